From an optimization exercise on the open Yosys and OpenROAD flow, aimed at small area and a short achievable clock period; shortcuts taken in it are not production practice.
Only simulation tests tie the RTL to the original design; equivalence was not proved.
The runs stand in the order in which they began. Some may have run side by side, so a run need not build on the results above it, and the first need not be the original design.
The series may have gaps, and a smaller design here may also do less where the tests do not look.
Power figures rest on the tool's default switching activity, not on a simulated workload.

[flow/config.mk]
export PLATFORM = sky130hd
export DESIGN_NAME = smm_result_sorter
export DESIGN_NICKNAME = smm_result_sorter
export VERILOG_FILES = /design/flow/design.v
export SDC_FILE = /design/flow/constraint.sdc
export NUM_CORES = 4
export LEC_CHECK = 0
export CAP_MARGIN = 20
export CORE_MARGIN = 2
export CORE_UTILIZATION = 40
export SLEW_MARGIN = 20
[flow/constraint.sdc]
create_clock -name core_clock -period 7.0 [get_ports {clk}]
set_input_delay 1.4000 -clock core_clock [delete_from_list [all_inputs] [get_ports {clk}]]
set_output_delay 1.4000 -clock core_clock [all_outputs]
set_load 0.01 [all_outputs]
[flow/design.v]
module smm_result_sorter #(
    parameter int unsigned DEPTH = 48,
    parameter int unsigned IDX_W = 5,
    parameter int unsigned VAL_W = 9
) (
    input  logic             clk,
    input  logic             rst,
    input  logic             in_valid,
    input  logic [IDX_W-1:0] in_row,
    input  logic [IDX_W-1:0] in_col,
    input  logic [VAL_W-1:0] in_val,
    output logic             in_ready,
    output logic             out_valid,
    output logic             out_last,
    output logic [IDX_W-1:0] out_row,
    output logic [IDX_W-1:0] out_col,
    output logic [VAL_W-1:0] out_val,
    output logic             overflow
);
    localparam int unsigned KEY_W = 2 * IDX_W;
    localparam int unsigned CNT_W = $clog2(DEPTH + 1);
    localparam logic [1:0] StIdle  = 2'd0;
    localparam logic [1:0] StLoad  = 2'd1;
    localparam logic [1:0] StDrain = 2'd2;
    logic [1:0]       state_q;
    logic [KEY_W-1:0] key_q [DEPTH];
    logic [VAL_W-1:0] val_q [DEPTH];
    logic [CNT_W-1:0] count_q;
    logic [CNT_W-1:0] idx_q;
    logic             ovf_q;
    logic             p_valid_q;
    logic [KEY_W-1:0] p_key_q;
    logic [VAL_W-1:0] p_val_q;
    logic             draining;
    logic             take;
    logic             drain_last;
    logic             full;
    logic             match;
    logic             ins;
    logic             drop;
    logic [DEPTH-1:0] occ;
    logic [DEPTH-1:0] lt;
    logic [DEPTH-1:0] eq;
    logic [DEPTH-1:0] rsel;
    logic [DEPTH-1:0] s_w, s_p, s_h;
    logic [KEY_W-1:0] rd_key;
    logic [VAL_W-1:0] rd_val;
    logic [VAL_W:0]   sum_w;
    logic [VAL_W-1:0] sum;
    function automatic logic key_lt(input logic [KEY_W-1:0] a, input logic [KEY_W-1:0] b);
        logic l;
        l = 1'b0;
        for (int k = 0; k < KEY_W; k++) begin
            l = (!a[k] && b[k]) || (!(a[k] ^ b[k]) && l);
        end
        key_lt = l;
    endfunction
    assign draining   = (state_q == StDrain);
    assign in_ready   = !draining;
    assign take       = in_valid && !draining;
    assign drain_last = (idx_q + CNT_W'(1) == count_q);
    assign full       = (count_q == CNT_W'(DEPTH));
    always_comb begin
        for (int i = 0; i < DEPTH; i++) begin
            occ[i]  = p_valid_q && (CNT_W'(i) < count_q);
            lt[i]   = occ[i] && key_lt(key_q[i], p_key_q);
            eq[i]   = occ[i] && !(|(key_q[i] ^ p_key_q));
            rsel[i] = eq[i] || (draining && (idx_q == CNT_W'(i)));
        end
    end
    assign match = |eq;
    assign ins   = p_valid_q && !match && !full;
    assign drop  = p_valid_q && !match && full;
    always_comb begin
        rd_key = '0;
        rd_val = '0;
        for (int i = 0; i < DEPTH; i++) begin
            rd_key = rd_key | (key_q[i] & {KEY_W{rsel[i]}});
            rd_val = rd_val | (val_q[i] & {VAL_W{rsel[i]}});
        end
    end
    assign sum_w    = {1'b0, rd_val} + {1'b0, p_val_q};
    assign sum      = sum_w[VAL_W] ? {VAL_W{1'b1}} : sum_w[VAL_W-1:0];
    assign overflow = ovf_q || drop;
    always_ff @(posedge clk) begin
        if (rst) begin
            state_q <= StIdle;
        end else begin
            case (state_q)
                StIdle:  if (in_valid) state_q <= StLoad;
                StLoad:  if (!in_valid) state_q <= StDrain;
                StDrain: if (drain_last) state_q <= StIdle;
                default: state_q <= StIdle;
            endcase
        end
    end
    always_ff @(posedge clk) begin
        p_key_q <= {in_row, in_col};
        p_val_q <= in_val;
        if (rst) begin
            p_valid_q <= 1'b0;
        end else begin
            p_valid_q <= take;
        end
    end
    always_comb begin
        for (int j = 0; j < DEPTH; j++) begin
            s_w[j] = eq[j] || (ins && !lt[j] && (j == 0 || lt[j-1]));
            s_p[j] = ins && j != 0 && !lt[j == 0 ? 0 : j-1];
            s_h[j] = !(s_w[j] || s_p[j]);
        end
    end
    always_ff @(posedge clk) begin
        for (int j = 0; j < DEPTH; j++) begin
            key_q[j] <= (key_q[j] & {KEY_W{s_h[j]}})
                      | (key_q[j == 0 ? 0 : j-1] & {KEY_W{s_p[j]}})
                      | (p_key_q & {KEY_W{s_w[j]}});
            val_q[j] <= (val_q[j] & {VAL_W{s_h[j]}})
                      | (val_q[j == 0 ? 0 : j-1] & {VAL_W{s_p[j]}})
                      | (sum & {VAL_W{s_w[j]}});
        end
    end
    always_ff @(posedge clk) begin
        if (rst) begin
            count_q <= '0;
            idx_q   <= '0;
            ovf_q   <= 1'b0;
        end else begin
            if (state_q == StIdle && in_valid) begin
                ovf_q <= 1'b0;
            end else if (drop) begin
                ovf_q <= 1'b1;
            end
            if (draining) begin
                if (drain_last) begin
                    idx_q   <= '0;
                    count_q <= '0;
                end else begin
                    idx_q <= idx_q + CNT_W'(1);
                end
            end else if (ins) begin
                count_q <= count_q + CNT_W'(1);
            end
        end
    end
    always_ff @(posedge clk) begin
        if (rst || !draining) begin
            out_valid <= 1'b0;
            out_last  <= 1'b0;
            out_row   <= '0;
            out_col   <= '0;
            out_val   <= '0;
        end else begin
            out_valid <= 1'b1;
            out_last  <= drain_last;
            out_row   <= rd_key[KEY_W-1:IDX_W];
            out_col   <= rd_key[IDX_W-1:0];
            out_val   <= rd_val;
        end
    end
endmodule
[flow/run.sh]
#!/bin/bash
# synth_recipe.tcl (not shown) runs the flow's synth.tcl, then flattens the netlist and writes it again
# the make line also repeats each setting of config.mk as NAME=value (left out here)
make -C /OpenROAD-flow-scripts/flow DESIGN_CONFIG=/design/flow/config.mk WORK_HOME=/design/flow/orfs CLKGATE_MAP_FILE= SYNTH_SCRIPT=/design/flow/synth_recipe.tcl finish
==> results of run 1 <==
logic make-up after synthesis:
group | share of synthesized area
compound gates | 0.329
simple gates | 0.134
flops | 0.353
buf+inv | 0.0697
fa+ha+maj | 0.112
xor+xnor | 0.00268
what timing repair did:
action	CTS	global route
setup endpoints to repair	23	80
pin swaps	0	0
gates resized for setup	1	3
routing by layer:
layer	vias to the layer above	track usage
met5	-	0.00515
met2	5697	0.675
li1	24683	-
met4	44	0.315
met1	30385	0.658
met3	1416	0.256
power by group:
group | internal [mW] | switching [mW] | total, mW
Sequential | 6.41 | 2.03 | 8.45
Clock | 3.71 | 2.79 | 6.50
Combinational | 1.75 | 2.45 | 4.20
Total | 11.9 | 7.28 | 19.1
stage by stage:
stage	cell area, um^2	worst slack [ps]	hold slack (ps)	instances
final	65000	-38.5	476	8377
after global routing	65000	49.7	489	8349
after global placement	60900	-408	455	8135
after floorplan	55500	1230	424	6261
after CTS	65000	154	465	8349
after detailed placement	60900	-91.1	464	8137
sequential cells by signal, indices dropped and copies added (netlist names), named ones only:
register   count
out_row        5
p_key_q       10
out_valid      1
out_val        9
val_q        423
p_valid_q      1
key_q        470
state_q        2
p_val_q        9
out_col        5
idx_q          6
count_q        6
out_last       1
ovf_q          1
worst register-to-register path, cell delays in order, from the launching register on:
cell and delay (ps):
sky130_fd_sc_hd__dfxtp_1 650, sky130_fd_sc_hd__or2_2 540, sky130_fd_sc_hd__o21ai_0 820, sky130_fd_sc_hd__or3_1 280, sky130_fd_sc_hd__nand2_1 360, sky130_fd_sc_hd__a22o_1 320, sky130_fd_sc_hd__a221oi_1 970, sky130_fd_sc_hd__nand4_1 220
sky130_fd_sc_hd__or3_1 580, sky130_fd_sc_hd__ha_1 390, sky130_fd_sc_hd__nor2b_1 150, sky130_fd_sc_hd__a41o_1 220, sky130_fd_sc_hd__or2_2 370, sky130_fd_sc_hd__buf_4 180, sky130_fd_sc_hd__nor2_4 220, sky130_fd_sc_hd__clkinv_1 110
sky130_fd_sc_hd__buf_4 190, sky130_fd_sc_hd__a22o_1 210, sky130_fd_sc_hd__a21o_1 150
cell usage in the layout (no fill, tap or decap), types with 23 or more instances in the layout:
cell	n
sky130_fd_sc_hd__clkbuf_16	115
sky130_fd_sc_hd__a22o_1	88
sky130_fd_sc_hd__clkdlybuf4s50_1	44
sky130_fd_sc_hd__nor2_1	520
sky130_fd_sc_hd__a22oi_1	512
sky130_fd_sc_hd__nor2_4	31
sky130_fd_sc_hd__a21o_1	134
sky130_fd_sc_hd__ha_1	495
sky130_fd_sc_hd__o21ai_1	29
sky130_fd_sc_hd__buf_4	398
sky130_fd_sc_hd__o21a_1	32
sky130_fd_sc_hd__o211ai_1	33
sky130_fd_sc_hd__nand3_1	153
sky130_fd_sc_hd__inv_1	532
sky130_fd_sc_hd__clkbuf_1	23
sky130_fd_sc_hd__nor3_1	227
sky130_fd_sc_hd__a221o_1	552
sky130_fd_sc_hd__o2bb2ai_1	70
sky130_fd_sc_hd__clkbuf_8	32
sky130_fd_sc_hd__buf_12	54
sky130_fd_sc_hd__a21oi_1	145
sky130_fd_sc_hd__diode_2	28
sky130_fd_sc_hd__dfxtp_1	937
sky130_fd_sc_hd__a221oi_1	80
sky130_fd_sc_hd__nand4_1	113
sky130_fd_sc_hd__o21ai_0	277
sky130_fd_sc_hd__a222oi_1	49
sky130_fd_sc_hd__nand2_1	251
sky130_fd_sc_hd__a211oi_1	60
sky130_fd_sc_hd__nor4_1	28
worst paths after layout:
| path | endpoint | cells past startpoint | slack (ps) | from |
|---|---|---|---|---|
| max reg2reg | val_q[28][0]$_DFF_P_ | 18 | -40 | count_q[3]$_SDFFE_PP0P_ |
| min | val_q[37][0]$_DFF_P_ | 2 | 480 | val_q[36][0]$_DFF_P_ |
| min reg2reg | val_q[37][0]$_DFF_P_ | 2 | 480 | val_q[36][0]$_DFF_P_ |
| max | val_q[28][0]$_DFF_P_ | 18 | -40 | count_q[3]$_SDFFE_PP0P_ |
cell type report:
cell class	count	area share
antenna	28	0.00108
inverter	552	0.0319
tap	1794	0.0345
timing repair buffer	497	0.0694
sequential	968	0.301
clock buffer	170	0.0523
multi-input combinational	4326	0.500
clock inverter	42	0.00925
==> results.txt, run 1 <==
- The run finished, with violations left.
- The checks that failed were negative setup slack.
- The area fraction of the dominant cell type after synthesis is 0.342.
- The number of buffer cells added on primary ports is 44.
- The synthesized area is between 50000 and 60000 um^2.
- The highest-delay cell along the critical path is sky130_fd_sc_hd__a221oi_1.
- The detailed router finished its first iteration with 11995 violations.
- Power spread over the standard cell area amounts to 294 nW/um^2.
- The initial antenna violation count is between 40 and 50.
- The die covers 142000 um^2.
- The cell at the root of the clock tree is sky130_fd_sc_hd__clkbuf_16.
- The final period utilization is 1.01.
- The fraction of final layout cells with drive strength greater than 1 is 0.133.
- The clock net in this run drives a total of 968 sinks.
- The overall power of the completed layout is 19.1 mW.
- The fraction of synthesis flops using an asynchronous set or reset pin is 0.
- sky130_fd_sc_hd__dfxtp_1 is the most common cell in the netlist.
- The first global-routing pass estimated 498000 um of wire.
- The post-synthesis cell type with the largest combined area is sky130_fd_sc_hd__dfxtp_1.
- The number of setup violations in the final report is 7.
- The number of hold buffers added after CTS was 0.
- The top flip-flop cell by instance count after synthesis is sky130_fd_sc_hd__dfxtp_1.
- Dividing the detail-routed wire length by the instance count gives 45.1 um.
- Of all nets on the critical path, the largest fanout is 15.
- The number of max-capacitance violations reported is 0.
- Across every metal layer, demand over resource in global routing totals 0.514.
- The aggregate routed wire length is 378000 um.
- The latest clock arrival within the worst-skew pair is approximately 800 ps.
- For the worst setup path, the data required time is 7680 ps.
- The signal on the critical path passes through or2_2 > o21ai_0 > or3_1 > nand2_1 > a22o_1 > a221oi_1 > nand4_1 > or3_1 > ha_1 > nor2b_1 > a41o_1 > or2_2 > buf_4 > nor2_4 > clkinv_1 > buf_4 > a22o_1 > a21o_1.
- In the final routing, the length of wire on met1 measures between 100000 and 150000 um.
- In this run the worst hold path is classified as flop to flop.
- The area of the core is 137000 um^2.
- The total number of vias is roughly 62000.
- The detail route stage leaves a number of antenna-violating nets equal to 0.
- Compared with the post-synthesis result, the final layout area differs by 17.3%.
- The H-tree generated during clock tree synthesis spans 3 levels.
- The fraction of the yosys area taken by sequential cells is 0.353.
- The transition time of the tightest slew-check pin is 1400 ps.
- In this run, synthesis produced a sequential element count of a little under 1000.
- The worst pin sits at a relative slew slack of 0.0688.
- When the netlist entered floorplanning its net count stood at around 6800.
- The highest attainable clock frequency is 0.142 GHz.
- Routed signal wires occupy layers up through met5.
- The standard-cell row count is 136.
- The I/O pin count is 45.
- STA classifies the critical path endpoint as a flop.
- The fraction of the core area covered by cells at the end of the flow is 0.473.
- The final layout net count is between 6000 and 7000.
- The wire length on met2 is 140000 um.
- The category of the most critical setup path is flop to flop.
- The number of search-and-repair iterations in the first detailed-routing pass is 11.
- Entering global routing, the biggest net connects 152 pins.
- After synthesis, the cell types taking the most area are sky130_fd_sc_hd__dfxtp_1 (34%), sky130_fd_sc_hd__ha_1 (11%), sky130_fd_sc_hd__a221o_1 (10%).
- After synthesis, the mean cell area works out to 8.86 um^2.
- Measured along the x axis, the die boundary spans 376 um.
- The sum of overflow across all layers after global routing is 0.
- The longest clock path from root to sink contains 3 buffers.
- Counting every instance in the synthesized netlist gives roughly 6300.
- The post-layout minimum cycle time is just over 7000 ps.
- Detailed routing placed a total of 61900 um of wire on met3.
- The post-route DRC violation count is 0.
- Sorting the synthesized cells by how often they occur yields sky130_fd_sc_hd__dfxtp_1 (949), sky130_fd_sc_hd__a221o_1 (552), sky130_fd_sc_hd__inv_1 (542).
- IR analysis of the VDD net gives a maximum drop of between 0.2 and 0.25 mV.
- The detail-routed via count per cell is between 7 and 8.
- On the worst path, the slowest cell contributes a delay of 970 ps.
- The arrival time of data at the critical path endpoint is ~7700 ps.
- The final number of max-transition violations is 0.
- The number of unique standard cell types used by synthesis is 96.
- The effective utilization at floorplan is 0.403.
- After clock tree synthesis, the clock-pin slew on the worst setup and hold paths is 60 ps.
- The via count of the first global-routing pass is 54778.
- After filler insertion, the fill cell instance count of the layout stands at around 13000.
- At the end of routability-driven placement, the weighted congestion stood at between 1 and 1.5.
- The critical path startpoint category is a flop.
- Summed over all failing endpoints, the final setup total negative slack is -135 ps.
- Counting flops with a built-in enable in the synthesized netlist gives 19.
- TritonCTS built the clock tree.
- Post-CTS timing repair inserted 0 buffers for setup.
- Together, buffers and inverters on the worst path number 3.
- For the final database, setup skew stands at 58.7 ps.
- In this run, CTS created clock tree buffers numbering 113.
- The hold violation count in the final report is 0.
- The kind of cell with the highest combined delay along the critical path is simple AND/OR/NAND/NOR gates.
- The sequential cell area is ~20000 um^2.
- The half-perimeter wire length after detailed placement is 292000 um.
- The die is between 300 and 400 um tall.
- The worst setup margin is -38.5 ps.
- The total area of multi-input combinational cells is 32500 um^2.
- Setup repair after global routing left no endpoint under its margin.
- The total number of yosys warnings is 4.
- Summed over all cells, the static leakage comes to 25.6 nW.
==> inputs of run 2 (changes only) <==
--- a/flow/design.v
+++ b/flow/design.v
@@ -26,7 +26,8 @@
     logic [KEY_W-1:0] key_q [DEPTH];
     logic [VAL_W-1:0] val_q [DEPTH];
     logic [CNT_W-1:0] count_q;
-    logic [CNT_W-1:0] idx_q;
+    logic [7:0]       dlo_q;    
+    logic [5:0]       dhi_q;    
     logic             ovf_q;
     logic             p_valid_q;
     logic [KEY_W-1:0] p_key_q;
@@ -42,6 +43,9 @@
     logic [DEPTH-1:0] lt;
     logic [DEPTH-1:0] eq;
     logic [DEPTH-1:0] rsel;
+    logic [DEPTH-1:0] ltc, eqc, lt_d, eq_d, lt_q, eq_q;
+    logic             pk_lt, pk_eq;
+    logic [KEY_W-1:0] in_key;
     logic [DEPTH-1:0] s_w, s_p, s_h;
     logic [KEY_W-1:0] rd_key;
     logic [VAL_W-1:0] rd_val;
@@ -51,23 +55,32 @@
         logic l;
         l = 1'b0;
         for (int k = 0; k < KEY_W; k++) begin
-            l = (!a[k] && b[k]) || (!(a[k] ^ b[k]) && l);
+            l = (a[k] ^ b[k]) ? b[k] : l;
         end
         key_lt = l;
     endfunction
+    assign in_key     = {in_row, in_col};
     assign draining   = (state_q == StDrain);
     assign in_ready   = !draining;
     assign take       = in_valid && !draining;
-    assign drain_last = (idx_q + CNT_W'(1) == count_q);
+    assign drain_last = (count_q == CNT_W'(1));
     assign full       = (count_q == CNT_W'(DEPTH));
     always_comb begin
         for (int i = 0; i < DEPTH; i++) begin
-            occ[i]  = p_valid_q && (CNT_W'(i) < count_q);
-            lt[i]   = occ[i] && key_lt(key_q[i], p_key_q);
-            eq[i]   = occ[i] && !(|(key_q[i] ^ p_key_q));
-            rsel[i] = eq[i] || (draining && (idx_q == CNT_W'(i)));
+            occ[i]  = (CNT_W'(i) < count_q);
+            ltc[i]  = occ[i] && key_lt(key_q[i], in_key);
+            eqc[i]  = occ[i] && (key_q[i] == in_key);
+        end
+        pk_lt = key_lt(p_key_q, in_key);
+        pk_eq = (p_key_q == in_key);
+        for (int i = 0; i < DEPTH; i++) begin
+            lt_d[i] = (s_h[i] && ltc[i]) || (s_p[i] && ltc[i == 0 ? 0 : i-1]) || (s_w[i] && pk_lt);
+            eq_d[i] = (s_h[i] && eqc[i]) || (s_p[i] && eqc[i == 0 ? 0 : i-1]) || (s_w[i] && pk_eq);
+            rsel[i] = eq_q[i] || (dhi_q[i / 8] && dlo_q[i % 8]);
         end
     end
+    assign lt    = lt_q;
+    assign eq    = eq_q;
     assign match = |eq;
     assign ins   = p_valid_q && !match && !full;
     assign drop  = p_valid_q && !match && full;
@@ -95,12 +108,16 @@
         end
     end
     always_ff @(posedge clk) begin
-        p_key_q <= {in_row, in_col};
+        p_key_q <= in_key;
         p_val_q <= in_val;
-        if (rst) begin
+        if (rst || !take) begin
             p_valid_q <= 1'b0;
+            lt_q      <= '0;
+            eq_q      <= '0;
         end else begin
-            p_valid_q <= take;
+            p_valid_q <= 1'b1;
+            lt_q      <= lt_d;
+            eq_q      <= eq_d;
         end
     end
     always_comb begin
@@ -123,7 +140,6 @@
     always_ff @(posedge clk) begin
         if (rst) begin
             count_q <= '0;
-            idx_q   <= '0;
             ovf_q   <= 1'b0;
         end else begin
             if (state_q == StIdle && in_valid) begin
@@ -132,15 +148,22 @@
                 ovf_q <= 1'b1;
             end
             if (draining) begin
-                if (drain_last) begin
-                    idx_q   <= '0;
-                    count_q <= '0;
-                end else begin
-                    idx_q <= idx_q + CNT_W'(1);
-                end
+                count_q <= count_q - CNT_W'(1);
             end else if (ins) begin
                 count_q <= count_q + CNT_W'(1);
             end
+        end
+    end
+    always_ff @(posedge clk) begin
+        if (rst || (draining && drain_last)) begin
+            dlo_q <= 8'b1;
+            dhi_q <= '0;
+        end else if (draining) begin
+            dlo_q <= {dlo_q[6:0], dlo_q[7]};
+            if (dlo_q[7]) dhi_q <= {dhi_q[4:0], 1'b0};
+        end else if (state_q == StLoad && !in_valid) begin
+            dlo_q <= 8'b1;
+            dhi_q <= 6'b1;
         end
     end
     always_ff @(posedge clk) begin
==> run 2 against run 1 <==
Against the previous run:
- the run now finishes clean
- global-route usage is 4.5 points higher
- sequential share of layout area rose by 4.2 points
- cell count grew 1.4%
- critical path depth is 5 lower
- die area is 0.66% higher
- area after synthesis increased by 0.67%
- core utilization fell by 2.0 points
- setup slack better by 1100 ps
- highest routed layer unchanged
==> results.txt, run 2 <==
- The vertical die dimension was 378 um (+0.33%).
- The critical path required time is 7620 ps (-60 ps).
- The pin count of the biggest net entering global routing is 72 (-53%).
- The flip-flop count of the largest register after layout was 470 (unchanged).
- The detail-routed via count per cell is 7.65 (+3.0%).
- Among cell families on the critical path, the largest total delay comes from compound AO/OA/AOI/OAI gates.
- The power per cell area was 355 nW/um^2 (+21%).
- The global router's overall resource usage is 0.558 (+0.0445).
- The number of setup violations in the final report is 0 (-7).
- The largest registers in the layout are key_q: 470 flops, val_q: 423 flops.
- The count of hold-fix buffers inserted at cts came to 0 (unchanged).
- The number of buffers added for setup after CTS came to 0 (unchanged).
- The category of the most critical setup path is flop to flop.
- The final layout net count is 6576 (-5.7%).
- The internal power component is 13.2 mW (+11%).
- The fraction of final layout cells with drive strength greater than 1 is 0.0956 (-0.0374).
- The count of instances resized after the clock tree is built is 0 (-1).
- STA classifies the critical path endpoint as a flop.
- The share of the synthesized area in compound gates (AO/OA/AOI/OAI) came to 0.355 (+0.0262).
- The post-layout minimum cycle time is 5970 ps (-1070 ps).
- The number of synthesized flops with an enable pin came to 19 (unchanged).
- Setup repair after global routing left no endpoint under its margin.
- The simple-gate area share of the yosys netlist is 0.133 (-0.000915).
- The routed wirelength normalized by instance count is 48.6 um (+7.8%).
- The area fraction of the dominant cell type after synthesis is 0.377 (+0.0350).
- The sum of overflow across all layers after global routing is 0 (unchanged).
- The largest driver fanout on the critical path was 40 (+25).
- Walking the worst path, the cells encountered are a21o_1 > a22oi_1 > nand4_1 > or4_1 > ha_1 > nand3_1 > o211ai_1 > o41ai_1 > nor2b_1 > o21a_1 > nor3_2 > buf_12 > o21ai_0.
- The per-instance average area after synthesis is 8.38 um^2 (-5.5%).
- The path type of the worst min-delay path is flop to flop.
- The horizontal die dimension was 378 um (+0.33%).
- The area of the core is 139000 um^2 (+1.1%).
- The peak supply drop came to 0.285 mV (+24%).
- The leading cell type by number of instances after synthesis is sky130_fd_sc_hd__dfxtp_1.
- The highest cell delay on the worst timing path is 900 ps (-70 ps).
- The total number of vias is 64961 (+4.4%).
- The combinational group share of total power is 0.179 (-0.040).
- The number of clock sinks is 1072 (+11%).
- The remaining antenna violation count after routing came to 0 (unchanged).
- The aggregate routed wire length is 413000 um (+9.3%).
- The first-pass GRT wire length was 538000 um (+8.0%).
- The clock network fraction of total power is 0.321 (-0.018).
- The power share of the sequential group is 0.500 (+0.059).
- The initial antenna violation count is 59 (+26%).
- The fraction of the yosys area taken by sequential cells was 0.388 (+0.0349).
- The relative max-transition margin is 0.106 (+0.0373).
- The number of buffer cells added on primary ports was 44 (unchanged).
- The fraction of synthesis flops using an asynchronous set or reset pin came to 0 (unchanged).
- The number of search-and-repair iterations in the first detailed-routing pass is 10 (-1).
- The effective utilization at floorplan is 0.402 (-0.00175).
- The via count of the first global-routing pass is 57232 (+4.5%).
- The highest attainable clock frequency is 0.168 GHz (+18%).
- The final period utilization is 0.852 (-0.153).
- The proportion of total power due to net switching came to 0.409 (+0.0290).
- The final worst clock skew is 37.5 ps (-21.2 ps).
- The maximum clock insertion buffer count came to 3 (unchanged).
- The leading cell type in the layout, fill and taps excluded is sky130_fd_sc_hd__dfxtp_1.
- The standard-cell row count came to 137 (+0.74%).
- In the layout the commonest cells are sky130_fd_sc_hd__dfxtp_1 (1047), sky130_fd_sc_hd__a22oi_1 (935), sky130_fd_sc_hd__o21ai_0 (649), sky130_fd_sc_hd__nand2_1 (641), sky130_fd_sc_hd__nor2_1 (299).
- The share of synthesized cell area in full adder, half adder and majority cells is 0.0354 (-0.0766).
- The largest individual stage delay along the critical path comes from the cell sky130_fd_sc_hd__a22oi_1.
- Ranked by instance count, the synthesized netlist is headed by sky130_fd_sc_hd__dfxtp_1 (1053), sky130_fd_sc_hd__a22oi_1 (935), sky130_fd_sc_hd__o21ai_0 (650).
- The number of unique standard cell types used by synthesis was 88 (-8.3%).
- The post-layout instance count excluding filler cells is 8492 (+1.4%).
- The net switching power is 9.15 mW (+26%).
- After synthesis, the largest family of logic cells by area is compound AO/OA/AOI/OAI gates.
- The share of cell area taken by muxes after synthesis is 0 (unchanged).
- The latest clock arrival within the worst-skew pair came to 800 ps (about the same).
- The violation count after the first detailed-routing iteration is 13393 (+12%).
- The largest register by flop count is key_q.
- The total buffers and inverters traversed by the critical path is 1 (-2).
- The half-perimeter wire length after detailed placement is 302000 um (+3.4%).
- The total number of yosys warnings came to 4 (unchanged).
- The cell at the root of the clock tree is sky130_fd_sc_hd__clkbuf_16.
- The arrival time of data at the critical path endpoint came to 6580 ps (-1130 ps).
- The synthesized-area fraction occupied by xor and xnor cells is 0.0270 (+0.0243).
- sky130_fd_sc_hd__dfxtp_1 takes more of the synthesized area than any other cell.
- The synthesized net count is 6751 (-0.41%).
- The standby leakage power was 23.3 nW (-9.0%).
- The total negative setup slack is 0 ps (+135 ps).
- The clock transition time at the flip-flop clock pins of the worst setup and hold paths is 60 ps (about the same).
- The synthesized area is 55800 um^2 (+0.67%).
- The maximum level of the CTS H-tree is 4 (+1).
- The total placed cells including tap cells was 8234 (+1.2%).
- The full die area came to 143000 um^2 (+0.66%).
- The final number of max-transition violations was 0 (unchanged).
- The critical path startpoint category is a flop.
- Ranked by total cell area, the synthesized netlist is headed by sky130_fd_sc_hd__dfxtp_1 (38%), sky130_fd_sc_hd__a22oi_1 (13%), sky130_fd_sc_hd__o21ai_0 (5.8%).
- In the synthesized netlist the dominant register cell turns out to be sky130_fd_sc_hd__dfxtp_1.
- The number of max-capacitance violations reported came to 0 (unchanged).
- The flip-flop and latch count after synthesis is 1072 (+11%).
- The post-route DRC violation count is 0 (unchanged).
- The total CTS buffers is 130 (+15%).
- The flow ran to the end and the layout has no timing, DRC or antenna violations.
- The synthesis-to-layout area growth is 12.9%.
- The hold violation count in the final report is 0 (unchanged).
- The final weighted congestion in routability-driven placement is 1.13 (-1.6%).
- TritonCTS built the clock tree.
- The I/O pin count is 45 (unchanged).
- The transition time of the tightest slew-check pin is 1340 ps (-60.9 ps).
- The post-synthesis instance total is 6667 (+6.5%).
[run 2: power groups by stage]
stage | Combinational (mW) | Clock (mW) | Sequential, mW
2_1_floorplan | 2.83 | 0 | 8.52
3_3_place_gp | 3.75 | 0 | 10.9
3_5_place_dp | 3.83 | 0 | 10.9
4_1_cts | 3.84 | 7.15 | 10.7
5_1_grt | 4.31 | 7.40 | 10.8
6_report | 4.00 | 7.19 | 11.2
[run 2: per-layer routing]
metal  GRT usage  vias up  part of all wire
li1            -    25122                 -
met3       0.220     1994              0.14
met4       0.566       22              0.13
met2       0.782     6107              0.39
met5     0.00240        -           0.00038
met1       0.628    31716              0.34
[run 2: path summary, 6_finish.rpt]
| kind | slack (ps) | cells past startpoint | endpoint | start |
|---|---|---|---|---|
| max | 1030 | 13 | val_q[37][7]$_DFF_P_ | dlo_q[7]$_SDFFE_PP0P_ |
| min | 460 | 0 | flop | p_key_q[8]$_DFF_P_ |
| max reg2reg | 1030 | 13 | val_q[37][7]$_DFF_P_ | dlo_q[7]$_SDFFE_PP0P_ |
| min reg2reg | 460 | 0 | flop | p_key_q[8]$_DFF_P_ |
[run 2: layout make-up]
class,instances,area (um^2)
multi-input cells,4746,31100
flip-flops and latches,1072,21700
inverters,232,875
well taps,1876,2350
clock inverters,46,644
fillers,13741,76000
diodes,28,70.1
repair buffers,310,2560
clock buffers,182,3780
[run 2: worst register-to-register path, stage by stage, from the launching register on]
cell	delay (ps)
sky130_fd_sc_hd__dfxtp_1	480
sky130_fd_sc_hd__a21o_1	630
sky130_fd_sc_hd__a22oi_1	910
sky130_fd_sc_hd__nand4_1	370
sky130_fd_sc_hd__or4_1	700
sky130_fd_sc_hd__ha_1	390
sky130_fd_sc_hd__nand3_1	90
sky130_fd_sc_hd__o211ai_1	110
sky130_fd_sc_hd__o41ai_1	580
sky130_fd_sc_hd__nor2b_1	120
sky130_fd_sc_hd__o21a_1	330
sky130_fd_sc_hd__nor3_2	570
sky130_fd_sc_hd__buf_12	290
sky130_fd_sc_hd__o21ai_0	220
[run 2: cell families (layout without fill, tap and decap cells)]
kind of cell,count (synthesis),in the layout
flip-flops,1072,1072
other,0,28
adder cells (fa/ha/maj),181,181
AND/OR/NAND/NOR,1589,1589
AO/OA/AOI/OAI,2804,2804
buffers and inverters,849,770
XOR/XNOR,172,172
[run 2: metrics by stage]
step	instance area (um^2)	setup WS [ps]	total power, mW	util	hold WS [ps]
global placement	58400	1520	14.6	0.420	434
finish	63000	1030	22.4	0.453	456
CTS	62900	1460	21.7	0.452	457
floorplan	55800	2680	11.3	-	408
detailed placement	58400	1490	14.7	0.420	445
global route	63000	1060	22.6	0.453	478
==> inputs of run 3 (changes only) <==
--- a/flow/design.v
+++ b/flow/design.v
@@ -38,7 +38,10 @@
     logic             full;
     logic             match;
     logic             ins;
-    logic             drop;
+    logic             match_q;
+    logic             in_match;
+    logic             full_next;
+    logic             in_drop;
     logic [DEPTH-1:0] occ;
     logic [DEPTH-1:0] lt;
     logic [DEPTH-1:0] eq;
@@ -81,9 +84,11 @@
     end
     assign lt    = lt_q;
     assign eq    = eq_q;
-    assign match = |eq;
+    assign match = match_q;
     assign ins   = p_valid_q && !match && !full;
-    assign drop  = p_valid_q && !match && full;
+    assign in_match  = (|eqc) || (pk_eq && (ins || match));
+    assign full_next = full || (ins && count_q == CNT_W'(DEPTH - 1));
+    assign in_drop   = take && !in_match && full_next;
     always_comb begin
         rd_key = '0;
         rd_val = '0;
@@ -94,7 +99,7 @@
     end
     assign sum_w    = {1'b0, rd_val} + {1'b0, p_val_q};
     assign sum      = sum_w[VAL_W] ? {VAL_W{1'b1}} : sum_w[VAL_W-1:0];
-    assign overflow = ovf_q || drop;
+    assign overflow = ovf_q;
     always_ff @(posedge clk) begin
         if (rst) begin
             state_q <= StIdle;
@@ -112,10 +117,12 @@
         p_val_q <= in_val;
         if (rst || !take) begin
             p_valid_q <= 1'b0;
+            match_q   <= 1'b0;
             lt_q      <= '0;
             eq_q      <= '0;
         end else begin
             p_valid_q <= 1'b1;
+            match_q   <= in_match;
             lt_q      <= lt_d;
             eq_q      <= eq_d;
         end
@@ -144,7 +151,7 @@
         end else begin
             if (state_q == StIdle && in_valid) begin
                 ovf_q <= 1'b0;
-            end else if (drop) begin
+            end else if (in_drop) begin
                 ovf_q <= 1'b1;
             end
             if (draining) begin
--- a/flow/config.mk
+++ b/flow/config.mk
@@ -8,4 +8,5 @@
 export CAP_MARGIN = 20
 export CORE_MARGIN = 2
 export CORE_UTILIZATION = 40
+export SETUP_SLACK_MARGIN = 3.0
 export SLEW_MARGIN = 20
==> run 3 against run 2 <==
Against the previous run:
- still clean on timing, DRC and antenna
- core utilization is 3.3 points higher
- global-route usage rose by 2.7 points
- first-iteration DRC count increased by 6.2%
- area after synthesis is 0.49% lower
- routed wire length up 6.2%
- combinational power is 42% higher
- via count up 4.2%
- sequential cell count grew 1
- setup slack better by 1200 ps
==> results.txt, run 3 <==
- The highest metal layer used by the detailed router is met5.
- The final worst clock skew came to 86.0 ps (+48.6 ps).
- The final layout net count is 6691 (+1.7%).
- Leaving out fill and tap cells, the most frequent cell in the layout is sky130_fd_sc_hd__dfxtp_1.
- In this run the clock root is driven by a sky130_fd_sc_hd__clkbuf_16.
- The standby leakage power is 25.6 nW (+9.7%).
- The sequential cell area is 21700 um^2 (+0.40%).
- The relative max-transition margin is 0.0902 (-0.0159).
- The sum of overflow across all layers after global routing is 0 (unchanged).
- The leading cell type by number of instances after synthesis is sky130_fd_sc_hd__dfxtp_1.
- The critical path required time is 7590 ps (-30 ps).
- The power per cell area is 372 nW/um^2 (+4.7%).
- The maximum level of the CTS H-tree is 3 (-1).
- The aggregate routed wire length is 438000 um (+6.2%).
- The number of setup violations in the final report was 0 (unchanged).
- The worst setup path is launched from a flop.
- The proportion of total power due to net switching is 0.432 (+0.0224).
- The number of cells on the worst hold path is 2 (+2).
- The via count of the first global-routing pass was 59423 (+3.8%).
- The violation count after the first detailed-routing iteration is 14222 (+6.2%).
- The fraction of synthesis flops using an asynchronous set or reset pin is 0 (unchanged).
- The highest-delay cell along the critical path is sky130_fd_sc_hd__a22oi_2.
- The initial antenna violation count is 60 (+1.7%).
- The number of unique standard cell types used by synthesis is 85 (-3.4%).
- The maximum clock insertion buffer count is 3 (unchanged).
- The horizontal die dimension is 377 um (-0.24%).
- The top cell types in the final layout, fill and taps aside, are sky130_fd_sc_hd__dfxtp_1 (1018), sky130_fd_sc_hd__a22oi_1 (835), sky130_fd_sc_hd__nand2_1 (676), sky130_fd_sc_hd__nor2_1 (398), sky130_fd_sc_hd__o21ai_0 (356).
- The latest clock arrival within the worst-skew pair came to 850 ps (+50 ps).
- The flop-to-flop setup slack was 2280 ps (+1250 ps).
- The cell type with the highest occurrence count on the critical path is sky130_fd_sc_hd__buf_12.
- The setup slack after placement came to 1720 ps (+236 ps).
- The run finished with no timing, DRC or antenna violations.
- The number of clock sinks is 1073 (+0.093%).
- The total negative setup slack is 0 ps (unchanged).
- The number of buffer cells added on primary ports is 44 (unchanged).
- The post-route DRC violation count is 0 (unchanged).
- More flip-flops sit in one register than any other, and that register is key_q.
- The I/O pin count is 45 (unchanged).
- The half-perimeter wire length after detailed placement was 306000 um (+1.1%).
- The routed wirelength normalized by instance count was 51.3 um (+5.5%).
- The reg-to-reg critical path startpoint is dhi_q[2]$_SDFFE_PP0P_.
- For this run, the leading register cell type out of synthesis is sky130_fd_sc_hd__dfxtp_1.
- The total placed cells including tap cells is 8119 (-1.4%).
- The global router's overall resource usage is 0.585 (+0.0268).
- The area growth from synthesis to layout is 20.5%.
- The worst hold slack is 491 ps (+35.8 ps).
- The remaining antenna violation count after routing is 0 (unchanged).
- The worst hold path begins at key_q[26][9]$_DFF_P_.
- The first-pass GRT wire length is 563000 um (+4.6%).
- The post-synthesis instance total came to 6584 (-1.2%).
- Setup repair after global routing could not meet its margin everywhere.
- After synthesis, the cell types taking the most area are sky130_fd_sc_hd__dfxtp_1 (38%), sky130_fd_sc_hd__a22oi_1 (11%), sky130_fd_sc_hd__o21ai_0 (4.7%).
- The worst hold path terminates at key_q[26][9]$_DFF_P_.
- The kind of end point of the critical path is a flop.
- The power share of the sequential group is 0.495 (-0.005).
- The arrival time of data at the critical path endpoint is 5310 ps (-1270 ps).
- The per-instance average area after synthesis is 8.44 um^2 (+0.76%).
- The flip-flop count of the largest register after layout is 470 (unchanged).
- The final period utilization is 0.674 (-0.178).
- The number of search-and-repair iterations in the first detailed-routing pass is 9 (-1).
- The number of synthesized flops with an enable pin is 19 (unchanged).
- The met1 routed wirelength after detailed routing came to 143000 um (+2.4%).
- The highest cell delay on the worst timing path is 630 ps (-270 ps).
- The net switching power is 10.7 mW (+17%).
- The wire length on met2 was 170000 um (+4.5%).
- The largest driver fanout on the critical path is 13 (-68%).
- The flip-flop and latch count after synthesis is 1073 (+0.093%).
- Counting instances in the post-synthesis netlist gives the leading cell types as sky130_fd_sc_hd__dfxtp_1 (1054), sky130_fd_sc_hd__a22oi_1 (841), sky130_fd_sc_hd__nand2_1 (676).
- The combinational group share of total power is 0.228 (+0.049).
- The total area of multi-input combinational cells is 32500 um^2 (+4.6%).
- The standard-cell row count was 136 (-0.73%).
- The full die area is 142000 um^2 (-0.49%).
- The transition time of the tightest slew-check pin came to 1360 ps (+28.8 ps).
- In the final layout, the registers with the most flip-flops are key_q: 470 flops, val_q: 423 flops.
- The area fraction of the dominant cell type after synthesis is 0.380 (+0.00223).
- The effective utilization at floorplan is 0.404 (+0.00195).
- The cell count of the worst reg-to-reg path is 17 (+4).
- The summed area of non-filler cells in the final layout is 67000 um^2 (+6.2%).
- The total number of vias is 67693 (+4.2%).
- The final weighted congestion in routability-driven placement was 1.14 (+0.91%).
- The placed instance area was 58600 um^2 (+0.22%).
- The detail-routed via count per cell is 7.92 (+3.5%).
- The synthesized net count was 6668 (-1.2%).
- Traced cell by cell, the critical path runs through a21o_4 > buf_4 > buf_6 > a22oi_2 > nand4_1 > or4_4 > ha_1 > inv_1 > o21bai_2 > a211oi_2 > o21bai_4 > buf_8 > buf_12 > nor2_4 > buf_12 > buf_16 > inv_2.
- The overall power of the completed layout is 24.9 mW (+11%).
- The hold violation count in the final report is 0 (unchanged).
- The area of the core was 138000 um^2 (-0.97%).
- The peak supply drop is 0.253 mV (-11%).
- The vertical die dimension is 377 um (-0.24%).
- The fraction of the yosys area taken by sequential cells is 0.390 (+0.00228).
- The total number of yosys warnings was 4 (unchanged).
- The path type of the worst min-delay path is flop to flop.
- The routed wire length on met3 is 65600 um (+15%).
- The number of max-capacitance violations reported is 0 (unchanged).
- The synthesized area was 55600 um^2 (-0.49%).
- The post-synthesis cell type with the largest combined area is sky130_fd_sc_hd__dfxtp_1.
- The total CTS buffers is 118 (-9.2%).
- The post-layout minimum cycle time is 4720 ps (-1250 ps).
- The clock transition time at the flip-flop clock pins of the worst setup and hold paths is 70 ps (about the same).
- The post-layout instance count excluding filler cells was 8549 (+0.67%).
- The internal power component is 14.2 mW (+7.0%).
- The fraction of the core area covered by cells at the end of the flow is 0.486 (+0.0330).
- The count of hold-fix buffers inserted at cts is 0 (unchanged).
- The worst setup margin is 2280 ps (+1250 ps).
- TritonCTS built the clock tree.
- The fraction of final layout cells with drive strength greater than 1 is 0.174 (+0.0779).
- The pin count of the biggest net entering global routing is 57 (-21%).
- The category of the most critical setup path is flop to flop.
- The highest attainable clock frequency is 0.212 GHz (+26%).
- The final number of max-transition violations came to 0 (unchanged).
- The filler cell count is 13154 (-4.3%).
- The clock network fraction of total power is 0.276 (-0.045).
[run 3: cell count changes after synthesis, moves of 22 or more]
| cell | change |
|---|---|
| sky130_fd_sc_hd__a222oi_1 | -26 |
| sky130_fd_sc_hd__a22oi_1 | -94 |
| sky130_fd_sc_hd__inv_1 | -43 |
| sky130_fd_sc_hd__nand2b_1 | +33 |
| sky130_fd_sc_hd__maj3_2 | +29 |
| sky130_fd_sc_hd__nand2_1 | +35 |
| sky130_fd_sc_hd__buf_1 | -22 |
| sky130_fd_sc_hd__nor2_1 | +154 |
| sky130_fd_sc_hd__a221o_1 | +139 |
| sky130_fd_sc_hd__o21ai_1 | -41 |
| sky130_fd_sc_hd__o21ai_0 | -132 |
| sky130_fd_sc_hd__nor3_1 | -55 |
[run 3: power groups by stage]
stage,combinational [mW],sequential [mW],clock [mW]
after detailed placement,4.22,11.8,0
after floorplan,3.18,9.01,0
after global placement,4.13,11.8,0
after CTS,4.90,11.7,6.80
after global routing,6.01,11.9,7.06
final,5.69,12.3,6.88
[run 3: critical path: cells and delay by family (launching register included)]
family                   cells  cell delay [ps]
flip-flops                   1              400
AND/OR/NAND/NOR              3              890
adder cells (fa/ha/maj)      1              370
buffers and inverters        8             1270
AO/OA/AOI/OAI                5             1430
[run 3: worst max path at each step]
stage	start	endpoint	slack, ps	cells past startpoint
after CTS	dlo_q[0]$_SDFFE_PP1P_	val_q[12][8]$_DFF_P_	2780	17
final	dhi_q[2]$_SDFFE_PP0P_	flop	2280	17
after global placement	dlo_q[7]$_SDFFE_PP0P_	flop	1670	14
after detailed placement	dlo_q[7]$_SDFFE_PP0P_	val_q[33][0]$_DFF_P_	1720	14
after global routing	dhi_q[2]$_SDFFE_PP0P_	flop	1920	14
after floorplan	dhi_q[0]$_SDFFE_PP0P_	val_q[10][8]$_DFF_P_	3000	20
[run 3: routing by layer]
metal	vias to the layer above	track usage
met3	2620	0.266
met1	32785	0.645
li1	25135	-
met5	-	0.00274
met2	7133	0.816
met4	20	0.578
[run 3: cell type report]
class                      instances  area share
tap                             1794      0.0335
multi-input combinational       4715       0.486
clock buffer                     154      0.0493
sequential                      1073       0.325
inverter                         197      0.0113
antenna                           52     0.00194
timing repair buffer             502      0.0804
clock inverter                    62      0.0129
[run 3: cells by family after synthesis]
logic type | share of synthesized area
AO/OA/AOI/OAI | 0.341
AND/OR/NAND/NOR | 0.141
flip-flops | 0.390
buffers and inverters | 0.0593
XOR/XNOR | 0.0311
adder cells (fa/ha/maj) | 0.0382
[run 3: what timing repair did]
action                     4_1_cts  5_1_grt
setup endpoints to repair      923      587
gates cloned                    29       18
setup buffers                   66       49
pin swaps                       83      119
gates resized for setup        367      291
==> inputs of run 4 (changes only) <==
--- a/flow/design.v
+++ b/flow/design.v
@@ -39,6 +39,9 @@
     logic             match;
     logic             ins;
     logic             match_q;
+    logic             ins_q;
+    logic             full_q;
+    logic             rdy_q;
     logic             in_match;
     logic             full_next;
     logic             in_drop;
@@ -49,7 +52,12 @@
     logic [DEPTH-1:0] ltc, eqc, lt_d, eq_d, lt_q, eq_q;
     logic             pk_lt, pk_eq;
     logic [KEY_W-1:0] in_key;
-    logic [DEPTH-1:0] s_w, s_p, s_h;
+    logic [DEPTH-1:0] s_n, s_p, s_h, s_m, v_h, v_p;
+    logic             m_valid_q;
+    logic             pk_same_q;
+    logic [DEPTH-1:0] m_pos_q;
+    logic [VAL_W-1:0] m_rdv_q;
+    logic [VAL_W-1:0] m_val_q;
     logic [KEY_W-1:0] rd_key;
     logic [VAL_W-1:0] rd_val;
     logic [VAL_W:0]   sum_w;
@@ -64,10 +72,10 @@
     endfunction
     assign in_key     = {in_row, in_col};
     assign draining   = (state_q == StDrain);
-    assign in_ready   = !draining;
+    assign in_ready   = rdy_q;
     assign take       = in_valid && !draining;
     assign drain_last = (count_q == CNT_W'(1));
-    assign full       = (count_q == CNT_W'(DEPTH));
+    assign full       = full_q;
     always_comb begin
         for (int i = 0; i < DEPTH; i++) begin
             occ[i]  = (CNT_W'(i) < count_q);
@@ -77,15 +85,15 @@
         pk_lt = key_lt(p_key_q, in_key);
         pk_eq = (p_key_q == in_key);
         for (int i = 0; i < DEPTH; i++) begin
-            lt_d[i] = (s_h[i] && ltc[i]) || (s_p[i] && ltc[i == 0 ? 0 : i-1]) || (s_w[i] && pk_lt);
-            eq_d[i] = (s_h[i] && eqc[i]) || (s_p[i] && eqc[i == 0 ? 0 : i-1]) || (s_w[i] && pk_eq);
+            lt_d[i] = (s_h[i] && ltc[i]) || (s_p[i] && ltc[i == 0 ? 0 : i-1]) || (s_n[i] && pk_lt);
+            eq_d[i] = (s_h[i] && eqc[i]) || (s_p[i] && eqc[i == 0 ? 0 : i-1]) || (s_n[i] && pk_eq);
             rsel[i] = eq_q[i] || (dhi_q[i / 8] && dlo_q[i % 8]);
         end
     end
     assign lt    = lt_q;
     assign eq    = eq_q;
     assign match = match_q;
-    assign ins   = p_valid_q && !match && !full;
+    assign ins   = ins_q;
     assign in_match  = (|eqc) || (pk_eq && (ins || match));
     assign full_next = full || (ins && count_q == CNT_W'(DEPTH - 1));
     assign in_drop   = take && !in_match && full_next;
@@ -97,9 +105,33 @@
             rd_val = rd_val | (val_q[i] & {VAL_W{rsel[i]}});
         end
     end
-    assign sum_w    = {1'b0, rd_val} + {1'b0, p_val_q};
+    always_comb begin
+        logic [VAL_W-1:0] g, p, gg, pp, gn, pn;
+        g  = m_rdv_q & m_val_q;
+        p  = m_rdv_q ^ m_val_q;
+        gg = g;
+        pp = p;
+        for (int d = 1; d < VAL_W; d = d * 2) begin
+            gn = gg;
+            pn = pp;
+            for (int i = d; i < VAL_W; i++) begin
+                gn[i] = gg[i] | (pp[i] & gg[i-d]);
+                pn[i] = pp[i] & pp[i-d];
+            end
+            gg = gn;
+            pp = pn;
+        end
+        sum_w = {gg[VAL_W-1], p ^ {gg[VAL_W-2:0], 1'b0}};
+    end
     assign sum      = sum_w[VAL_W] ? {VAL_W{1'b1}} : sum_w[VAL_W-1:0];
     assign overflow = ovf_q;
+    always_ff @(posedge clk) begin
+        if (rst) begin
+            rdy_q <= 1'b1;
+        end else begin
+            rdy_q <= !((state_q == StLoad && !in_valid) || (draining && !drain_last));
+        end
+    end
     always_ff @(posedge clk) begin
         if (rst) begin
             state_q <= StIdle;
@@ -118,35 +150,54 @@
         if (rst || !take) begin
             p_valid_q <= 1'b0;
             match_q   <= 1'b0;
+            ins_q     <= 1'b0;
             lt_q      <= '0;
             eq_q      <= '0;
         end else begin
             p_valid_q <= 1'b1;
             match_q   <= in_match;
+            ins_q     <= !in_match && !full_next;
             lt_q      <= lt_d;
             eq_q      <= eq_d;
         end
     end
     always_comb begin
         for (int j = 0; j < DEPTH; j++) begin
-            s_w[j] = eq[j] || (ins && !lt[j] && (j == 0 || lt[j-1]));
+            s_n[j] = ins && !lt[j] && (j == 0 || lt[j == 0 ? 0 : j-1]);
             s_p[j] = ins && j != 0 && !lt[j == 0 ? 0 : j-1];
-            s_h[j] = !(s_w[j] || s_p[j]);
+            s_h[j] = !(s_n[j] || s_p[j]);
+            s_m[j] = m_valid_q && ((s_p[j] && m_pos_q[j == 0 ? 0 : j-1]) || (s_h[j] && m_pos_q[j]));
+            v_h[j] = s_h[j] && !s_m[j];
+            v_p[j] = s_p[j] && !s_m[j];
         end
     end
     always_ff @(posedge clk) begin
         for (int j = 0; j < DEPTH; j++) begin
             key_q[j] <= (key_q[j] & {KEY_W{s_h[j]}})
                       | (key_q[j == 0 ? 0 : j-1] & {KEY_W{s_p[j]}})
-                      | (p_key_q & {KEY_W{s_w[j]}});
-            val_q[j] <= (val_q[j] & {VAL_W{s_h[j]}})
-                      | (val_q[j == 0 ? 0 : j-1] & {VAL_W{s_p[j]}})
-                      | (sum & {VAL_W{s_w[j]}});
+                      | (p_key_q & {KEY_W{s_n[j]}});
+            val_q[j] <= (val_q[j] & {VAL_W{v_h[j]}})
+                      | (val_q[j == 0 ? 0 : j-1] & {VAL_W{v_p[j]}})
+                      | (p_val_q & {VAL_W{s_n[j]}})
+                      | (sum & {VAL_W{s_m[j]}});
+        end
+    end
+    always_ff @(posedge clk) begin
+        m_rdv_q <= (m_valid_q && pk_same_q) ? sum : rd_val;
+        m_val_q <= p_val_q;
+        m_pos_q <= eq_q;
+        if (rst) begin
+            m_valid_q <= 1'b0;
+            pk_same_q <= 1'b0;
+        end else begin
+            m_valid_q <= p_valid_q && match;
+            pk_same_q <= pk_eq;
         end
     end
     always_ff @(posedge clk) begin
         if (rst) begin
             count_q <= '0;
+            full_q  <= 1'b0;
             ovf_q   <= 1'b0;
         end else begin
             if (state_q == StIdle && in_valid) begin
@@ -156,8 +207,10 @@
             end
             if (draining) begin
                 count_q <= count_q - CNT_W'(1);
+                full_q  <= 1'b0;
             end else if (ins) begin
                 count_q <= count_q + CNT_W'(1);
+                full_q  <= (count_q == CNT_W'(DEPTH - 1));
             end
         end
     end
@@ -185,7 +238,7 @@
             out_last  <= drain_last;
             out_row   <= rd_key[KEY_W-1:IDX_W];
             out_col   <= rd_key[IDX_W-1:0];
-            out_val   <= rd_val;
+            out_val   <= (m_valid_q && m_pos_q[0] && dhi_q[0] && dlo_q[0]) ? sum : rd_val;
         end
     end
 endmodule
--- a/flow/config.mk
+++ b/flow/config.mk
@@ -8,5 +8,5 @@
 export CAP_MARGIN = 20
 export CORE_MARGIN = 2
 export CORE_UTILIZATION = 40
-export SETUP_SLACK_MARGIN = 3.0
+export SETUP_SLACK_MARGIN = 3.8
 export SLEW_MARGIN = 20
==> run 4 against run 3 <==
Against the previous run:
- highest routed layer unchanged
- die area up 12%
- critical path depth fell by 10
- routed wire length is 12% higher
- synthesized cell count grew 17%
- global-route usage increased by 0.74 points
- sequential power is 6% higher
- register-to-register slack improved by 1100 ps
==> results.txt, run 4 <==
- The flow ran to the end and the layout has no timing, DRC or antenna violations.
- sky130_fd_sc_hd__dfxtp_1 takes more of the synthesized area than any other cell.
- The total CTS buffers was 139 (+18%).
- The sequential cell area is 23100 um^2 (+6.1%).
- The number of cells on the worst hold path is 0 (-2).
- The end of the worst register-to-register path is out_val[6]$_SDFF_PN0_.
- The initial antenna violation count is 84 (+40%).
- The root buffer cell chosen for the clock tree is sky130_fd_sc_hd__clkbuf_16.
- The final number of max-transition violations came to 0 (unchanged).
- The standby leakage power came to 28.1 nW (+9.9%).
- The horizontal die dimension is 398 um (+5.6%).
- The largest driver fanout on the critical path came to 9 (-4).
- The full die area is 158000 um^2 (+12%).
- The summed area of non-filler cells in the final layout is 74900 um^2 (+12%).
- The synthesized area is 62100 um^2 (+12%).
- The number of max-capacitance violations reported is 0 (unchanged).
- The post-synthesis instance total is 7714 (+17%).
- In the layout the commonest cells are sky130_fd_sc_hd__dfxtp_1 (1096), sky130_fd_sc_hd__a21oi_1 (929), sky130_fd_sc_hd__a22o_1 (590), sky130_fd_sc_hd__o22ai_1 (571), sky130_fd_sc_hd__nor2_1 (549).
- The total negative setup slack is 0 ps (unchanged).
- The latest clock arrival within the worst-skew pair was 850 ps (about the same).
- The fraction of the yosys area taken by sequential cells is 0.370 (-0.0195).
- The number of search-and-repair iterations in the first detailed-routing pass is 15 (+6).
- The half-perimeter wire length after detailed placement is 333000 um (+9.1%).
- In this run the most critical hold path is launched from eq_q[1]$_SDFF_PN0_.
- The startpoint identified for the worst register-to-register timing path is dlo_q[3]$_SDFFE_PP0P_.
- The pin count of the biggest net entering global routing is 85 (+49%).
- The remaining antenna violation count after routing was 0 (unchanged).
- Setup repair after global routing could not meet its margin everywhere.
- The number of synthesized flops with an enable pin came to 10 (-9).
- The clock tree from TritonCTS is done.
- The clock network fraction of total power is 0.263 (-0.013).
- The relative max-transition margin was 0.0954 (+0.00517).
- The net switching power is 13.8 mW (+28%).
- The final layout net count was 7687 (+15%).
- The largest register by flop count is key_q.
- The path type of the worst min-delay path is flop to flop.
- The placed instance area was 64500 um^2 (+10%).
- The standard-cell row count is 144 (+5.9%).
- The power share of the sequential group is 0.438 (-0.057).
- The kind of end point of the critical path is a flop.
- The total number of yosys warnings is 3 (-1).
- The aggregate routed wire length is 492000 um (+12%).
- The via count of the first global-routing pass is 68102 (+15%).
- The combinational group share of total power is 0.300 (+0.072).
- The peak supply drop came to 0.657 mV (+160%).
- The clock transition time at the flip-flop clock pins of the worst setup and hold paths is 60 ps (about the same).
- The filler cell count is 15002 (+14%).
- The post-layout instance count excluding filler cells is 9801 (+15%).
- The violation count after the first detailed-routing iteration is 16485 (+16%).
- The fraction of final layout cells with drive strength greater than 1 came to 0.152 (-0.0216).
- The per-instance average area after synthesis was 8.05 um^2 (-4.6%).
- The flop-to-flop setup slack is 3420 ps (+1130 ps).
- The synthesis-to-layout area growth was 20.6% (about the same).
- The number of clock sinks is 1144 (+6.6%).
- The vertical die dimension is 398 um (+5.6%).
- The power per cell area is 396 nW/um^2 (+6.6%).
- The routed wirelength normalized by instance count came to 50.2 um (-2.2%).
- The maximum clock insertion buffer count is 3 (unchanged).
- The area of the core is 154000 um^2 (+12%).
- By area the synthesized netlist is led by sky130_fd_sc_hd__dfxtp_1 (37%), sky130_fd_sc_hd__a22o_1 (8.4%), sky130_fd_sc_hd__a21oi_1 (7.8%).
- The transition time of the tightest slew-check pin is 1360 ps (-9.61 ps).
- The setup path with the least slack is of type flop to flop.
- The total number of vias is 78222 (+16%).
- The cell count of the worst reg-to-reg path is 7 (-10).
- The flip-flop count of the largest register after layout was 470 (unchanged).
- The overall power of the completed layout is 29.7 mW (+19%).
- The number of setup violations in the final report was 0 (unchanged).
- The number of buffer cells added on primary ports is 44 (unchanged).
- The final period utilization is 0.512 (-0.162).
- The synthesized net count is 7798 (+17%).
- The area fraction of the dominant cell type after synthesis is 0.366 (-0.0141).
- The global router's overall resource usage is 0.592 (+0.00744).
- The sum of overflow across all layers after global routing is 0 (unchanged).
- The I/O pin count is 45 (unchanged).
- The arrival time of data at the critical path endpoint is 4260 ps (-1050 ps).
- The internal power component is 15.9 mW (+12%).
- The count of hold-fix buffers inserted at cts is 0 (unchanged).
- The leading cell type by number of instances after synthesis is sky130_fd_sc_hd__dfxtp_1.
- Among all flip-flop cells after synthesis, the most frequent one is sky130_fd_sc_hd__dfxtp_1.
- The critical path goes through a21o_4 > a22o_4 > a221oi_4 > nand4_1 > or4_4 > nor2_4 > a211oi_2.
- The number of unique standard cell types used by synthesis was 97 (+14%).
- The highest cell delay on the worst timing path is 800 ps (+170 ps).
- The hold violation count in the final report was 0 (unchanged).
- The worst setup path is launched from a flop.
- The total placed cells including tap cells is 9297 (+15%).
- The flip-flop and latch count after synthesis was 1144 (+6.6%).
- The effective utilization at floorplan is 0.403 (-0.000578).
- The largest registers in the layout are key_q: 470 flops, val_q: 432 flops.
- The highest attainable clock frequency is 0.279 GHz (+32%).
- The fraction of synthesis flops using an asynchronous set or reset pin is 0 (unchanged).
- The slowest stage of the critical path belongs to the cell sky130_fd_sc_hd__nand4_1.
- The maximum level of the CTS H-tree is 4 (+1).
- The post-layout minimum cycle time came to 3580 ps (-1130 ps).
- By count the netlist is led by sky130_fd_sc_hd__dfxtp_1 (1134), sky130_fd_sc_hd__a21oi_1 (970), sky130_fd_sc_hd__a22o_1 (597).
- The detail-routed via count per cell is 7.98 (+0.79%).
- The final worst clock skew came to 65.5 ps (-20.6 ps).
- The first-pass GRT wire length came to 638000 um (+13%).
- The leading cell type in the layout, fill and taps excluded is sky130_fd_sc_hd__dfxtp_1.
- The final weighted congestion in routability-driven placement came to 1.16 (+1.0%).
- The proportion of total power due to net switching was 0.464 (+0.0322).
- The post-route DRC violation count is 0 (unchanged).
- The total area of multi-input combinational cells came to 37700 um^2 (+16%).
- The path with the worst hold slack has its endpoint at m_pos_q[1]$_DFF_P_.
- The critical path required time came to 7680 ps (+90 ps).
run 4: cell types whose count changed after synthesis, moves of 80 or more:
cell	previous run	this run
sky130_fd_sc_hd__a221o_1	220	29
sky130_fd_sc_hd__a22oi_1	841	287
sky130_fd_sc_hd__a22o_1	208	597
sky130_fd_sc_hd__nand2_1	676	352
sky130_fd_sc_hd__o22ai_1	59	576
sky130_fd_sc_hd__a21oi_1	202	970
sky130_fd_sc_hd__nor2_1	479	573
sky130_fd_sc_hd__nand2b_1	113	203
sky130_fd_sc_hd__dfxtp_1	1054	1134
sky130_fd_sc_hd__buf_2	140	55
sky130_fd_sc_hd__clkbuf_1	418	580
run 4: final cells by class:
cell class                      count  share of cell area
Inverter                          246              0.0149
Clock buffer                      195              0.0534
Tap cell                         2044              0.0341
Timing Repair inverter              2            0.000234
Timing Repair Buffer              478              0.0740
Clock inverter                     53              0.0109
Sequential cell                  1144               0.308
Multi-Input combinational cell   5592               0.503
Antenna cell                       47             0.00157
run 4: power by group through the flow:
stage                     Clock [mW]  Combinational [mW]  Sequential [mW]
final                           7.80                8.89             13.0
after global placement             0                7.33             12.4
after floorplan                    0                5.04             9.51
after CTS                       7.71                7.91             12.3
after global routing            7.97                9.18             12.5
after detailed placement           0                7.42             12.4
run 4: through the flow:
step	utilization	hold WS, ps	setup slack [ps]
after floorplan	-	332	3550
after global routing	0.486	354	3600
after global placement	0.418	338	1700
final	0.486	338	3420
after CTS	0.469	351	3620
after detailed placement	0.419	339	1650
run 4: critical path, delay by kind of cell (launching register included):
family,cells,cell delay (ps)
simple gates,3,1710
flops,1,480
compound gates,4,1220
run 4: worst max path at each step:
stage	startpoint	endpoint	slack, ps	depth (start not counted)
finish	dlo_q[3]$_SDFFE_PP0P_	out_val[6]$_SDFF_PN0_	3420	7
global route	count_q[1]$_SDFFE_PP0P_	ovf_q$_SDFFE_PP0P_	3600	14
CTS	dhi_q[1]$_SDFFE_PP0P_	out_row[3]$_SDFF_PN0_	3620	7
detailed placement	in_col[0]	ovf_q$_SDFFE_PP0P_	1650	13
global placement	in_col[0]	ovf_q$_SDFFE_PP0P_	1700	13
floorplan	in_col[0]	lt_q[5]$_SDFF_PN0_	3550	9
run 4: layer usage:
layer,GRT usage,vias up,wire length [um]
li1,-,29103,-
met1,0.661,37614,163000
met2,0.795,8298,186000
met3,0.302,3141,76500
met4,0.577,66,65200
met5,0.0103,-,533
run 4: cell families (layout without fill, tap and decap cells):
| group | Yosys count | after routing | share of synthesized area |
|---|---|---|---|
| other | 0 | 47 | 0 |
| adders and majority gates | 188 | 188 | 0.0337 |
| muxes | 2 | 2 | 0.000322 |
| xor gates and xnor gates | 187 | 187 | 0.0264 |
| buffers and inverters | 978 | 974 | 0.0621 |
| DFF | 1144 | 1144 | 0.370 |
| and+or+nand+nor | 1655 | 1655 | 0.129 |
| AOI/OAI and AO/OA | 3560 | 3560 | 0.378 |
run 4: repair_timing:
| action | in CTS | in global routing |
|---|---|---|
| setup buffers | 60 | 113 |
| pin swaps | 38 | 113 |
| resized for setup | 372 | 290 |
| gates cloned | 23 | 8 |
| endpoints found under the setup margin | 534 | 423 |
==> inputs of run 5 (changes only) <==
--- a/flow/design.v
+++ b/flow/design.v
@@ -26,8 +26,7 @@
     logic [KEY_W-1:0] key_q [DEPTH];
     logic [VAL_W-1:0] val_q [DEPTH];
     logic [CNT_W-1:0] count_q;
-    logic [7:0]       dlo_q;    
-    logic [5:0]       dhi_q;    
+    logic [DEPTH-1:0] rsel_q;
     logic             ovf_q;
     logic             p_valid_q;
     logic [KEY_W-1:0] p_key_q;
@@ -47,9 +46,8 @@
     logic             in_drop;
     logic [DEPTH-1:0] occ;
     logic [DEPTH-1:0] lt;
-    logic [DEPTH-1:0] eq;
     logic [DEPTH-1:0] rsel;
-    logic [DEPTH-1:0] ltc, eqc, lt_d, eq_d, lt_q, eq_q;
+    logic [DEPTH-1:0] ltc, eqc, lt_d, eq_d, lt_q;
     logic             pk_lt, pk_eq;
     logic [KEY_W-1:0] in_key;
     logic [DEPTH-1:0] s_n, s_p, s_h, s_m, v_h, v_p;
@@ -62,6 +60,29 @@
     logic [VAL_W-1:0] rd_val;
     logic [VAL_W:0]   sum_w;
     logic [VAL_W-1:0] sum;
+    function automatic logic [1:0] key_cmp(input logic [KEY_W-1:0] a, input logic [KEY_W-1:0] b);
+        logic [15:0] l0, e0;
+        logic [7:0]  l1, e1;
+        logic [3:0]  l2, e2;
+        logic [1:0]  l3, e3;
+        for (int k = 0; k < 16; k++) begin
+            l0[k] = (k < KEY_W) ? (!a[k % KEY_W] && b[k % KEY_W]) : 1'b0;
+            e0[k] = (k < KEY_W) ? !(a[k % KEY_W] ^ b[k % KEY_W]) : 1'b1;
+        end
+        for (int k = 0; k < 8; k++) begin
+            l1[k] = l0[2*k+1] || (e0[2*k+1] && l0[2*k]);
+            e1[k] = e0[2*k+1] && e0[2*k];
+        end
+        for (int k = 0; k < 4; k++) begin
+            l2[k] = l1[2*k+1] || (e1[2*k+1] && l1[2*k]);
+            e2[k] = e1[2*k+1] && e1[2*k];
+        end
+        for (int k = 0; k < 2; k++) begin
+            l3[k] = l2[2*k+1] || (e2[2*k+1] && l2[2*k]);
+            e3[k] = e2[2*k+1] && e2[2*k];
+        end
+        key_cmp = {l3[1] || (e3[1] && l3[0]), e3[1] && e3[0]};
+    endfunction
     function automatic logic key_lt(input logic [KEY_W-1:0] a, input logic [KEY_W-1:0] b);
         logic l;
         l = 1'b0;
@@ -79,19 +100,17 @@
     always_comb begin
         for (int i = 0; i < DEPTH; i++) begin
             occ[i]  = (CNT_W'(i) < count_q);
-            ltc[i]  = occ[i] && key_lt(key_q[i], in_key);
-            eqc[i]  = occ[i] && (key_q[i] == in_key);
+            {ltc[i], eqc[i]} = key_cmp(key_q[i], in_key) & {2{occ[i]}};
         end
         pk_lt = key_lt(p_key_q, in_key);
         pk_eq = (p_key_q == in_key);
         for (int i = 0; i < DEPTH; i++) begin
             lt_d[i] = (s_h[i] && ltc[i]) || (s_p[i] && ltc[i == 0 ? 0 : i-1]) || (s_n[i] && pk_lt);
             eq_d[i] = (s_h[i] && eqc[i]) || (s_p[i] && eqc[i == 0 ? 0 : i-1]) || (s_n[i] && pk_eq);
-            rsel[i] = eq_q[i] || (dhi_q[i / 8] && dlo_q[i % 8]);
         end
     end
     assign lt    = lt_q;
-    assign eq    = eq_q;
+    assign rsel  = rsel_q;
     assign match = match_q;
     assign ins   = ins_q;
     assign in_match  = (|eqc) || (pk_eq && (ins || match));
@@ -152,13 +171,11 @@
             match_q   <= 1'b0;
             ins_q     <= 1'b0;
             lt_q      <= '0;
-            eq_q      <= '0;
         end else begin
             p_valid_q <= 1'b1;
             match_q   <= in_match;
             ins_q     <= !in_match && !full_next;
             lt_q      <= lt_d;
-            eq_q      <= eq_d;
         end
     end
     always_comb begin
@@ -185,7 +202,7 @@
     always_ff @(posedge clk) begin
         m_rdv_q <= (m_valid_q && pk_same_q) ? sum : rd_val;
         m_val_q <= p_val_q;
-        m_pos_q <= eq_q;
+        m_pos_q <= rsel_q;
         if (rst) begin
             m_valid_q <= 1'b0;
             pk_same_q <= 1'b0;
@@ -215,15 +232,16 @@
         end
     end
     always_ff @(posedge clk) begin
-        if (rst || (draining && drain_last)) begin
-            dlo_q <= 8'b1;
-            dhi_q <= '0;
-        end else if (draining) begin
-            dlo_q <= {dlo_q[6:0], dlo_q[7]};
-            if (dlo_q[7]) dhi_q <= {dhi_q[4:0], 1'b0};
-        end else if (state_q == StLoad && !in_valid) begin
-            dlo_q <= 8'b1;
-            dhi_q <= 6'b1;
+        if (rst) begin
+            rsel_q <= '0;
+        end else if (take) begin
+            rsel_q <= eq_d;
+        end else if (state_q == StLoad) begin
+            rsel_q <= DEPTH'(1);
+        end else if (draining && !drain_last) begin
+            rsel_q <= {rsel_q[DEPTH-2:0], 1'b0};
+        end else begin
+            rsel_q <= '0;
         end
     end
     always_ff @(posedge clk) begin
@@ -238,7 +256,7 @@
             out_last  <= drain_last;
             out_row   <= rd_key[KEY_W-1:IDX_W];
             out_col   <= rd_key[IDX_W-1:0];
-            out_val   <= (m_valid_q && m_pos_q[0] && dhi_q[0] && dlo_q[0]) ? sum : rd_val;
+            out_val   <= (m_valid_q && m_pos_q[0] && rsel_q[0]) ? sum : rd_val;
         end
     end
 endmodule
--- a/flow/config.mk
+++ b/flow/config.mk
@@ -8,5 +8,5 @@
 export CAP_MARGIN = 20
 export CORE_MARGIN = 2
 export CORE_UTILIZATION = 40
-export SETUP_SLACK_MARGIN = 3.8
+export SETUP_SLACK_MARGIN = 4.2
 export SLEW_MARGIN = 20
==> run 5 against run 4 <==
Against the previous run:
- combinational power fell by 4.0%
- maximum frequency rose by 11%
- sequential power fell by about 10%
- non-clock buffer count fell by 45
- power fell by 6.5%
- via count fell by 6.1%
- routed wire length fell by 4.7%
- critical path depth rose by 3
- hold slack improved by 95 ps
- die area rose by 1.2%
- clock power fell by 4.4%
- setup slack improved by 360 ps
- critical path type unchanged
- critical endpoint is now ovf_q$_SDFFE_PP0P_
- largest cell class unchanged
==> results.txt, run 5 <==
- The first-pass GRT wire length came to 608000 um (-4.6%).
- The total number of vias is 73418 (-6.1%).
- The count of hold-fix buffers inserted at cts is 0 (unchanged).
- The standby leakage power is 32.0 nW (+14%).
- The end of the worst register-to-register path is ovf_q$_SDFFE_PP0P_.
- The via count of the first global-routing pass is 65592 (-3.7%).
- The maximum level of the CTS H-tree came to 4 (unchanged).
- The half-perimeter wire length after detailed placement is 329000 um (-1.4%).
- The transition time of the tightest slew-check pin is 1300 ps (-59.7 ps).
- The clock network fraction of total power was 0.269 (+0.006).
- The global router's overall resource usage is 0.556 (-0.0357).
- The final period utilization is 0.461 (-0.0513).
- The number of buffer cells added on primary ports was 44 (unchanged).
- The largest driver fanout on the critical path is 4 (-5).
- The cell count of the worst reg-to-reg path is 10 (+3).
- The overall power of the completed layout is 27.7 mW (-6.5%).
- The flip-flop and latch count after synthesis is 1130 (-1.2%).
- The full die area is 160000 um^2 (+1.2%).
- The arrival time of data at the critical path endpoint is 3920 ps (-340 ps).
- The maximum clock insertion buffer count was 3 (unchanged).
- Sorting the synthesized cells by how often they occur yields sky130_fd_sc_hd__dfxtp_1 (1120), sky130_fd_sc_hd__a22oi_1 (864), sky130_fd_sc_hd__nand2_1 (655).
- The biggest area contributor in the post-synthesis netlist is sky130_fd_sc_hd__dfxtp_1.
- The fraction of final layout cells with drive strength greater than 1 is 0.147 (-0.00527).
- The category of the most critical setup path is flop to flop.
- The relative max-transition margin was 0.133 (+0.0378).
- The routed wirelength normalized by instance count is 49.1 um (-2.1%).
- The post-route DRC violation count is 0 (unchanged).
- The number of synthesized flops with an enable pin is 10 (unchanged).
- The number of setup violations in the final report came to 0 (unchanged).
- The detail-routed via count per cell was 7.70 (-3.5%).
- By instance count, the leading cell after synthesis is sky130_fd_sc_hd__dfxtp_1.
- The remaining antenna violation count after routing came to 0 (unchanged).
- In this run the worst setup path begins at count_q[0]$_SDFFE_PP0P_.
- The fraction of the yosys area taken by sequential cells was 0.362 (-0.00876).
- The final worst clock skew was 60.2 ps (-5.23 ps).
- The area of the core is 156000 um^2 (+1.3%).
- The peak supply drop is 0.627 mV (-4.6%).
- The worst hold slack was 433 ps (+94.7 ps).
- The summed area of non-filler cells in the final layout is 75900 um^2 (+1.3%).
- The post-layout instance count excluding filler cells is 9535 (-2.7%).
- The root buffer cell chosen for the clock tree is sky130_fd_sc_hd__clkbuf_16.
- The aggregate routed wire length is 468000 um (-4.7%).
- The worst setup path is captured at a flop.
- The critical path startpoint category is a flop.
- The number of search-and-repair iterations in the first detailed-routing pass is 10 (-5).
- The fraction of synthesis flops using an asynchronous set or reset pin was 0 (unchanged).
- The final layout net count was 7832 (+1.9%).
- The per-instance average area after synthesis came to 8.50 um^2 (+5.6%).
- Relative to the synthesized area, the layout overhead comes to 20.8%.
- The synthesized area was 62800 um^2 (+1.2%).
- The initial antenna violation count is 78 (-7.1%).
- The path type of the worst min-delay path is flop to flop.
- The power share of the sequential group came to 0.423 (-0.015).
- The clock transition time at the flip-flop clock pins of the worst setup and hold paths came to 60 ps (about the same).
- The combinational group share of total power came to 0.308 (+0.008).
- For this run, the leading register cell type out of synthesis is sky130_fd_sc_hd__dfxtp_1.
- The clock tree from TritonCTS is done.
- The largest register by flop count is key_q.
- The net switching power is 12.5 mW (-9.1%).
- The run finished with no timing, DRC or antenna violations.
- The endpoint with the worst hold slack is m_valid_q$_SDFF_PP0_.
- The total negative setup slack came to 0 ps (unchanged).
- The number of unique standard cell types used by synthesis was 73 (-25%).
- The standard-cell row count is 145 (+0.69%).
- The leading cell type in the layout, fill and taps excluded is sky130_fd_sc_hd__dfxtp_1.
- The latest clock arrival within the worst-skew pair is 850 ps (about the same).
- The critical path required time was 7700 ps (+20 ps).
- The total number of yosys warnings came to 3 (unchanged).
- The I/O pin count was 45 (unchanged).
- The number of cells on the worst hold path is 2 (+2).
- In the layout the commonest cells are sky130_fd_sc_hd__dfxtp_1 (1053), sky130_fd_sc_hd__a22oi_1 (862), sky130_fd_sc_hd__nand2_1 (618), sky130_fd_sc_hd__inv_1 (515), sky130_fd_sc_hd__o22ai_1 (502).
- The proportion of total power due to net switching is 0.451 (-0.0129).
- The power per cell area came to 365 nW/um^2 (-7.8%).
- The post-layout minimum cycle time is 3220 ps (-359 ps).
- The vertical die dimension is 400 um (+0.58%).
- The total placed cells including tap cells is 9041 (-2.8%).
- The number of max-capacitance violations reported was 0 (unchanged).
- The sum of overflow across all layers after global routing came to 0 (unchanged).
- The synthesized net count came to 7908 (+1.4%).
- The final weighted congestion in routability-driven placement was 1.13 (-2.0%).
- The placed instance area was 65500 um^2 (+1.6%).
- The post-synthesis instance total is 7392 (-4.2%).
- The violation count after the first detailed-routing iteration came to 13524 (-18%).
- The flop-to-flop setup slack came to 3780 ps (+360 ps).
- By area the synthesized netlist is led by sky130_fd_sc_hd__dfxtp_1 (36%), sky130_fd_sc_hd__a22oi_1 (10%), sky130_fd_sc_hd__ha_1 (9.8%).
- The final number of max-transition violations came to 0 (unchanged).
- The number of clock sinks is 1130 (-1.2%).
- The launch instance of the worst min-delay path is p_valid_q$_DFF_P_.
- The pin count of the biggest net entering global routing is 80 (-5.9%).
- The effective utilization at floorplan is 0.403 (-0.000432).
- The total CTS buffers came to 139 (unchanged).
- The internal power component is 15.2 mW (-4.3%).
- The largest registers in the layout are key_q: 470 flops, val_q: 432 flops.
- The horizontal die dimension is 400 um (+0.58%).
- The highest attainable clock frequency is 0.310 GHz (+11%).
- The filler cell count was 14977 (-0.17%).
- The area fraction of the dominant cell type after synthesis is 0.357 (-0.00871).
- The reg-to-reg critical path startpoint is count_q[0]$_SDFFE_PP0P_.
- Setup repair after global routing could not meet its margin everywhere.
- The flip-flop count of the largest register after layout is 470 (unchanged).
- The hold violation count in the final report came to 0 (unchanged).
## run 5: changes by cell type after synthesis, sizes merged, moves of 90 or more
cell / delta
nand2b: -139
ha: +432
maj3: -124
xor2: -93
a21oi: -653
a22oi: +577
nand2: +303
o211ai: +371
nor2: -410
a22o: -305
a21o: +90
inv: +276
o21ai: -349
## run 5: worst max-delay path by stage
stage                              end  slack [ps]  cells after the start
floorplan             ins_q$_SDFF_PN0_        3890                      7
global placement      ins_q$_SDFF_PN0_        2000                     10
detailed placement    ins_q$_SDFF_PN0_        2060                     10
CTS                 ovf_q$_SDFFE_PP0P_        3950                     12
global route        ovf_q$_SDFFE_PP0P_        3900                     11
finish              ovf_q$_SDFFE_PP0P_        3780                     10
## run 5: per-layer routing
metal,track usage,wire length (um)
met1,0.636,161000
met5,0,169
met4,0.572,60500
met3,0.218,63500
met2,0.768,183000
## run 5: final cells by class
cell class	count	area [um^2]	area share
tap	2058	2570	0.0339
timing repair buffer	433	5230	0.0689
antenna	56	140	0.00185
clock inverter	51	649	0.00855
inverter	524	2000	0.0264
clock buffer	195	3940	0.0519
sequential	1130	22800	0.301
multi-input combinational	5088	38500	0.508
## run 5: timing repair
action,CTS,global route
endpoints found under the hold margin,0,0
setup buffers,96,57
setup endpoints to repair,587,480
gates resized for setup,460,237
pin swaps,45,50
gates cloned,26,8
## run 5: critical path, stage by stage (launching register included)
cell and delay, ps:
sky130_fd_sc_hd__dfxtp_4 370, sky130_fd_sc_hd__ha_4 190, sky130_fd_sc_hd__buf_12 140, sky130_fd_sc_hd__buf_12 140
sky130_fd_sc_hd__o31ai_4 680, sky130_fd_sc_hd__or4_4 290, sky130_fd_sc_hd__nand4b_1 410, sky130_fd_sc_hd__nor4_4 450
sky130_fd_sc_hd__buf_4 160, sky130_fd_sc_hd__a41oi_2 100, sky130_fd_sc_hd__nor3_1 140
## run 5: per-stage QoR
stage,setup slack (ps),util
5_1_grt,3900,0.486
2_1_floorplan,3890,-
4_1_cts,3950,0.473
3_5_place_dp,2060,0.420
3_3_place_gp,2000,0.420
6_report,3780,0.487
## run 5: kinds of logic after synthesis
| family | count (synthesis) | synth area share |
|---|---|---|
| AND/OR/NAND/NOR | 1394 | 0.106 |
| buffers and inverters | 1175 | 0.0706 |
| AO/OA/AOI/OAI | 3188 | 0.362 |
| flip-flops | 1130 | 0.362 |
| XOR/XNOR | 9 | 0.00125 |
| adder cells (fa/ha/maj) | 496 | 0.0988 |
## run 5: power groups by stage
stage | Clock [mW] | Combinational (mW) | Sequential, mW
finish | 7.46 | 8.53 | 11.7
global route | 7.66 | 8.94 | 11.4
CTS | 7.41 | 7.81 | 11.3
detailed placement | 0 | 7.24 | 11.4
global placement | 0 | 7.14 | 11.4
floorplan | 0 | 4.79 | 8.93
==> inputs of run 6 (changes only) <==
==> flow/flow/run.sh (new file) <==
#!/bin/bash
set -euo pipefail
bash standard.sh 'BUFFER_PORTS_ARGS=-buffer_cell sky130_fd_sc_hd__buf_4' finish > flow_make.log 2>&1
==> flow/standard.sh (new file) <==
#!/bin/bash
# synth_recipe.tcl (not shown) runs the flow's synth.tcl, then flattens the netlist and writes it again
# the make line also repeats each setting of config.mk as NAME=value (left out here)
make -C /OpenROAD-flow-scripts/flow DESIGN_CONFIG=/design/flow/config.mk WORK_HOME=/design/flow/orfs CLKGATE_MAP_FILE= SYNTH_SCRIPT=/design/flow/synth_recipe.tcl "${@:-finish}"
--- a/flow/config.mk
+++ b/flow/config.mk
@@ -8,5 +8,6 @@
 export CAP_MARGIN = 20
 export CORE_MARGIN = 2
 export CORE_UTILIZATION = 40
+export CTS_BUF_LIST = sky130_fd_sc_hd__clkbuf_8
 export SETUP_SLACK_MARGIN = 4.2
 export SLEW_MARGIN = 20
removed: flow/run.sh
==> run 6 against run 5 <==
Against the previous run:
- register-to-register slack better by 60 ps
- critical endpoint is now ins_q$_SDFF_PN0_
- still clean on timing, DRC and antenna
- area after synthesis unchanged
- cell area down 2.1%
- non-clock buffer count down 21
- die area unchanged
- routed wire length down 1.6%
- clock skew down 24 ps
==> results.txt, run 6 <==
- The full die area came to 160000 um^2 (unchanged).
- The maximum level of the CTS H-tree is 4 (unchanged).
- The total negative setup slack is 0 ps (unchanged).
- The total number of vias came to 73092 (-0.44%).
- The transition time of the tightest slew-check pin came to 1250 ps (-40.9 ps).
- The relative max-transition margin is 0.160 (+0.0265).
- The synthesized area is 62800 um^2 (unchanged).
- The global router's overall resource usage is 0.545 (-0.0113).
- The area of the core came to 156000 um^2 (unchanged).
- The number of max-capacitance violations reported is 0 (unchanged).
- The number of buffer cells added on primary ports is 44 (unchanged).
- The total buffers and inverters traversed by the critical path came to 1 (-2).
- The post-synthesis cell type with the largest combined area is sky130_fd_sc_hd__dfxtp_1.
- The total placed cells including tap cells came to 9050 (+0.10%).
- The maximum clock insertion buffer count is 3 (unchanged).
- The number of unique standard cell types used by synthesis is 73 (unchanged).
- The number of setup violations in the final report is 0 (unchanged).
- The worst hold slack is 412 ps (-21.2 ps).
- Setup repair after global routing could not meet its margin everywhere.
- The half-perimeter wire length after detailed placement is 327000 um (-0.43%).
- The post-synthesis instance total came to 7392 (unchanged).
- TritonCTS built the clock tree.
- The via count of the first global-routing pass is 65535 (-0.087%).
- The post-layout instance count excluding filler cells came to 9626 (+0.95%).
- By count the netlist is led by sky130_fd_sc_hd__dfxtp_1 (1120), sky130_fd_sc_hd__a22oi_1 (864), sky130_fd_sc_hd__nand2_1 (655).
- The post-layout minimum cycle time is 3160 ps (-63.4 ps).
- The total number of yosys warnings is 3 (unchanged).
- The sum of overflow across all layers after global routing is 0 (unchanged).
- The final period utilization is 0.452 (-0.00906).
- The pin count of the biggest net entering global routing was 89 (+11%).
- The number of synthesized flops with an enable pin is 10 (unchanged).
- The critical path startpoint category is a flop.
- The initial antenna violation count is 57 (-27%).
- The leading cell type by number of instances after synthesis is sky130_fd_sc_hd__dfxtp_1.
- The largest register by flop count is key_q.
- The first-pass GRT wire length is 599000 um (-1.6%).
- The per-instance average area after synthesis is 8.50 um^2 (unchanged).
- The flip-flop count of the largest register after layout is 470 (unchanged).
- The critical path is of the flop to flop type.
- The synthesized net count came to 7908 (unchanged).
- The effective utilization at floorplan is 0.403 (unchanged).
- The peak supply drop is 0.739 mV (+18%).
- Walking the worst path, the cells encountered are inv_1 > ha_4 > and3_1 > nand3_2 > nor4_4 > or4_4 > nor4_4 > and2_4 > and4_1.
- The total CTS buffers is 205 (+47%).
- The final weighted congestion in routability-driven placement came to 1.13 (about the same).
- The clock transition time at the flip-flop clock pins of the worst setup and hold paths is 60 ps (about the same).
- The final number of max-transition violations is 0 (unchanged).
- The kind of end point of the critical path is a flop.
- The highest attainable clock frequency is 0.316 GHz (+2.0%).
- The fraction of the yosys area taken by sequential cells is 0.362 (unchanged).
- The horizontal die dimension is 400 um (unchanged).
- The highest cell delay on the worst timing path is 930 ps (+250 ps).
- In this run the critical register-to-register path is launched from key_q[14][7]$_DFF_P_.
- The largest individual stage delay along the critical path comes from the cell sky130_fd_sc_hd__dfxtp_1.
- The number of clock sinks was 1130 (unchanged).
- The violation count after the first detailed-routing iteration is 12943 (-4.3%).
- The fraction of synthesis flops using an asynchronous set or reset pin is 0 (unchanged).
- The vertical die dimension is 400 um (unchanged).
- The area fraction of the dominant cell type after synthesis is 0.357 (unchanged).
- The largest driver fanout on the critical path is 4 (unchanged).
- Among the stages of the critical path, the cell type that occurs most often is sky130_fd_sc_hd__nor4_4.
- The post-route DRC violation count is 0 (unchanged).
- The flow ran to the end and the layout has no timing, DRC or antenna violations.
- The synthesis-to-layout area growth is 18.3%.
- Leaving out fill and tap cells, the most frequent cell in the layout is sky130_fd_sc_hd__dfxtp_1.
- The arrival time of data at the critical path endpoint is 4130 ps (+210 ps).
- The standard-cell row count is 145 (unchanged).
- In the layout the commonest cells are sky130_fd_sc_hd__dfxtp_1 (1024), sky130_fd_sc_hd__a22oi_1 (864), sky130_fd_sc_hd__nand2_1 (605), sky130_fd_sc_hd__inv_1 (582), sky130_fd_sc_hd__o22ai_1 (503).
- The hold violation count in the final report is 0 (unchanged).
- The latest clock arrival within the worst-skew pair is 1060 ps (+210 ps).
- The routed wirelength normalized by instance count came to 47.9 um (-2.5%).
- The detail-routed via count per cell is 7.59 (-1.4%).
- The flip-flop and latch count after synthesis is 1130 (unchanged).
- The final worst clock skew is 35.7 ps (-24.5 ps).
- The critical path starts at key_q[14][7]$_DFF_P_.
- Sorting the synthesized cells by area gives the leading types as sky130_fd_sc_hd__dfxtp_1 (36%), sky130_fd_sc_hd__a22oi_1 (10%), sky130_fd_sc_hd__ha_1 (9.8%).
- The remaining antenna violation count after routing came to 0 (unchanged).
- The aggregate routed wire length was 461000 um (-1.6%).
- The largest registers in the layout are key_q: 470 flops, val_q: 432 flops.
- The count of hold-fix buffers inserted at cts was 0 (unchanged).
- The I/O pin count is 45 (unchanged).
- The final layout net count was 7878 (+0.59%).
- In the synthesized netlist the dominant register cell turns out to be sky130_fd_sc_hd__dfxtp_1.
- The min-delay analysis places its worst path in the category flop to flop.
- The family with the most delay on the worst path is simple AND/OR/NAND/NOR gates.
- The fraction of final layout cells with drive strength greater than 1 came to 0.158 (+0.0119).
- The tree is rooted in a sky130_fd_sc_hd__clkbuf_8.
- The standby leakage power is 32.0 nW (about the same).
- The startpoint identified for the worst hold timing path is rsel_q[19]$_SDFF_PP0_.
- The power per cell area is 362 nW/um^2 (-0.78%).
- The number of search-and-repair iterations in the first detailed-routing pass came to 7 (-3).
- The critical path required time is 7970 ps (+270 ps).
-- run 6: routing by layer --
metal  vias to the layer above  GRT usage  part of all wire
li1                      28463          -                 -
met4                        16      0.551              0.13
met3                      2054      0.208              0.13
met2                      6629      0.746              0.39
met1                     35930      0.634              0.35
met5                         -   0.000892           0.00020
-- run 6: cell families after synthesis --
logic type | Yosys count | synth area share
adders and majority gates | 496 | 0.0988
AOI/OAI and AO/OA | 3188 | 0.362
xor gates and xnor gates | 9 | 0.00125
buffers and inverters | 1175 | 0.0706
DFF | 1130 | 0.362
and+or+nand+nor | 1394 | 0.106
-- run 6: per-stage QoR --
step           total power, mW  utilization  instance area, um^2  setup slack [ps]
3_5_place_dp              18.5        0.420                65500              2090
2_1_floorplan             13.7            -                63300              3890
6_report                  26.9        0.476                74300              3840
4_1_cts                   25.5        0.463                72200              3980
3_3_place_gp              18.4        0.420                65500              2150
5_1_grt                   27.2        0.476                74200              3810
-- run 6: what timing repair did --
item,4_1_cts,5_1_grt
setup buffers,56,80
resized for setup,390,225
setup endpoints to repair,573,437
pin swaps,25,34
gates cloned,15,9
-- run 6: final cells by class --
cell class	instances	area (um^2)
clock inverters	128	843
multi-input cells	5089	37900
fillers	15208	81700
inverters	524	1990
well taps	2058	2570
repair buffers	412	4690
diodes	41	103
flip-flops and latches	1130	22900
clock buffers	244	3360
-- run 6: where the power goes --
part	internal, mW	leakage (nW)	switching (mW)
Combinational	3.12	20.2	5.42
Clock	3.45	2.45	3.28
Sequential	7.99	9.33	3.67
-- run 6: path summary, 6_finish.rpt --
check,cells after the start,end,slack (ps)
max,9,ins_q$_SDFF_PN0_,3840
min,0,m_pos_q[19]$_DFF_P_,410
max reg2reg,9,ins_q$_SDFF_PN0_,3840
min reg2reg,0,m_pos_q[19]$_DFF_P_,410
==> inputs of run 7 (changes only) <==
--- a/flow/config.mk
+++ b/flow/config.mk
@@ -7,7 +7,7 @@
 export LEC_CHECK = 0
 export CAP_MARGIN = 20
 export CORE_MARGIN = 2
-export CORE_UTILIZATION = 40
+export CORE_UTILIZATION = 50
 export CTS_BUF_LIST = sky130_fd_sc_hd__clkbuf_8
 export SETUP_SLACK_MARGIN = 4.2
 export SLEW_MARGIN = 20
==> run 7 against run 6 <==
Against the previous run:
- still clean on timing, DRC and antenna
- die area decreased by 20%
- register-to-register slack improved by 20 ps
- sequential cell count unchanged
- sequential share of layout area increased by 0.61 points
- sequential power about the same
- clock-buffer cell count increased by 11
- cell area decreased by 2.0%
- power decreased by 1.7%
- largest power group unchanged
- highest routed layer unchanged
==> results.txt, run 7 <==
- The family with the most delay on the worst path is simple AND/OR/NAND/NOR gates.
- The critical path starts at key_q[1][8]$_DFF_P_.
- The largest driver fanout on the critical path is 3 (-1).
- The detail-routed via count per cell is 8.27 (+8.9%).
- The violation count after the first detailed-routing iteration is 15351 (+19%).
- The flip-flop and latch count after synthesis came to 1130 (unchanged).
- The total CTS buffers was 198 (-3.4%).
- The highest attainable clock frequency is 0.318 GHz (+0.51%).
- The I/O pin count is 45 (unchanged).
- The latest clock arrival within the worst-skew pair is 1010 ps (-50 ps).
- The worst hold slack is 413 ps (+1.08 ps).
- The per-instance average area after synthesis is 8.50 um^2 (unchanged).
- The total number of vias is 75629 (+3.5%).
- The clock transition time at the flip-flop clock pins of the worst setup and hold paths is 60 ps (about the same).
- The standard-cell row count is 130 (-10%).
- Among all stages on the critical path, the largest delay is contributed by sky130_fd_sc_hd__nor3_4.
- The fraction of synthesis flops using an asynchronous set or reset pin came to 0 (unchanged).
- The largest register by flop count is key_q.
- The arrival time of data at the critical path endpoint was 4010 ps (-120 ps).
- The sum of overflow across all layers after global routing was 0 (unchanged).
- The total negative setup slack is 0 ps (unchanged).
- The number of search-and-repair iterations in the first detailed-routing pass is 12 (+5).
- The area of the core is 125000 um^2 (-20%).
- The signal on the critical path passes through inv_1 > ha_4 > and3_4 > nand4_1 > nor3_4 > or4_4 > nor4_4 > and2_4 > and4_1.
- The pin count of the biggest net entering global routing came to 136 (+53%).
- The post-layout minimum cycle time is 3140 ps (-16.0 ps).
- The horizontal die dimension is 358 um (-10%).
- The number of unique standard cell types used by synthesis is 73 (unchanged).
- The vertical die dimension is 358 um (-10%).
- The routed wirelength normalized by instance count was 46.3 um (-3.2%).
- The largest registers in the layout are key_q: 470 flops, val_q: 432 flops.
- The initial antenna violation count is 65 (+14%).
- The first-pass GRT wire length was 567000 um (-5.3%).
- The half-perimeter wire length after detailed placement is 289000 um (-12%).
- The peak supply drop was 0.505 mV (-32%).
- The number of setup violations in the final report is 0 (unchanged).
- The fraction of the yosys area taken by sequential cells is 0.362 (unchanged).
- The post-synthesis instance total is 7392 (unchanged).
- The worst hold path begins at p_valid_q$_DFF_P_.
- The path type of the worst min-delay path is flop to flop.
- The final worst clock skew is 49.2 ps (+13.5 ps).
- The cell count of the worst reg-to-reg path was 9 (unchanged).
- The flow ran to the end and the layout has no timing, DRC or antenna violations.
- The relative max-transition margin came to 0.219 (+0.0588).
- The maximum clock insertion buffer count is 3 (unchanged).
- The kind of end point of the critical path is a flop.
- The area fraction of the dominant cell type after synthesis is 0.357 (unchanged).
- The top flip-flop cell by instance count after synthesis is sky130_fd_sc_hd__dfxtp_1.
- The post-synthesis cell type with the largest combined area is sky130_fd_sc_hd__dfxtp_1.
- The overall power of the completed layout came to 26.5 mW (-1.7%).
- The remaining antenna violation count after routing came to 0 (unchanged).
- By startpoint and endpoint, the worst setup path is classified as flop to flop.
- The final layout net count came to 7784 (-1.2%).
- In this run the clock root is driven by a sky130_fd_sc_hd__clkbuf_8.
- The flip-flop count of the largest register after layout was 470 (unchanged).
- The highest cell delay on the worst timing path was 900 ps (-30 ps).
- The critical path startpoint category is a flop.
- The maximum level of the CTS H-tree was 4 (unchanged).
- The power per cell area is 364 nW/um^2 (+0.31%).
- The end of the worst register-to-register path is ins_q$_SDFF_PN0_.
- The leading cell type in the layout, fill and taps excluded is sky130_fd_sc_hd__dfxtp_1.
- The endpoint with the worst hold slack is m_valid_q$_SDFF_PP0_.
- The flop-to-flop setup slack was 3860 ps (+20 ps).
- The global router's overall resource usage is 0.638 (+0.0928).
- The final weighted congestion in routability-driven placement came to 1.18 (+3.9%).
- The synthesized area is 62800 um^2 (unchanged).
- The full die area is 128000 um^2 (-20%).
- The transition time of the tightest slew-check pin is 1170 ps (-82.4 ps).
- Setup repair after global routing could not meet its margin everywhere.
- The reg-to-reg critical path startpoint is key_q[1][8]$_DFF_P_.
- The clock tree from TritonCTS is done.
- After synthesis, the cell types taking the most area are sky130_fd_sc_hd__dfxtp_1 (36%), sky130_fd_sc_hd__a22oi_1 (10%), sky130_fd_sc_hd__ha_1 (9.8%).
- The number of clock sinks is 1130 (unchanged).
- The leading cell type by number of instances after synthesis is sky130_fd_sc_hd__dfxtp_1.
- The number of max-capacitance violations reported came to 0 (unchanged).
- The total buffers and inverters traversed by the critical path is 1 (unchanged).
- Ranked by instance count, the synthesized netlist is headed by sky130_fd_sc_hd__dfxtp_1 (1120), sky130_fd_sc_hd__a22oi_1 (864), sky130_fd_sc_hd__nand2_1 (655).
- In the layout the commonest cells are sky130_fd_sc_hd__dfxtp_1 (1035), sky130_fd_sc_hd__a22oi_1 (864), sky130_fd_sc_hd__nand2_1 (623), sky130_fd_sc_hd__inv_1 (563), sky130_fd_sc_hd__o22ai_1 (503).
- The number of synthesized flops with an enable pin is 10 (unchanged).
- The standby leakage power is 31.5 nW (-1.5%).
- The synthesis-to-layout area growth is 15.9%.
- The number of buffer cells added on primary ports is 44 (unchanged).
- The fraction of final layout cells with drive strength greater than 1 is 0.141 (-0.0178).
- The effective utilization at floorplan came to 0.502 (+0.0996).
- The total number of yosys warnings was 3 (unchanged).
- The critical path required time is 7860 ps (-110 ps).
- The synthesized net count is 7908 (unchanged).
- The via count of the first global-routing pass came to 66871 (+2.0%).
- The post-route DRC violation count is 0 (unchanged).
- The final period utilization is 0.449 (-0.00229).
- The hold violation count in the final report is 0 (unchanged).
- The aggregate routed wire length came to 424000 um (-8.1%).
- The final number of max-transition violations came to 0 (unchanged).
- The number of cells on the worst hold path is 2 (+2).
run 7: cell counts after synthesis:
Identical to the previous run, type by type.
run 7: cells by family after synthesis:
family | count (synthesis) | share of synthesized area
adder cells (fa/ha/maj) | 496 | 0.0988
AND/OR/NAND/NOR | 1394 | 0.106
buffers and inverters | 1175 | 0.0706
AO/OA/AOI/OAI | 3188 | 0.362
XOR/XNOR | 9 | 0.00125
flip-flops | 1130 | 0.362
run 7: what timing repair did:
action | 4_1_cts | 5_1_grt
cloned | 22 | 4
setup buffers | 46 | 34
hold buffers | 0 | 0
pin swaps | 22 | 17
endpoints found under the setup margin | 575 | 493
resized for setup | 319 | 199
run 7: report_power, final:
part           switching (mW)  internal [mW]
registers                3.60           7.98
logic                    5.09           2.91
clock network            3.20           3.69
total                    11.9           14.6
run 7: final cells by class:
type                            count  area [um^2]
Multi-Input combinational cell   5088        37500
Timing Repair Buffer              326         3890
Antenna cell                       65          163
Clock inverter                    106          840
Fill cell                       11353        52300
Tap cell                         1650         2060
Sequential cell                  1130        22900
Inverter                          524         1990
Clock buffer                      255         3510
run 7: worst min-delay path, delay by kind of cell (launching register included):
kind	cells	cell delay, ps
flip-flops	1	300
AND/OR/NAND/NOR	2	80
run 7: worst max-delay path by stage:
stage | to | cells past startpoint
2_1_floorplan | ins_q$_SDFF_PN0_ | 7
3_3_place_gp | ovf_q$_SDFFE_PP0P_ | 10
3_5_place_dp | rsel_q[46]$_SDFF_PP0_ | 9
4_1_cts | overflow | 1
5_1_grt | ins_q$_SDFF_PN0_ | 10
6_report | ins_q$_SDFF_PN0_ | 9
run 7: layer usage:
layer | wire, um | GRT usage | up-vias
met5 | 442 | 0.0296 | -
met1 | 136000 | 0.691 | 36102
met3 | 72500 | 0.380 | 2968
li1 | - | - | 28337
met2 | 158000 | 0.832 | 8192
met4 | 57100 | 0.639 | 30
run 7: through the flow:
| step | area [um^2] | std cells | worst slack (ps) | utilization |
|---|---|---|---|---|
| after global routing | 72700 | 9087 | 3950 | 0.581 |
| after CTS | 71400 | 9035 | 4100 | 0.571 |
| final | 72800 | 9144 | 3860 | 0.582 |
| after floorplan | 63300 | 7392 | 3890 | - |
| after detailed placement | 64700 | 8606 | 2200 | 0.517 |
| after global placement | 64600 | 8605 | 1990 | 0.517 |
==> inputs of run 8 (changes only) <==
--- a/flow/config.mk
+++ b/flow/config.mk
@@ -7,7 +7,7 @@
 export LEC_CHECK = 0
 export CAP_MARGIN = 20
 export CORE_MARGIN = 2
-export CORE_UTILIZATION = 50
+export CORE_UTILIZATION = 60
 export CTS_BUF_LIST = sky130_fd_sc_hd__clkbuf_8
 export SETUP_SLACK_MARGIN = 4.2
 export SLEW_MARGIN = 20
==> run 8 against run 7 <==
Against the previous run:
- the run now fails in 5_1_grt
- area after synthesis stayed put
- synthesized cell count stayed put
==> results.txt, run 8 <==
- The flow did not finish.
- The flow stopped in 5_1_grt.
- The first error in the log reads "[ERROR GRT-0116] Global routing finished with congestion. Check the congestion regions in the DRC Viewer".
- The half-perimeter wire length after detailed placement is 271000 um (-6.0%).
- The biggest area contributor in the post-synthesis netlist is sky130_fd_sc_hd__dfxtp_1.
- The I/O pin count came to 45 (unchanged).
- The fraction of synthesis flops using an asynchronous set or reset pin is 0 (unchanged).
- The number of unique standard cell types used by synthesis came to 73 (unchanged).
- By area the synthesized netlist is led by sky130_fd_sc_hd__dfxtp_1 (36%), sky130_fd_sc_hd__a22oi_1 (10%), sky130_fd_sc_hd__ha_1 (9.8%).
- The standard-cell row count came to 118 (-9.2%).
- The area fraction of the dominant cell type after synthesis is 0.357 (unchanged).
- Yosys instantiated no cell more often than sky130_fd_sc_hd__dfxtp_1.
- The flip-flop and latch count after synthesis is 1130 (unchanged).
- The share of synthesized cell area in full adder, half adder and majority cells came to 0.0988 (unchanged).
- Counting instances in the post-synthesis netlist gives the leading cell types as sky130_fd_sc_hd__dfxtp_1 (1120), sky130_fd_sc_hd__a22oi_1 (864), sky130_fd_sc_hd__nand2_1 (655).
- The share of cell area taken by muxes after synthesis is 0 (unchanged).
- The synthesized area was 62800 um^2 (unchanged).
- Entering global routing, the biggest net connects 128 pins.
- The effective utilization at floorplan is 0.606 (+0.104).
- The per-instance average area after synthesis is 8.50 um^2 (unchanged).
- The tree is rooted in a sky130_fd_sc_hd__clkbuf_8.
- The post-synthesis instance total is 7392 (unchanged).
- The total CTS buffers is 189 (-4.5%).
- The simple-gate area share of the yosys netlist is 0.106 (unchanged).
- The first global-routing pass estimated 586000 um of wire.
- The synthesized-area fraction occupied by xor and xnor cells was 0.00125 (unchanged).
- The final weighted congestion in routability-driven placement is 1.21 (+3.1%).
- The total placed cells including tap cells came to 8324 (-3.3%).
- The combinational family with the most area after synthesis is compound AO/OA/AOI/OAI gates.
- The number of synthesized flops with an enable pin is 10 (unchanged).
- The number of clock sinks is 1130 (unchanged).
- The fraction of the yosys area taken by sequential cells is 0.362 (unchanged).
- The via count of the first global-routing pass is 72744.
- The top flip-flop cell by instance count after synthesis is sky130_fd_sc_hd__dfxtp_1.
- The number of buffer cells added on primary ports came to 44 (unchanged).
- The vertical die dimension is 328 um (-8.6%).
- The maximum clock insertion buffer count was 3 (unchanged).
- The synthesized net count is 7908 (unchanged).
- The sum of overflow across all layers after global routing is 1.
- The total number of yosys warnings is 3 (unchanged).
- The horizontal die dimension was 328 um (-8.6%).
- The maximum level of the CTS H-tree came to 4 (unchanged).
- The global router's overall resource usage is 0.767.
- The share of the synthesized area in compound gates (AO/OA/AOI/OAI) is 0.362 (unchanged).
[run 8: power groups by stage]
stage          clock, mW  sequential (mW)  combinational, mW
3_5_place_dp           0             10.9               6.86
3_3_place_gp           0             10.9               6.66
2_1_floorplan          0             8.93               4.79
4_1_cts             6.12             10.8               7.51
[run 8: how the worst max path moves through the flow]
stage / slack [ps] / startpoint / endpoint
4_1_cts: 4070 / rsel_q[39]$_SDFF_PP0_ / m_rdv_q[6]$_DFF_P_
3_5_place_dp: 2390 / in_row[1] / ins_q$_SDFF_PN0_
3_3_place_gp: 2190 / in_row[4] / ovf_q$_SDFFE_PP0P_
2_1_floorplan: 3890 / in_row[1] / ins_q$_SDFF_PN0_
[run 8: metal layers]
layer | GRT overflow | GRT usage
met3 | 0 | 0.604
met5 | 0 | 0.266
met1 | 0 | 0.798
met4 | 0 | 0.735
met2 | 1 | 0.919
[run 8: cells by family after synthesis]
logic type | Yosys count
DFF | 1130
buffers and inverters | 1175
and+or+nand+nor | 1394
xor gates and xnor gates | 9
adders and majority gates | 496
AOI/OAI and AO/OA | 3188
[run 8: through the flow]
step	cell area, um^2	setup WS, ps
after CTS	71300	4070
after detailed placement	64200	2390
after global placement	64200	2190
after floorplan	63300	3890
[run 8: timing repair]
action | CTS
hold buffers | 0
pin swaps | 44
setup endpoints to repair | 545
setup buffers | 85
cloned | 25
gates resized for setup | 349
==> inputs of run 9 (changes only) <==
--- a/flow/design.v
+++ b/flow/design.v
@@ -28,7 +28,6 @@
     logic [CNT_W-1:0] count_q;
     logic [DEPTH-1:0] rsel_q;
     logic             ovf_q;
-    logic             p_valid_q;
     logic [KEY_W-1:0] p_key_q;
     logic [VAL_W-1:0] p_val_q;
     logic             draining;
@@ -165,17 +164,14 @@
     end
     always_ff @(posedge clk) begin
         p_key_q <= in_key;
+        lt_q    <= lt_d;    
         p_val_q <= in_val;
         if (rst || !take) begin
-            p_valid_q <= 1'b0;
             match_q   <= 1'b0;
             ins_q     <= 1'b0;
-            lt_q      <= '0;
-        end else begin
-            p_valid_q <= 1'b1;
+        end else begin
             match_q   <= in_match;
             ins_q     <= !in_match && !full_next;
-            lt_q      <= lt_d;
         end
     end
     always_comb begin
@@ -207,7 +203,7 @@
             m_valid_q <= 1'b0;
             pk_same_q <= 1'b0;
         end else begin
-            m_valid_q <= p_valid_q && match;
+            m_valid_q <= match;
             pk_same_q <= pk_eq;
         end
     end
--- a/flow/config.mk
+++ b/flow/config.mk
@@ -7,7 +7,7 @@
 export LEC_CHECK = 0
 export CAP_MARGIN = 20
 export CORE_MARGIN = 2
-export CORE_UTILIZATION = 60
+export CORE_UTILIZATION = 40
 export CTS_BUF_LIST = sky130_fd_sc_hd__clkbuf_8
 export SETUP_SLACK_MARGIN = 4.2
 export SLEW_MARGIN = 20
==> run 9 against run 8 <==
Against the previous run:
- now clean on timing, DRC and antenna
- synthesized cell count fell by 0.95%
- area after synthesis decreased by 0.14%
==> results.txt, run 9 <==
- The flip-flop count of the largest register after layout is 470.
- The post-layout minimum cycle time is between 3000 and 4000 ps.
- The number of clock sinks is 1129 (-0.088%).
- The relative max-transition margin is 0.147.
- The per-instance average area after synthesis is 8.57 um^2 (+0.82%).
- The total negative setup slack is 0 ps.
- The first-pass GRT wire length is 594000 um.
- The total number of vias is 72482.
- The global router's overall resource usage is 0.548.
- STA puts the critical path data required time at between 7000 and 8000 ps.
- The summed area of non-filler cells in the final layout is ~74000 um^2.
- The initial antenna violation count is 63.
- STA classifies the critical path startpoint as a flop.
- The critical path goes through buf_6 > a22o_1 > a221oi_1 > nand4_1 > nor3_2 > nor2_1.
- Across the routed clock network, the largest skew measured is 47.9 ps.
- After clock tree synthesis, the clock-pin slew on the worst setup and hold paths is 60 ps.
- The synthesized area was 62700 um^2 (-0.14%).
- The clock tree from TritonCTS is done.
- For this run, the number of standard cells in the final layout without fillers is 9513.
- The worst hold slack is 361 ps.
- The final layout contains routed wiring with a total length of 455000 um.
- The flip-flop and latch count after synthesis came to 1129 (-0.088%).
- The number of unique standard cell types used by synthesis came to 84 (+15%).
- The fraction of synthesis flops using an asynchronous set or reset pin is 0 (unchanged).
- After detailed routing, the number of remaining DRC violations is 0.
- The cell count of the worst reg-to-reg path is 6.
- For the worst-skew pair, the clock arrives at the later sink with an insertion delay of 1020 ps.
- In the final layout, the registers with the most flip-flops are key_q: 470 flops, val_q: 432 flops.
- The top flip-flop cell by instance count after synthesis is sky130_fd_sc_hd__dfxtp_1.
- On the critical path, the stage with the largest delay is an instance of sky130_fd_sc_hd__dfxtp_1.
- The total placed cells including tap cells is 8990 (+8.0%).
- Broken down by cell family, the worst path's largest delay share belongs to simple AND/OR/NAND/NOR gates.
- STA classifies the critical path endpoint as a flop.
- CTS placed an instance of sky130_fd_sc_hd__clkbuf_8 at the clock tree root.
- The min-delay analysis places its worst path in the category flop to flop.
- After synthesis, the cell types taking the most area are sky130_fd_sc_hd__dfxtp_1 (36%), sky130_fd_sc_hd__a22oi_1 (10%), sky130_fd_sc_hd__ha_1 (9.8%).
- Together, buffers and inverters on the worst path number 1.
- Setup repair after global routing could not meet its margin everywhere.
- The final weighted congestion in routability-driven placement is 1.12 (-7.5%).
- The largest register by flop count is key_q.
- The endpoint with the worst hold slack is m_pos_q[19]$_DFF_P_.
- The detail-routed via count per cell is 7.62.
- The sum of overflow across all layers after global routing is 0.
- In this design, the stage delay of the slowest critical-path cell is 650 ps.
- The final layout contains about 7800 nets.
- Entering global routing, the biggest net connects 71 pins.
- In this run the worst path has a maximum fanout of 14.
- The fraction of final layout cells with drive strength greater than 1 is 0.152.
- Leaving out fill and tap cells, the most frequent cells in the layout are sky130_fd_sc_hd__dfxtp_1 (1030), sky130_fd_sc_hd__a22oi_1 (842), sky130_fd_sc_hd__inv_1 (612), sky130_fd_sc_hd__nand2_1 (544), sky130_fd_sc_hd__o22ai_1 (506).
- In this run the most critical hold path is launched from rsel_q[19]$_SDFF_PP0_.
- The placed instance area is 66000 um^2 (+2.8%).
- Summing internal, switching and leakage power gives 27.3 mW.
- The number of synthesized flops with an enable pin was 10 (unchanged).
- The number of cells on the worst hold path is 0.
- The standby leakage power is 31.7 nW.
- Leaving out fill and tap cells, the most frequent cell in the layout is sky130_fd_sc_hd__dfxtp_1.
- The area fraction of the dominant cell type after synthesis is 0.357 (about the same).
- The setup slack after placement was 2330 ps (-61.7 ps).
- The reg-to-reg critical path startpoint is rsel_q[36]$_SDFF_PP0_.
- The vertical die dimension came to 400 um (+22%).
- The standard-cell row count is 145 (+23%).
- The filler cell count is roughly 15000.
- The I/O pin count came to 45 (unchanged).
- For this design the ratio of total power to cell area is 368 nW/um^2.
- The total number of yosys warnings is 3 (unchanged).
- The routed wirelength normalized by instance count is 47.8 um.
- The remaining antenna violation count after routing is 0.
- The horizontal die dimension came to 400 um (+22%).
- Setup violations remaining at the end of the flow were counted as 0.
- The cell count along the critical path is 6.
- The final number of max-transition violations is 0.
- The synthesized net count is 7838 (-0.89%).
- The arrival time of data at the critical path endpoint is 3920 ps.
- The number of max-capacitance violations reported is 0.
- After the first detailed-routing iteration, the DRC count stood at 13281.
- The fraction of the core area covered by cells at the end of the flow is 0.475.
- The worst register-to-register path ends at out_col[0]$_SDFF_PN0_.
- In the finished design, the share of the clock period the worst path needs comes to 0.441.
- The hold violation count in the final report was 0.
- The half-perimeter wire length after detailed placement is 317000 um (+17%).
- The peak supply drop is 0.543 mV.
- The fraction of the yosys area taken by sequential cells is 0.362 (about the same).
- The synthesis-to-layout area growth is 18.2%.
- The leading cell type by number of instances after synthesis is sky130_fd_sc_hd__dfxtp_1.
- Before antenna repair, the detailed router went through 15 iterations.
- By count the netlist is led by sky130_fd_sc_hd__dfxtp_1 (1119), sky130_fd_sc_hd__a22oi_1 (846), sky130_fd_sc_hd__nand2_1 (592).
- The worst setup path is of the flop to flop kind.
- The maximum level of the CTS H-tree was 4 (unchanged).
- The post-synthesis instance total is 7322 (-0.95%).
- The biggest area contributor in the post-synthesis netlist is sky130_fd_sc_hd__dfxtp_1.
- The maximum clock insertion buffer count is 3 (unchanged).
- For this run, the top clock speed supported by timing is 0.324 GHz.
- The flow ran to the end and the layout has no timing, DRC or antenna violations.
- The total CTS buffers is 206 (+9.0%).
- The die covers 160000 um^2.
- The number of buffer cells added on primary ports is 44 (unchanged).
- The flop-to-flop setup slack is 3910 ps.
- The transition time of the tightest slew-check pin is about 1300 ps.
- The effective utilization at floorplan came to 0.402 (-0.204).
- The via count of the first global-routing pass is around 64000.
- The worst setup margin is ~3900 ps.
- The area of the core is 156000 um^2.
run 9: changes by cell type after synthesis, sizes merged, moves of 35 or more:
cell,previous run,this run
a211o,5,55
a21oi,317,279
a22o,292,345
nand2,655,593
nor2,164,227
o211ai,384,349
run 9: cells by family after synthesis:
group,synth area share
compound gates,0.362
xor+xnor,0.000977
fa+ha+maj,0.0988
buf+inv,0.0706
flops,0.362
mux,0.000499
simple gates,0.106
run 9: worst max path at each step:
stage / start / to / slack (ps)
2_1_floorplan: in_row[1] / ins_q$_SDFF_PP0_ / 4000
3_3_place_gp: in_col[0] / ins_q$_SDFF_PP0_ / 2160
3_5_place_dp: in_row[3] / ins_q$_SDFF_PP0_ / 2330
4_1_cts: ins_q$_SDFF_PP0_ / val_q[23][2]$_DFF_P_ / 3940
5_1_grt: ins_q$_SDFF_PP0_ / val_q[3][3]$_DFF_P_ / 3970
6_report: rsel_q[36]$_SDFF_PP0_ / out_col[0]$_SDFF_PN0_ / 3910
run 9: repair_timing:
| item | in CTS | in global routing |
|---|---|---|
| setup buffers | 38 | 34 |
| endpoints found under the hold margin | 0 | 0 |
| pin swaps | 21 | 17 |
| hold buffers | 0 | 0 |
| gates cloned | 26 | 6 |
| resized for setup | 395 | 184 |
| endpoints found under the setup margin | 563 | 485 |
run 9: area by class of cell:
type,count,area [um^2],area share
Antenna cell,42,105,0.00142
Clock buffer,263,3620,0.0488
Clock inverter,111,593,0.00800
Inverter,539,2030,0.0274
Multi-Input combinational cell,5034,38200,0.515
Sequential cell,1129,22800,0.308
Tap cell,2058,2570,0.0347
Timing Repair Buffer,337,4230,0.0571
run 9: routing by layer:
metal,up-vias,share of wire,track usage
met1,35169,0.35,0.637
li1,28275,-,-
met2,6875,0.39,0.757
met4,38,0.12,0.538
met3,2125,0.14,0.211
met5,-,0.00088,0.000303
run 9: where the power goes:
group | internal [mW] | total [mW] | leakage [nW] | switching, mW
sequential | 8.08 | 11.9 | 9.37 | 3.80
combinational | 3.28 | 8.71 | 19.9 | 5.43
clock | 3.42 | 6.72 | 2.48 | 3.29

## afterwards: timing with drivers on the ports
The results above use ideal ports. As a check the final layouts listed here were re-extracted and re-timed, cells and wires unchanged. Step 1, drivers: a clkbuf_16 drives clk and a buf_2 each remaining input, both assumed. Step 2 times the ports against the registers' clock, not the clock port: input delays grow and output delays shrink by t, the midpoint of the rising clock arrivals with the driver on. a / b / c = no drivers / after step 1 / after step 2; a / b = the first two.
run	t, ns	setup slack, ns	worst setup path at the end
run 1	0.847	-0.038 / -0.038 / -0.038	register to register
run 2	0.869	1.035 / 1.035 / 1.035	register to register
run 3	0.894	2.283 / 2.283 / 2.041	input to register
run 4	0.901	3.416 / 3.379 / 2.478	input to register
run 5	0.911	3.776 / 3.543 / 2.632	input to register
run 6	1.137	3.839 / 3.642 / 2.505	input to register
run 7	1.071	3.855 / 3.743 / 2.673	input to register
run 9	1.090	3.910 / 3.910 / 2.843	input to register
The setup slack of run 6, which loses most, moves by -0.197 ns with the drivers and by -1.334 ns with both steps.
